This is an optimization exercise on Yosys and OpenROAD, whose aim is small area, a short achievable clock period and few clock cycles, not a production implementation.
In this exercise RTL edits were held to simulation tests only and were not proved equivalent to the original.
Order is by start time. A run may have started before the one above it ended, and the first run may already hold edits.
Not every run is shown, and edits may drop behaviour that the tests do not exercise.

==> flow/design.v <==
module execute_calc_mc #(
    parameter int XLEN   = 32,
    parameter int MASK_W = XLEN / 8
) (
    input  logic              clk,
    input  logic              reset,
    input  logic              flush,
    input  logic              in_valid,
    output logic              in_ready,
    input  logic [3:0]        in_alu_op,
    input  logic [3:0]        in_br_op,
    input  logic [1:0]        in_mem_op,
    input  logic [2:0]        in_funct3,
    input  logic              in_use_rs2,
    input  logic [XLEN-1:0]   in_rs1_val,
    input  logic [XLEN-1:0]   in_rs2_val,
    input  logic [XLEN-1:0]   in_imm,
    input  logic [XLEN-1:0]   in_pc,
    output logic              out_valid,
    input  logic              out_ready,
    output logic [XLEN-1:0]   out_alu_result,
    output logic              out_cmp_eq,
    output logic              branch_taken_out,
    output logic [XLEN-1:0]   branch_target_out,
    output logic              mem_write_out,
    output logic              mem_read_out,
    output logic [XLEN-1:0]   mem_addr_out,
    output logic [XLEN-1:0]   mem_data_out,
    output logic [MASK_W-1:0] mem_mask_out,
    output logic              busy_out
);
    localparam logic [3:0] ALU_NONE = 4'd0,  ALU_ADD  = 4'd1,  ALU_SUB  = 4'd2,  ALU_AND  = 4'd3;
    localparam logic [3:0] ALU_OR   = 4'd4,  ALU_XOR  = 4'd5,  ALU_SLL  = 4'd6,  ALU_SRL  = 4'd7;
    localparam logic [3:0] ALU_SRA  = 4'd8,  ALU_SLT  = 4'd9,  ALU_SLTU = 4'd10, ALU_MUL  = 4'd11;
    localparam logic [3:0] ALU_MULH = 4'd12, ALU_DIV  = 4'd13, ALU_REM  = 4'd14, ALU_PASS = 4'd15;
    localparam logic [3:0] BR_NONE = 4'd0, BR_BEQ  = 4'd1, BR_BNE  = 4'd2,  BR_BLT  = 4'd3;
    localparam logic [3:0] BR_BGE  = 4'd4, BR_BLTU = 4'd5, BR_BGEU = 4'd6,  BR_BEQZ = 4'd7;
    localparam logic [3:0] BR_BNEZ = 4'd8, BR_JAL  = 4'd9, BR_JALR = 4'd10, BR_JR   = 4'd11;
    localparam logic [1:0] MEM_NONE = 2'd0, MEM_LOAD = 2'd1, MEM_STORE = 2'd2;
    localparam int SH_W  = $clog2(XLEN);
    localparam int CNT_W = $clog2(XLEN + 1);
    localparam logic [CNT_W-1:0] CNT_LAST = CNT_W'(XLEN);
    typedef enum logic [1:0] {
        S_IDLE = 2'd0,
        S_DIV  = 2'd1,
        S_HOLD = 2'd2
    } state_t;
    state_t            r_state;
    logic [CNT_W-1:0]  r_cnt;
    logic [XLEN-1:0]   r_a, r_b, r_rs2, r_imm, r_pc, r_quo, r_rem;
    logic [3:0]        r_alu_op, r_br_op;
    logic [1:0]        r_mem_op;
    logic [2:0]        r_funct3;
    logic              r_valid, r_eq, r_taken, r_mem_wr, r_mem_rd;
    logic [XLEN-1:0]   r_result, r_target, r_addr, r_data;
    logic [MASK_W-1:0] r_mask;
    logic              w_in_div, w_out_free, w_accept, w_is_div, w_div_done, w_load;
    logic [XLEN-1:0]   w_b_in, w_alu, w_a, w_b, w_imm, w_pc, w_rs2, w_result, w_target, w_sum_jr;
    logic [2*XLEN-1:0] w_prod;
    logic [SH_W-1:0]   w_shamt;
    logic [3:0]        w_br_op;
    logic [1:0]        w_mem_op;
    logic [2:0]        w_funct3;
    logic              w_eq, w_taken, w_mem_wr, w_mem_rd, w_q_bit;
    logic [MASK_W-1:0] w_mask;
    logic [XLEN:0]     w_rem_sh;
    logic [XLEN-1:0]   w_rem_sub;
    assign w_in_div   = (r_state == S_DIV);
    assign w_out_free = !r_valid || out_ready;
    assign in_ready   = (r_state == S_IDLE) && w_out_free && reset;
    assign w_accept   = in_valid && in_ready && !flush;
    assign w_is_div   = (in_alu_op == ALU_DIV) || (in_alu_op == ALU_REM);
    assign w_div_done = w_in_div && (r_cnt == CNT_LAST);
    assign w_load     = (w_accept && !w_is_div) || (w_div_done && w_out_free);
    always_comb begin
        w_b_in = in_imm;
        if (in_alu_op == ALU_ADD && in_mem_op != MEM_NONE)
            w_b_in = in_imm;
        else if (in_use_rs2 || in_br_op == BR_BEQZ || in_br_op == BR_BNEZ)
            w_b_in = in_rs2_val;
    end
    assign w_shamt = w_b_in[SH_W-1:0];
    assign w_prod  = {{XLEN{1'b0}}, in_rs1_val} * {{XLEN{1'b0}}, w_b_in};
    always_comb begin
        w_alu = '0;
        case (in_alu_op)
            ALU_ADD:  w_alu = in_rs1_val + w_b_in;
            ALU_SUB:  w_alu = in_rs1_val - w_b_in;
            ALU_AND:  w_alu = in_rs1_val & w_b_in;
            ALU_OR:   w_alu = in_rs1_val | w_b_in;
            ALU_XOR:  w_alu = in_rs1_val ^ w_b_in;
            ALU_SLL:  w_alu = in_rs1_val << w_shamt;
            ALU_SRL:  w_alu = in_rs1_val >> w_shamt;
            ALU_SRA:  w_alu = $unsigned($signed(in_rs1_val) >>> w_shamt);
            ALU_SLT:  w_alu = {{(XLEN-1){1'b0}}, ($signed(in_rs1_val) < $signed(w_b_in))};
            ALU_SLTU: w_alu = {{(XLEN-1){1'b0}}, (in_rs1_val < w_b_in)};
            ALU_MUL:  w_alu = w_prod[XLEN-1:0];
            ALU_MULH: w_alu = w_prod[2*XLEN-1:XLEN];
            ALU_PASS: w_alu = w_b_in;
            ALU_NONE: w_alu = '0;
            default:  w_alu = '0;
        endcase
    end
    assign w_a      = w_in_div ? r_a      : in_rs1_val;
    assign w_b      = w_in_div ? r_b      : w_b_in;
    assign w_imm    = w_in_div ? r_imm    : in_imm;
    assign w_pc     = w_in_div ? r_pc     : in_pc;
    assign w_rs2    = w_in_div ? r_rs2    : in_rs2_val;
    assign w_br_op  = w_in_div ? r_br_op  : in_br_op;
    assign w_mem_op = w_in_div ? r_mem_op : in_mem_op;
    assign w_funct3 = w_in_div ? r_funct3 : in_funct3;
    assign w_result = w_in_div ? ((r_alu_op == ALU_REM) ? r_rem : r_quo) : w_alu;
    assign w_eq     = (w_a == w_b);
    assign w_sum_jr = w_a + w_imm;
    always_comb begin
        w_taken  = 1'b0;
        w_target = w_pc + w_imm;
        case (w_br_op)
            BR_BEQ, BR_BEQZ:  w_taken = w_eq;
            BR_BNE, BR_BNEZ:  w_taken = !w_eq;
            BR_BLT, BR_BLTU:  w_taken = w_result[0];
            BR_BGE, BR_BGEU:  w_taken = !w_result[0];
            BR_JAL:           w_taken = 1'b1;
            BR_JALR, BR_JR: begin
                w_taken  = 1'b1;
                w_target = w_sum_jr & {{(XLEN-1){1'b1}}, 1'b0};
            end
            BR_NONE:          w_target = '0;
            default:          w_taken = 1'b0;
        endcase
    end
    always_comb begin
        w_mem_wr = 1'b0;
        w_mem_rd = 1'b0;
        w_mask   = '0;
        if (w_mem_op == MEM_STORE) begin
            case (w_funct3)
                3'd0: begin w_mem_wr = 1'b1; w_mask = MASK_W'(8'h01); end
                3'd1: begin w_mem_wr = 1'b1; w_mask = MASK_W'(8'h03); end
                3'd2: begin w_mem_wr = 1'b1; w_mask = MASK_W'(8'h0F); end
                3'd3: if (XLEN == 64) begin w_mem_wr = 1'b1; w_mask = MASK_W'(8'hFF); end
                default: w_mem_wr = 1'b0;
            endcase
        end else if (w_mem_op == MEM_LOAD) begin
            case (w_funct3)
                3'd0, 3'd1, 3'd2, 3'd4, 3'd5: w_mem_rd = 1'b1;
                3'd3, 3'd6:                   w_mem_rd = (XLEN == 64);
                default:                      w_mem_rd = 1'b0;
            endcase
        end
    end
    assign w_rem_sh  = {r_rem, r_quo[XLEN-1]};
    assign w_q_bit   = (w_rem_sh >= {1'b0, r_b});
    assign w_rem_sub = w_rem_sh[XLEN-1:0] - r_b;
    always_ff @(posedge clk) begin
        if (!reset) begin
            r_state  <= S_IDLE;
            r_cnt    <= '0;
            r_a      <= '0;
            r_b      <= '0;
            r_rs2    <= '0;
            r_imm    <= '0;
            r_pc     <= '0;
            r_quo    <= '0;
            r_rem    <= '0;
            r_alu_op <= ALU_NONE;
            r_br_op  <= BR_NONE;
            r_mem_op <= MEM_NONE;
            r_funct3 <= '0;
            r_valid  <= 1'b0;
            r_eq     <= 1'b0;
            r_taken  <= 1'b0;
            r_mem_wr <= 1'b0;
            r_mem_rd <= 1'b0;
            r_result <= '0;
            r_target <= '0;
            r_addr   <= '0;
            r_data   <= '0;
            r_mask   <= '0;
        end else if (flush) begin
            r_state <= S_IDLE;
            r_cnt   <= '0;
            r_valid <= 1'b0;
        end else begin
            if (w_load) begin
                r_valid  <= 1'b1;
                r_result <= w_result;
                r_eq     <= w_eq;
                r_taken  <= w_taken;
                r_target <= w_target;
                r_mem_wr <= w_mem_wr;
                r_mem_rd <= w_mem_rd;
                r_addr   <= w_result;
                r_data   <= w_rs2;
                r_mask   <= w_mask;
            end else if (r_valid && out_ready) begin
                r_valid <= 1'b0;
            end
            case (r_state)
                S_IDLE: begin
                    if (w_accept && w_is_div) begin
                        r_state  <= S_DIV;
                        r_cnt    <= '0;
                        r_a      <= in_rs1_val;
                        r_b      <= w_b_in;
                        r_rs2    <= in_rs2_val;
                        r_imm    <= in_imm;
                        r_pc     <= in_pc;
                        r_quo    <= in_rs1_val;
                        r_rem    <= '0;
                        r_alu_op <= in_alu_op;
                        r_br_op  <= in_br_op;
                        r_mem_op <= in_mem_op;
                        r_funct3 <= in_funct3;
                    end
                end
                S_DIV: begin
                    if (!w_div_done) begin
                        r_rem <= w_q_bit ? w_rem_sub : w_rem_sh[XLEN-1:0];
                        r_quo <= {r_quo[XLEN-2:0], w_q_bit};
                        r_cnt <= r_cnt + 1'b1;
                    end else if (w_out_free) begin
                        r_state <= S_IDLE;
                    end
                end
                default: r_state <= S_IDLE;
            endcase
        end
    end
    assign out_valid         = r_valid;
    assign out_alu_result    = r_result;
    assign out_cmp_eq        = r_eq;
    assign branch_taken_out  = r_taken;
    assign branch_target_out = r_target;
    assign mem_write_out     = r_valid && r_mem_wr;
    assign mem_read_out      = r_valid && r_mem_rd;
    assign mem_addr_out      = r_addr;
    assign mem_data_out      = r_data;
    assign mem_mask_out      = r_mask;
    assign busy_out          = w_in_div;
endmodule
==> flow/run.sh <==
#!/bin/bash
# synth_recipe.tcl (not shown) runs the flow's synth.tcl, then flattens the netlist and writes it again
# the make line also repeats each setting of config.mk as NAME=value (left out here)
make -C /OpenROAD-flow-scripts/flow DESIGN_CONFIG=/design/flow/config.mk WORK_HOME=/design/flow/orfs CLKGATE_MAP_FILE= SYNTH_SCRIPT=/design/flow/synth_recipe.tcl finish
==> flow/config.mk <==
export PLATFORM = sky130hd
export DESIGN_NAME = execute_calc_mc
export DESIGN_NICKNAME = execute_calc_mc
export VERILOG_FILES = /design/flow/design.v
export SDC_FILE = /design/flow/constraint.sdc
export NUM_CORES = 4
export LEC_CHECK = 0
export CAP_MARGIN = 20
export CORE_MARGIN = 2
export CORE_UTILIZATION = 40
export SLEW_MARGIN = 20
==> flow/constraint.sdc <==
create_clock -name core_clock -period 12.0 [get_ports {clk}]
set_input_delay 2.4000 -clock core_clock [delete_from_list [all_inputs] [get_ports {clk}]]
set_output_delay 2.4000 -clock core_clock [all_outputs]
set_load 0.01 [all_outputs]
==> results of run 1 <==
==> critical path: cells and delay by family <==
kind,cells,cell delay (ns)
AO/OA/AOI/OAI,7,1.16
adder cells (fa/ha/maj),9,4.24
buffers and inverters,13,2.14
multiplexers,2,0.60
AND/OR/NAND/NOR,7,1.65
==> final cells by class <==
type                       instances  area [sq um]
clock buffer                      60          1229
timing repair buffer             960          8673
antenna                            8         20.02
sequential                       348          6970
fill                           15410         82340
inverter                        1052          3958
tap                             2058          2575
clock inverter                    14         162.7
multi-input combinational       5884         49920
==> per-layer routing <==
layer	vias up	global-route usage, %	part of all wire (%)
li1	26440	-	-
met1	30690	52.25	41
met2	3491	57.53	42
met3	808	10.71	11
met4	20	20.64	6.6
met5	-	0	0.11
==> timing repair <==
action                                  in CTS  in global routing
cloned                                       0                  0
pin swaps                                    0                  3
setup buffers                                2                  2
endpoints found under the setup margin       7                 14
resized for setup                            9                 18
==> flip-flops by register name, indices dropped and copies added (netlist names), 6 cells and up <==
signal	cells
r_pc	32
r_target	32
r_a	32
r_data	32
r_rem	32
r_imm	32
r_cnt	6
r_b	32
r_quo	32
r_result	32
r_rs2	32
==> through the flow <==
step / worst slack (ns) / instance area (sq um) / utilization, %
floorplan: 0.003005 / 62630 / -
global placement: -1.125 / 71950 / 46.17
detailed placement: -1.143 / 71950 / 46.17
CTS: 0.06819 / 73380 / 47.09
global route: -0.007185 / 73490 / 47.16
finish: 0.2166 / 73510 / 47.17
==> kinds of logic (layout without fill, tap and decap cells) <==
family                     count (synthesis)  after routing  synth area share, %
and+or+nand+nor                         2471           2471                16.36
buffers and inverters                   1607           2086                9.926
AOI/OAI and AO/OA                       1556           1556                16.87
adders and majority gates               1360           1360                37.98
DFF                                      348            348                11.13
muxes                                    298            298                4.944
xor gates and xnor gates                 199            199                2.784
other                                      0              8                    0
==> Yosys cell counts (all sizes together), types with 27 or more instances <==
| cell | n |
|---|---|
| mux2 | 70 |
| o211a | 97 |
| o211ai | 77 |
| dfxtp | 348 |
| a31oi | 50 |
| ha | 459 |
| xnor2 | 135 |
| xor2 | 64 |
| nand2b | 44 |
| nor2 | 783 |
| nor2b | 33 |
| a211oi | 46 |
| o21bai | 44 |
| o21a | 31 |
| nand2 | 1267 |
| fa | 901 |
| o21ai | 292 |
| a21boi | 156 |
| buf | 119 |
| or3 | 29 |
| o22ai | 27 |
| inv | 1034 |
| nand3 | 68 |
| a221oi | 57 |
| nor3 | 76 |
| nand4 | 37 |
| a21o | 114 |
| mux2i | 227 |
| a21oi | 341 |
| clkbuf | 436 |
| a22oi | 35 |
| o31ai | 32 |
==> worst max path at each step <==
stage | cells after the start | start | end | slack, ns
6_report | 38 | in_alu_op[1] | r_result[18] | 0.22
5_1_grt | 38 | in_alu_op[1] | r_result[18] | -0.007
4_1_cts | 38 | in_alu_op[1] | r_result[18] | 0.07
3_5_place_dp | 38 | in_alu_op[1] | r_result[18] | -1.14
3_3_place_gp | 38 | in_alu_op[1] | r_result[18] | -1.13
2_1_floorplan | 37 | in_alu_op[1] | r_result[30] | 0.003
==> cell usage in the layout (no fill, tap or decap), types with 50 or more instances in the layout <==
cell	Yosys	layout
clkdlybuf4s50_1	0	272
fa_1	901	901
o21ai_0	291	284
dfxtp_1	348	347
a221oi_1	57	55
a21oi_1	341	339
ha_1	459	458
nor2_1	783	778
o211ai_1	77	77
nand2_1	1267	1267
buf_4	37	609
nand3_1	68	67
xor2_1	64	64
nor3_1	76	72
mux2_2	70	70
a21o_1	114	114
a31oi_1	50	50
inv_1	1032	1029
o211a_1	97	97
xnor2_1	135	135
a21boi_0	156	156
mux2i_1	226	195
buf_12	0	64
==> impl_metrics.yaml, run 1 <==
detailed_routing:
  wl_per_cell_um: 30.56
  num_vias: 61450
  antenna_left: 0
  post-route-drc-count: 0
  drt_iter0_drc: 7020
  routed_wl_mm: 317.3
  via_per_inst: 5.918
  dr.pass1.iters: 8
hold_path:
  hold_path_end: "r_pc[6]"
  min_from: "r_pc[6]"
  hold_class: "reg -> reg"
  holdPathStages: 2
worst_setup_path:
  max_stage_delay_ns: 0.59
  regToRegSetupSlack_ns: 6.14
  r2r_cells: 14
  cp_data_required_time_ns: 12.46
  startpoint_type: "primary input"
  cpMostUsedCell: "fa_1"
  cp-end-kind: "flip-flop"
  critPathMaxFanout: 7
  critPathArrivalTime_ns: 12.24
  cp_slowest_cell: "or4b_4"
  crit_type: "in -> reg"
  regToRegEndpoint: "r_target[28]"
  r2r-start: "r_state[0]"
floorplanning:
  core_sq_um: 155800
  fp-row-count: 145
  initial_core_util_pct: 40.17
  fp.dieH_um: 399.6
  dieArea_sq_um: 159700
  io_pins: 286
  die_w_um: 399.6
timing:
  layout_min_cycle_time_ns: 11.78
  tightest_slew_ns: 1.179
  final.setup_skew_ns: 0.04432
  setup_viol: 0
  finalCritPeriodShare_pct: 98.20
  drv_slew: 0
  fmax_mhz: 84.87
  hold_viol: 0
  fin_setup_tns_ns: 0
  fin_hold_ws_ns: 0.4611
  slew_headroom_pct: 20.54
outcome:
  status: "finished clean"
clocking:
  numCtsBuffers: 42
  cts_hold_buf: 0
  clkLatencyLatePin_ns: 0.61
  cts_root_buf: "clkbuf_16"
  cts_sinks: 348
  clk_pin_slew_ns: 0.06
  cts_tree: "done"
  cts_buffer_depth: 3
  ctsHtreeMaxLevel: 2
job:
  max_cap_viol_count: 0
yosys:
  postSynthCellCount: 7839
  syn_nets: 9346
  yosysUniqueCellTypes: 82
  synth_top_cell_area_share_pct: 28.81
  async_flop_share_pct: 0
  avgSynthCellArea_sq_um: 7.987
  yosysTopAreaCell: "fa_1"
  ys_seq_elements: 348
  syn_area_sq_um: 62610
  synth_area_leaders: "fa_1, dfxtp_1, ha_1"
  ys_warn_count: 1
  ys_seq_area_share_pct: 11.13
  synth_edf_count: 0
  synth_flop_cell: "dfxtp_1"
placed_design:
  place_inst: 10300
  place_congestion: 1.087
  portBuffers: 285
  hpwl_mm: 257.7
global_route:
  grt_pass1_vias: 60110
  grt_max_degree: 209
  grt_pass1_wl_mm: 443.9
  grtUsageTotal_pct: 39.14
  grt.overflow.total: 0
  antenna_found_initial: 25
layout:
  area_delta_synth_final_pct: 17.41
  final_nets: 9795
  drive_above_1_share_pct: 11.04
  fin_cells: 10380
Testbench counts, summed over its fixed seeds: cycles 64,843.
Power of run 1 is left out: the tool's default activity adds up to more than one toggle a clock period on the data nets, which glitch-free logic cannot reach.
==> run 2, diff against run 1 <==
==> flow/design.v (replaced) <==
module execute_calc_mc #(
    parameter int XLEN   = 32,
    parameter int MASK_W = XLEN / 8
) (
    input  logic              clk,
    input  logic              reset,
    input  logic              flush,
    input  logic              in_valid,
    output logic              in_ready,
    input  logic [3:0]        in_alu_op,
    input  logic [3:0]        in_br_op,
    input  logic [1:0]        in_mem_op,
    input  logic [2:0]        in_funct3,
    input  logic              in_use_rs2,
    input  logic [XLEN-1:0]   in_rs1_val,
    input  logic [XLEN-1:0]   in_rs2_val,
    input  logic [XLEN-1:0]   in_imm,
    input  logic [XLEN-1:0]   in_pc,
    output logic              out_valid,
    input  logic              out_ready,
    output logic [XLEN-1:0]   out_alu_result,
    output logic              out_cmp_eq,
    output logic              branch_taken_out,
    output logic [XLEN-1:0]   branch_target_out,
    output logic              mem_write_out,
    output logic              mem_read_out,
    output logic [XLEN-1:0]   mem_addr_out,
    output logic [XLEN-1:0]   mem_data_out,
    output logic [MASK_W-1:0] mem_mask_out,
    output logic              busy_out
);
    localparam logic [3:0] ALU_NONE = 4'd0,  ALU_ADD  = 4'd1,  ALU_SUB  = 4'd2,  ALU_AND  = 4'd3;
    localparam logic [3:0] ALU_OR   = 4'd4,  ALU_XOR  = 4'd5,  ALU_SLL  = 4'd6,  ALU_SRL  = 4'd7;
    localparam logic [3:0] ALU_SRA  = 4'd8,  ALU_SLT  = 4'd9,  ALU_SLTU = 4'd10, ALU_MUL  = 4'd11;
    localparam logic [3:0] ALU_MULH = 4'd12, ALU_DIV  = 4'd13, ALU_REM  = 4'd14, ALU_PASS = 4'd15;
    localparam logic [3:0] BR_NONE = 4'd0, BR_BEQ  = 4'd1, BR_BNE  = 4'd2,  BR_BLT  = 4'd3;
    localparam logic [3:0] BR_BGE  = 4'd4, BR_BLTU = 4'd5, BR_BGEU = 4'd6,  BR_BEQZ = 4'd7;
    localparam logic [3:0] BR_BNEZ = 4'd8, BR_JAL  = 4'd9, BR_JALR = 4'd10, BR_JR   = 4'd11;
    localparam logic [1:0] MEM_NONE = 2'd0, MEM_LOAD = 2'd1, MEM_STORE = 2'd2;
    localparam int K  = 8;             
    localparam int NM = XLEN / K;      
    localparam int TW = XLEN + K + 1;  
    typedef enum logic [1:0] {
        S_ONE = 2'd0,    
        S_MUL = 2'd1,    
        S_DAL = 2'd2,    
        S_DIT = 2'd3     
    } state_t;
    logic              p_valid;
    state_t            p_state;
    logic [XLEN-1:0]   p_a, p_b, p_rs2, p_tsum;
    logic [3:0]        p_alu_op, p_br_op;
    logic              p_mem_wr, p_mem_rd, p_mask1, p_mask2;
    logic [4:0]        p_cnt;
    logic              p_first, p_dmode, p_cy;
    logic [5:0]        p_clz_a, p_clz_b;
    logic              p_bz;
    logic              r_valid, r_eq, r_taken, r_mem_wr, r_mem_rd;
    logic [XLEN-1:0]   r_res, r_tgt, r_dat;
    logic [MASK_W-1:0] r_mask;
    logic out_free, p_last, move, accept, step;
    assign out_free = !r_valid || out_ready;
    assign in_ready = reset && (!p_valid || (p_last && out_free));
    assign accept   = in_valid && in_ready && !flush;
    assign move     = reset && !flush && p_valid && p_last && out_free;    
    assign step     = reset && !flush && p_valid && !p_last && out_free;   
    logic [XLEN-1:0] b_in, tsum_in;
    logic            jr_in;
    always_comb begin
        if (in_alu_op == ALU_ADD && in_mem_op != MEM_NONE)
            b_in = in_imm;
        else if (in_use_rs2 || in_br_op == BR_BEQZ || in_br_op == BR_BNEZ)
            b_in = in_rs2_val;
        else
            b_in = in_imm;
    end
    assign jr_in   = (in_br_op == BR_JALR) || (in_br_op == BR_JR);
    assign tsum_in = (jr_in ? in_rs1_val : in_pc) + in_imm;
    logic mem_wr_in, mem_rd_in, mask1_in, mask2_in;
    assign mem_wr_in = (in_mem_op == MEM_STORE) && (in_funct3 == 3'd0 || in_funct3 == 3'd1 ||
                                                     in_funct3 == 3'd2);
    assign mask1_in  = (in_mem_op == MEM_STORE) && (in_funct3 == 3'd1 || in_funct3 == 3'd2);
    assign mask2_in  = (in_mem_op == MEM_STORE) && (in_funct3 == 3'd2);
    assign mem_rd_in = (in_mem_op == MEM_LOAD) && (in_funct3 == 3'd0 || in_funct3 == 3'd1 ||
                                                    in_funct3 == 3'd2 || in_funct3 == 3'd4 ||
                                                    in_funct3 == 3'd5);
    logic is_mul_in, is_div_in;
    assign is_mul_in = (in_alu_op == ALU_MUL) || (in_alu_op == ALU_MULH);
    assign is_div_in = (in_alu_op == ALU_DIV) || (in_alu_op == ALU_REM);
    logic            do_sub;
    logic [XLEN:0]   addsub;
    logic            lt_u, lt_s;
    assign do_sub = (p_alu_op != ALU_ADD);
    assign addsub = {1'b0, p_a} + {1'b0, p_b ^ {XLEN{do_sub}}} + {{XLEN{1'b0}}, do_sub};
    assign lt_u   = !addsub[XLEN];
    assign lt_s   = (p_a[XLEN-1] ^ p_b[XLEN-1]) ? p_a[XLEN-1] : addsub[XLEN-1];
    function automatic logic [5:0] clz(input logic [XLEN-1:0] v);
        clz = 6'd32;
        for (int i = 0; i < XLEN; i++) if (v[i]) clz = XLEN - 1 - i;
    endfunction
    logic [6:0] shift_d;
    logic       dal_noiter;
    assign shift_d     = {1'b0, p_clz_b} - {1'b0, p_clz_a};
    assign dal_noiter  = p_bz || shift_d[6];
    logic            dal, sh_left, sh_fill;
    logic [XLEN-1:0] sh_src, sh_x, sh_r, sh_out;
    logic [4:0]      sh_amt;
    logic [2*XLEN-1:0] sh_w;
    assign dal     = (p_state == S_DAL);
    assign sh_left = dal || (p_alu_op == ALU_SLL);
    assign sh_fill = !dal && (p_alu_op == ALU_SRA) && p_a[XLEN-1];
    assign sh_src  = dal ? p_b : p_a;
    assign sh_amt  = dal ? (dal_noiter ? 5'd0 : shift_d[4:0]) : p_b[4:0];
    always_comb begin
        for (int i = 0; i < XLEN; i++) sh_x[i] = sh_left ? sh_src[XLEN-1-i] : sh_src[i];
    end
    assign sh_w = {{XLEN{sh_fill}}, sh_x} >> sh_amt;
    assign sh_r = sh_w[XLEN-1:0];
    always_comb begin
        for (int i = 0; i < XLEN; i++) sh_out[i] = sh_left ? sh_r[XLEN-1-i] : sh_r[i];
    end
    logic [XLEN-1:0] alu;
    always_comb begin
        case (p_alu_op)
            ALU_ADD, ALU_SUB:          alu = addsub[XLEN-1:0];
            ALU_AND:                   alu = p_a & p_b;
            ALU_OR:                    alu = p_a | p_b;
            ALU_XOR:                   alu = p_a ^ p_b;
            ALU_SLL, ALU_SRL, ALU_SRA: alu = sh_out;
            ALU_SLT:                   alu = {{(XLEN-1){1'b0}}, lt_s};
            ALU_SLTU:                  alu = {{(XLEN-1){1'b0}}, lt_u};
            ALU_PASS:                  alu = p_b;
            default:                   alu = '0;
        endcase
    end
    localparam int NR = K + 2;           
    logic [TW-2:0]   rows [NR];          
    logic [XLEN-1:0] hs, hc;
    logic            cy_in;
    assign hs    = p_first ? '0 : r_dat;
    assign hc    = p_first ? '0 : r_tgt;
    assign cy_in = p_first ? 1'b0 : p_cy;
    always_comb begin
        rows[0] = {{K{1'b0}}, hs};
        rows[1] = {{K{1'b0}}, hc};
        for (int i = 0; i < K; i++)
            rows[i+2] = ({{K{1'b0}}, p_a & {XLEN{p_b[i]}}}) << i;
    end
    function automatic logic [2*(TW-1)-1:0] fa3(input logic [TW-2:0] x, input logic [TW-2:0] y,
                                                 input logic [TW-2:0] z);
        logic [TW-2:0] sm, cr;
        sm = x ^ y ^ z;
        cr = ((x & y) | (x & z) | (y & z)) << 1;
        fa3 = {cr, sm};
    endfunction
    logic [TW-2:0] l1 [7];
    logic [TW-2:0] l2 [5];
    logic [TW-2:0] l3 [4];
    logic [TW-2:0] l4 [3];
    logic [TW-2:0] cs_s, cs_c;
    always_comb begin
        {l1[1], l1[0]} = fa3(rows[0], rows[1], rows[2]);
        {l1[3], l1[2]} = fa3(rows[3], rows[4], rows[5]);
        {l1[5], l1[4]} = fa3(rows[6], rows[7], rows[8]);
        l1[6] = rows[9];
        {l2[1], l2[0]} = fa3(l1[0], l1[1], l1[2]);
        {l2[3], l2[2]} = fa3(l1[3], l1[4], l1[5]);
        l2[4] = l1[6];
        {l3[1], l3[0]} = fa3(l2[0], l2[1], l2[2]);
        l3[2] = l2[3];
        l3[3] = l2[4];
        {l4[1], l4[0]} = fa3(l3[0], l3[1], l3[2]);
        l4[2] = l3[3];
        {cs_c, cs_s} = fa3(l4[0], l4[1], l4[2]);
    end
    logic [K:0]      low;                
    assign low = {1'b0, cs_s[K-1:0]} + {1'b0, cs_c[K-1:0]} + {{K{1'b0}}, cy_in};
    logic [XLEN:0]   cpa;
    logic            qbit, cnt_zero;
    logic [XLEN-1:0] rem_nx, quo_nx, mlo_nx, md_res;
    assign cpa    = {1'b0, r_dat} + {1'b0, r_tgt} + {{XLEN{1'b0}}, (p_dmode ? 1'b1 : p_cy)};
    assign qbit   = cpa[XLEN];
    assign rem_nx = qbit ? cpa[XLEN-1:0] : r_dat;
    assign quo_nx = {r_res[XLEN-2:0], qbit};
    assign mlo_nx = {low[K-1:0], p_b[XLEN-1:K]};
    assign cnt_zero = (p_cnt == 5'd0);
    always_comb begin
        case (p_state)
            S_MUL:   md_res = (p_alu_op == ALU_MULH) ? cpa[XLEN-1:0] : mlo_nx;
            default: md_res = (p_alu_op == ALU_REM) ? rem_nx : quo_nx;
        endcase
    end
    always_comb begin
        case (p_state)
            S_ONE:   p_last = 1'b1;
            S_DAL:   p_last = 1'b0;
            default: p_last = cnt_zero;
        endcase
    end
    logic [XLEN-1:0] res, tgt;
    logic            eq_now, eq, taken, p_eq;
    assign res    = (p_state == S_ONE) ? alu : md_res;
    assign eq_now = (p_a == p_b);
    assign eq     = (p_state == S_ONE) ? eq_now : p_eq;
    always_comb begin
        case (p_br_op)
            BR_BEQ, BR_BEQZ:        taken = eq;
            BR_BNE, BR_BNEZ:        taken = !eq;
            BR_BLT, BR_BLTU:        taken = res[0];
            BR_BGE, BR_BGEU:        taken = !res[0];
            BR_JAL, BR_JALR, BR_JR: taken = 1'b1;
            default:                taken = 1'b0;
        endcase
    end
    assign tgt = (p_br_op == BR_NONE) ? '0 :
                 {p_tsum[XLEN-1:1], p_tsum[0] && !(p_br_op == BR_JALR || p_br_op == BR_JR)};
    always_ff @(posedge clk) begin
        if (!reset || flush) begin
            p_valid <= 1'b0;
            r_valid <= 1'b0;
        end else begin
            if (accept)    p_valid <= 1'b1;
            else if (move) p_valid <= 1'b0;
            if (move)                      r_valid <= 1'b1;
            else if (step || out_ready)    r_valid <= 1'b0;
        end
    end
    always_ff @(posedge clk) begin
        if (accept) begin
            p_a      <= in_rs1_val;
            p_b      <= b_in;
            p_rs2    <= in_rs2_val;
            p_tsum   <= tsum_in;
            p_alu_op <= in_alu_op;
            p_br_op  <= in_br_op;
            p_mem_wr <= mem_wr_in;
            p_mem_rd <= mem_rd_in;
            p_mask1  <= mask1_in;
            p_mask2  <= mask2_in;
            p_state  <= is_mul_in ? S_MUL : (is_div_in ? S_DAL : S_ONE);
            p_cnt    <= (in_alu_op == ALU_MULH) ? NM : NM - 1;
            p_first  <= is_mul_in;
            p_dmode  <= is_div_in;
            p_clz_a  <= clz(in_rs1_val);
            p_clz_b  <= clz(b_in);
            p_bz     <= (b_in == '0);
        end else if (step) begin
            if (p_first || dal) p_eq <= eq_now;
            case (p_state)
                S_MUL: begin
                    p_cnt   <= p_cnt - 5'd1;
                    p_first <= 1'b0;
                    p_b     <= mlo_nx;
                    p_cy    <= low[K];
                end
                S_DAL: begin
                    p_state <= S_DIT;
                    p_cnt   <= dal_noiter ? 5'd0 : shift_d[4:0];
                end
                S_DIT: begin
                    p_cnt <= p_cnt - 5'd1;
                end
                default: ;
            endcase
        end
    end
    always_ff @(posedge clk) begin
        if (move) begin
            r_res    <= res;
            r_tgt    <= tgt;
            r_dat    <= p_rs2;
            r_eq     <= eq;
            r_taken  <= taken;
            r_mem_wr <= p_mem_wr;
            r_mem_rd <= p_mem_rd;
            r_mask   <= {p_mask2, p_mask2, p_mask1, p_mem_wr};
        end else if (step) begin
            case (p_state)
                S_MUL: begin
                    r_dat <= cs_s[TW-2:K];
                    r_tgt <= cs_c[TW-2:K];
                end
                S_DAL: begin
                    r_dat <= p_a;
                    r_tgt <= ~sh_out;
                    r_res <= {XLEN{p_bz}};
                end
                S_DIT: begin
                    r_dat <= rem_nx;
                    r_res <= quo_nx;
                    r_tgt <= {1'b1, r_tgt[XLEN-1:1]};
                end
                default: ;
            endcase
        end
    end
    assign out_valid         = r_valid;
    assign out_alu_result    = r_res;
    assign out_cmp_eq        = r_eq;
    assign branch_taken_out  = r_taken;
    assign branch_target_out = r_tgt;
    assign mem_write_out     = r_valid && r_mem_wr;
    assign mem_read_out      = r_valid && r_mem_rd;
    assign mem_addr_out      = r_res;
    assign mem_data_out      = r_dat;
    assign mem_mask_out      = r_mask;
    assign busy_out          = p_valid;
endmodule
==> flow/flow/run.sh (new file) <==
#!/bin/bash
# The standard ORFS layout (standard.sh, unchanged synthesis), with two settings of
# how the layout is made: the resizer repairs setup timing toward a tighter target
# (SETUP_SLACK_MARGIN, an optimisation margin only; the SDC and clock are the standard flow's), and the
# port buffers that the flow inserts on every input and output are buf_1 cells.
# The full tool output goes to standard.log in this folder.
set -o pipefail
export SETUP_SLACK_MARGIN=6.5
export BUFFER_PORTS_ARGS="-buffer_cell sky130_fd_sc_hd__buf_1"
bash standard.sh > standard.log 2>&1
==> flow/standard.sh (new file) <==
#!/bin/bash
# synth_recipe.tcl (not shown) runs the flow's synth.tcl, then flattens the netlist and writes it again
# the make line also repeats each setting of config.mk as NAME=value (left out here)
make -C /OpenROAD-flow-scripts/flow DESIGN_CONFIG=/design/flow/config.mk WORK_HOME=/design/flow/orfs CLKGATE_MAP_FILE= SYNTH_SCRIPT=/design/flow/synth_recipe.tcl "${@:-finish}"
removed: flow/run.sh
==> run 2 against run 1 <==
Compared with the run above: still clean; register-to-register slack better by 0.50 ns; sequential share of layout area up 13 points; clock-buffer cell count down 20; via count down 50%; area after synthesis down 48%; critical path type unchanged; highest routed layer unchanged.
==> impl_metrics.yaml, run 2 <==
outcome:
  status: "finished clean"
layout:
  final_common_cell: "nor2_1"
  fin_util_pct: 45.22
  area_delta_synth_final_pct: 11.87
  final_nets: 4512
  drive_above_1_share_pct: 8.302
  n_antenna_cell: 0
  layout_common_cells: "nor2_1, inv_1, nand2_1, buf_1"
detailed_routing:
  num_vias: 30950
  via_per_inst: 6.177
  antenna_left: 0
  post-route-drc-count: 0
  drt_iter0_drc: 3810
  wl_per_cell_um: 29.91
  dr.pass1.iters: 6
  routed_wl_mm: 149.9
global_route:
  antenna_found_initial: 3
  grt.overflow.total: 0
  grtUsageTotal_pct: 35.34
  grt_max_degree: 80
  grt_pass1_wl_mm: 211.8
  grt_pass1_vias: 29280
yosys:
  ys_top_cells_by_count: "nor2_1, inv_1, nand2_1"
  avgSynthCellArea_sq_um: 8.759
  yosysTopAreaCell: "edfxtp_1"
  syn_nets: 4304
  ys_seq_elements: 268
  synth_flop_cell: "edfxtp_1"
  ys_seq_area_share_pct: 24.66
  ys_warn_count: 6
  syn_area_sq_um: 32560
  synth_edf_count: 266
  synth_area_leaders: "edfxtp_1, fa_1, ha_1"
  yosysUniqueCellTypes: 93
  async_flop_share_pct: 0
  yosysMostFrequentCell: "nor2_1"
  postSynthCellCount: 3717
  synth_top_cell_area_share_pct: 24.53
worst_setup_path:
  cp-end-kind: "flip-flop"
  cp_data_required_time_ns: 12.32
  cp_slowest_cell: "o41a_1"
  critPathMaxFanout: 8
  startpoint_type: "primary input"
  critPathArrivalTime_ns: 5.85
  max_stage_delay_ns: 0.38
  crit_chain: "buf_1, nand3b_1, buf_12, mux2_4, ha_4, fa_2, a21o_1, a21oi_2, a21boi_2, o41a_1, o221a_4, a311oi_4, o31ai_4, nor4_4, o21bai_1, a21oi_1, xnor2_1"
  crit_type: "in -> reg"
floorplanning:
  fp-row-count: 104
  initial_core_util_pct: 40.42
  die_w_um: 289.3
  dieArea_sq_um: 83690
  core_sq_um: 80550
  fp.dieH_um: 289.3
  io_pins: 286
timing:
  fmax_mhz: 181.1
  layout_min_cycle_time_ns: 5.522
  hold_viol: 0
  rsz0062_at_grt: "yes"
  drv_slew: 0
  finalCritPeriodShare_pct: 46.02
  slew_headroom_pct: 20.07
  tightest_slew_ns: 1.195
  layout_setup_ws_ns: 6.478
  setup_viol: 0
  fin_setup_tns_ns: 0
  final.setup_skew_ns: 0.02144
placed_design:
  portBuffers: 285
  dp_slack_ns: 5.230
  hpwl_mm: 117.4
  place_congestion: 1.089
hold_path:
  hold_class: "reg -> reg"
job:
  max_cap_viol_count: 0
clocking:
  cts_hold_buf: 0
  clk_pin_slew_ns: 0.06
  cts_sinks: 268
  cts_tree: "done"
  clkLatencyLatePin_ns: 0.58
  cts_buffer_depth: 3
  cts_root_buf: "clkbuf_16"
  ctsHtreeMaxLevel: 2
  numCtsBuffers: 34
run 2: cell types whose count changed after synthesis, sizes merged, moves of 147 or more:
| cell | previous run | this run |
|---|---|---|
| nand2 | 1267 | 323 |
| inv | 1034 | 336 |
| fa | 901 | 252 |
| dfxtp | 348 | 2 |
| clkbuf | 436 | 133 |
| nor2 | 783 | 486 |
| ha | 459 | 188 |
| edfxtp | 0 | 266 |
| a21boi | 156 | 9 |
run 2: metrics by stage:
step,area (sq um),hold slack (ns),std cells
6_report,36420,0.4186,5011
5_1_grt,36420,0.4338,5011
4_1_cts,36000,0.4210,4987
3_5_place_dp,34600,0.4071,4910
3_3_place_gp,34600,0.4018,4910
2_1_floorplan,32660,0.4003,3717
run 2: metal layers:
layer	part of all wire, %	global-route usage, %	vias up
met5	0.13	1.477	-
met4	5.8	16.55	4
met1	40	47.85	15260
li1	-	-	13430
met2	42	51.89	1909
met3	12	10.03	354
run 2: cells by family after synthesis:
logic type,count (synthesis),share of synthesized area [%]
simple gates,1105,14.87
compound gates,921,18.13
buf+inv,583,7.421
fa+ha+maj,440,22.72
mux,274,8.816
flops,268,24.66
xor+xnor,126,3.389
run 2: worst max-delay path: cells and delay by family:
| family | cells | cell delay [ns] |
|---|---|---|
| AO/OA/AOI/OAI | 9 | 1.84 |
| multiplexers | 1 | 0.31 |
| XOR/XNOR | 1 | 0.08 |
| buffers and inverters | 2 | 0.34 |
| adder cells (fa/ha/maj) | 2 | 0.53 |
| AND/OR/NAND/NOR | 2 | 0.34 |
run 2: worst paths after layout:
path,cells past startpoint,slack (ns),startpoint,endpoint
min reg2reg,0,0.42,p_mask1,r_mask[1]
max,17,6.48,in_br_op[3],p_tsum[30]
max reg2reg,15,6.64,p_a[2],r_res[31]
min,0,0.42,p_mask1,r_mask[1]
run 2: final cells by class:
type | count | area [sq um]
fillers | 8048 | 44120
multi-input cells | 2866 | 22510
flip-flops and latches | 268 | 8028
repair buffers | 389 | 1966
inverters | 366 | 1418
well taps | 1060 | 1326
clock buffers | 40 | 893.4
clock inverters | 22 | 285.3
run 2: repair_timing:
item                                    in CTS  in global routing
pin swaps                                    6                 16
gates cloned                                 2                  0
endpoints found under the setup margin      16                 15
gates resized for setup                     13                 51
setup buffers                               13                 23
endpoints found under the hold margin        0                  0
Testbench counts for the RTL of run 2, summed over its fixed seeds: cycles 46,361.
Power of run 2 is not shown: the default activity estimate is doubtful for this run.
==> run 3, diff against run 2 <==
--- a/flow/design.v
+++ b/flow/design.v
@@ -54,6 +54,6 @@
     logic [4:0]        p_cnt;
     logic              p_first, p_dmode, p_cy;
-    logic [5:0]        p_clz_a, p_clz_b;
-    logic              p_bz;
+    logic [4:0]        p_shift;
+    logic              p_bz, p_noiter;
     logic              r_valid, r_eq, r_taken, r_mem_wr, r_mem_rd;
     logic [XLEN-1:0]   r_res, r_tgt, r_dat;
@@ -99,8 +99,6 @@
         for (int i = 0; i < XLEN; i++) if (v[i]) clz = XLEN - 1 - i;
     endfunction
-    logic [6:0] shift_d;
-    logic       dal_noiter;
-    assign shift_d     = {1'b0, p_clz_b} - {1'b0, p_clz_a};
-    assign dal_noiter  = p_bz || shift_d[6];
+    logic [6:0] shift_in;
+    assign shift_in = {1'b0, clz(b_in)} - {1'b0, clz(in_rs1_val)};
     logic            dal, sh_left, sh_fill;
     logic [XLEN-1:0] sh_src, sh_x, sh_r, sh_out;
@@ -111,5 +109,5 @@
     assign sh_fill = !dal && (p_alu_op == ALU_SRA) && p_a[XLEN-1];
     assign sh_src  = dal ? p_b : p_a;
-    assign sh_amt  = dal ? (dal_noiter ? 5'd0 : shift_d[4:0]) : p_b[4:0];
+    assign sh_amt  = dal ? p_shift : p_b[4:0];
     always_comb begin
         for (int i = 0; i < XLEN; i++) sh_x[i] = sh_left ? sh_src[XLEN-1-i] : sh_src[i];
@@ -188,4 +186,5 @@
         case (p_state)
             S_MUL:   md_res = (p_alu_op == ALU_MULH) ? cpa[XLEN-1:0] : mlo_nx;
+            S_DAL:   md_res = (p_alu_op == ALU_REM) ? p_a : {XLEN{p_bz}};
             default: md_res = (p_alu_op == ALU_REM) ? rem_nx : quo_nx;
         endcase
@@ -194,5 +193,5 @@
         case (p_state)
             S_ONE:   p_last = 1'b1;
-            S_DAL:   p_last = 1'b0;
+            S_DAL:   p_last = p_noiter;
             default: p_last = cnt_zero;
         endcase
@@ -202,5 +201,5 @@
     assign res    = (p_state == S_ONE) ? alu : md_res;
     assign eq_now = (p_a == p_b);
-    assign eq     = (p_state == S_ONE) ? eq_now : p_eq;
+    assign eq     = (p_state == S_ONE || p_state == S_DAL) ? eq_now : p_eq;
     always_comb begin
         case (p_br_op)
@@ -242,7 +241,7 @@
             p_first  <= is_mul_in;
             p_dmode  <= is_div_in;
-            p_clz_a  <= clz(in_rs1_val);
-            p_clz_b  <= clz(b_in);
+            p_shift  <= shift_in[4:0];
             p_bz     <= (b_in == '0);
+            p_noiter <= (b_in == '0) || shift_in[6];
         end else if (step) begin
             if (p_first || dal) p_eq <= eq_now;
@@ -256,5 +255,5 @@
                 S_DAL: begin
                     p_state <= S_DIT;
-                    p_cnt   <= dal_noiter ? 5'd0 : shift_d[4:0];
+                    p_cnt   <= p_shift;
                 end
                 S_DIT: begin
@@ -284,5 +283,5 @@
                     r_dat <= p_a;
                     r_tgt <= ~sh_out;
-                    r_res <= {XLEN{p_bz}};
+                    r_res <= '0;
                 end
                 S_DIT: begin
==> run 3 against run 2 <==
Compared with the run above: still clean; non-clock buffer count rose by 23; synthesized cell count grew 1.3%; wire length rose by 2.1%.
==> impl_metrics.yaml, run 3 <==
layout:
  layout_common_cells: "nor2_1, inv_1, a21oi_1, buf_1, nand2_1"
  nFillCells: 7924
  final_nets: 4570
  final_common_cell: "nor2_1"
  area_delta_synth_final_pct: 12.33
  drive_above_1_share_pct: 9.413
  ff_latch_area_sq_um: 7848
  multi_input_area_sq_um: 22530
placed_design:
  place_congestion: 1.093
  dp_slack_ns: 5.058
  hpwl_mm: 115.7
  portBuffers: 285
yosys:
  ys_seq_elements: 262
  async_flop_share_pct: 0
  ys_top_cells_by_count: "nor2_1, inv_1, a21oi_1"
  syn_nets: 4355
  ys_seq_area_share_pct: 24.13
  yosysTopAreaCell: "edfxtp_1"
  synth_flop_cell: "edfxtp_1"
  avgSynthCellArea_sq_um: 8.639
  yosysMostFrequentCell: "nor2_1"
  synth_edf_count: 260
  synth_top_cell_area_share_pct: 24.01
  ys_warn_count: 6
  yosysUniqueCellTypes: 90
  synth_area_leaders: "edfxtp_1, fa_1, ha_1"
  syn_area_sq_um: 32520
  postSynthCellCount: 3764
timing:
  slew_headroom_pct: 24.95
  setup_viol: 0
  final.setup_skew_ns: 0.02755
  hold_viol: 0
  finalCritPeriodShare_pct: 45.37
  layout_min_cycle_time_ns: 5.444
  fin_setup_tns_ns: 0
  drv_slew: 0
  rsz0062_at_grt: "yes"
  fmax_mhz: 183.7
  tightest_slew_ns: 1.126
  layout_setup_ws_ns: 6.556
floorplanning:
  fp.dieH_um: 289.1
  io_pins: 286
  core_sq_um: 80550
  initial_core_util_pct: 40.37
  die_w_um: 289.1
  dieArea_sq_um: 83590
  fp-row-count: 104
detailed_routing:
  via_per_inst: 6.300
  dr.pass1.iters: 9
  routed_wl_mm: 152.9
  drt_iter0_drc: 4338
  post-route-drc-count: 0
  antenna_left: 0
  wl_per_cell_um: 30.17
  num_vias: 31940
clocking:
  ctsHtreeMaxLevel: 2
  clkLatencyLatePin_ns: 0.60
  cts_hold_buf: 0
  cts_buffer_depth: 3
  cts_tree: "done"
  numCtsBuffers: 34
  cts_root_buf: "clkbuf_16"
  cts_sinks: 262
  clk_pin_slew_ns: 0.07
worst_setup_path:
  max_stage_delay_ns: 0.17
  r2r-start: "r_tgt[0]"
  regToRegEndpoint: "r_res[0]"
  cp_slowest_cell: "and2_1"
  cp_data_required_time_ns: 9.60
  regToRegSetupSlack_ns: 6.62
  critPathArrivalTime_ns: 3.04
  path_delay_family: "simple AND/OR/NAND/NOR gates"
  cp.buffers_inverters: 2
  cp-end-kind: "primary output"
  r2r_cells: 15
  critPathMaxFanout: 3
  startpoint_type: "primary input"
  crit_type: "in -> out"
  crit_chain: "buf_1, nand2b_4, nand2_1, nand2_1, and2_1, buf_1"
job:
  max_cap_viol_count: 0
global_route:
  grt_pass1_vias: 29630
  grt.overflow.total: 0
  antenna_found_initial: 12
  grt_pass1_wl_mm: 212.6
  use_met2_pct: 50.97
  grt-busiest-layer: "met2"
  grtUsageTotal_pct: 35.56
  grt_max_degree: 101
  use_met3_pct: 12.58
  grt_use_met1_pct: 48.61
hold_path:
  hold_path_end: "r_mem_rd"
  holdPathStages: 0
  min_from: "p_mem_rd"
  hold_class: "reg -> reg"
outcome:
  status: "finished clean"
-- run 3: cell count changes in the layout (fill, tap and decap cells not counted), moves of 11 or more --
cell,previous run,this run
a22oi_1,29,40
nand2_1,321,271
o211ai_1,67,54
a22o_1,5,29
inv_1,325,346
a221oi_1,26,39
a21oi_1,266,295
o21ai_0,189,232
mux2i_1,202,102
nor2_1,480,528
buf_4,94,108
-- run 3: cells by family (layout without fill, tap and decap cells) --
group	count (synthesis)	count (layout)	share of synthesized area [%]
AOI/OAI and AO/OA	1015	1015	19.79
xor gates and xnor gates	126	126	3.394
adders and majority gates	444	444	22.90
buffers and inverters	618	859	7.938
DFF	262	262	24.13
muxes	190	190	6.949
other	0	4	0
and+or+nand+nor	1109	1109	14.90
-- run 3: worst max path at each step --
stage,depth (start not counted),slack [ns],end,from
floorplan,16,6.50,p_tsum[28],in_br_op[2]
global placement,21,4.99,p_noiter,in_br_op[3]
detailed placement,21,5.06,p_noiter,in_mem_op[0]
CTS,21,6.34,p_noiter,in_br_op[3]
global route,18,6.44,p_tsum[31],in_br_op[2]
finish,6,6.56,in_ready,out_ready
-- run 3: cell type report --
class / instances / share of cell area, %
antenna: 4 / 0.02740
clock buffer: 38 / 2.370
clock inverter: 24 / 0.6063
inverter: 385 / 4.049
multi-input combinational: 2884 / 61.67
sequential: 262 / 21.48
tap: 1060 / 3.631
timing repair buffer: 412 / 6.159
-- run 3: layer usage --
layer / wire length [um] / part of all wire (%) / vias to the layer above
met5: 31 / 0.020 / -
met4: 8298 / 5.4 / 4
met3: 21580 / 14 / 410
met2: 62690 / 41 / 2223
met1: 60340 / 39 / 15670
li1: - / - / 13630
-- run 3: repair_timing --
action                     CTS  global route
gates cloned                 1             4
setup buffers               13            28
setup endpoints to repair   23            22
resized for setup           29            65
pin swaps                    4            26
-- run 3: per-stage QoR --
step                      area, sq um  instances  hold WS [ns]  utilization (%)
after floorplan                 32610       3764        0.4003                -
after global placement          34560       4957        0.4022            42.91
after detailed placement        34560       4957        0.4059            42.91
after CTS                       35900       5033        0.4075            44.57
after global routing            36520       5065        0.4251            45.34
final                           36530       5069        0.4105            45.35
Testbench counts for the RTL of run 3, summed over its fixed seeds: cycles 45,988.
Power of run 3 is not shown: the default activity estimate is doubtful for this run.
==> run 4, diff against run 3 <==
--- a/flow/design.v
+++ b/flow/design.v
@@ -53,5 +53,5 @@
     logic              p_mem_wr, p_mem_rd, p_mask1, p_mask2;
     logic [4:0]        p_cnt;
-    logic              p_first, p_dmode, p_cy;
+    logic              p_first, p_cy;
     logic [4:0]        p_shift;
     logic              p_bz, p_noiter;
@@ -91,6 +91,8 @@
     logic [XLEN:0]   addsub;
     logic            lt_u, lt_s;
-    assign do_sub = (p_alu_op != ALU_ADD);
-    assign addsub = {1'b0, p_a} + {1'b0, p_b ^ {XLEN{do_sub}}} + {{XLEN{1'b0}}, do_sub};
+    logic            add_cin;
+    assign do_sub  = (p_alu_op != ALU_ADD) && (p_state != S_MUL);
+    assign add_cin = do_sub || ((p_state == S_MUL) && p_cy);
+    assign addsub  = {1'b0, p_a} + {1'b0, p_b ^ {XLEN{do_sub}}} + {{XLEN{1'b0}}, add_cin};
     assign lt_u   = !addsub[XLEN];
     assign lt_s   = (p_a[XLEN-1] ^ p_b[XLEN-1]) ? p_a[XLEN-1] : addsub[XLEN-1];
@@ -174,10 +176,8 @@
     logic [K:0]      low;                
     assign low = {1'b0, cs_s[K-1:0]} + {1'b0, cs_c[K-1:0]} + {{K{1'b0}}, cy_in};
-    logic [XLEN:0]   cpa;
     logic            qbit, cnt_zero;
     logic [XLEN-1:0] rem_nx, quo_nx, mlo_nx, md_res;
-    assign cpa    = {1'b0, r_dat} + {1'b0, r_tgt} + {{XLEN{1'b0}}, (p_dmode ? 1'b1 : p_cy)};
-    assign qbit   = cpa[XLEN];
-    assign rem_nx = qbit ? cpa[XLEN-1:0] : r_dat;
+    assign qbit   = addsub[XLEN];
+    assign rem_nx = qbit ? addsub[XLEN-1:0] : p_a;
     assign quo_nx = {r_res[XLEN-2:0], qbit};
     assign mlo_nx = {low[K-1:0], p_b[XLEN-1:K]};
@@ -185,5 +185,5 @@
     always_comb begin
         case (p_state)
-            S_MUL:   md_res = (p_alu_op == ALU_MULH) ? cpa[XLEN-1:0] : mlo_nx;
+            S_MUL:   md_res = (p_alu_op == ALU_MULH) ? addsub[XLEN-1:0] : mlo_nx;
             S_DAL:   md_res = (p_alu_op == ALU_REM) ? p_a : {XLEN{p_bz}};
             default: md_res = (p_alu_op == ALU_REM) ? rem_nx : quo_nx;
@@ -240,5 +240,4 @@
             p_cnt    <= (in_alu_op == ALU_MULH) ? NM : NM - 1;
             p_first  <= is_mul_in;
-            p_dmode  <= is_div_in;
             p_shift  <= shift_in[4:0];
             p_bz     <= (b_in == '0);
@@ -250,13 +249,21 @@
                     p_cnt   <= p_cnt - 5'd1;
                     p_first <= 1'b0;
-                    p_b     <= mlo_nx;
                     p_cy    <= low[K];
+                    if (p_alu_op == ALU_MULH && p_cnt == 5'd1) begin
+                        p_a <= cs_s[TW-2:K];
+                        p_b <= cs_c[TW-2:K];
+                    end else begin
+                        p_b <= mlo_nx;
+                    end
                 end
                 S_DAL: begin
                     p_state <= S_DIT;
                     p_cnt   <= p_shift;
+                    p_b     <= sh_out;
                 end
                 S_DIT: begin
                     p_cnt <= p_cnt - 5'd1;
+                    p_a   <= rem_nx;
+                    p_b   <= {1'b0, p_b[XLEN-1:1]};
                 end
                 default: ;
@@ -280,14 +287,6 @@
                     r_tgt <= cs_c[TW-2:K];
                 end
-                S_DAL: begin
-                    r_dat <= p_a;
-                    r_tgt <= ~sh_out;
-                    r_res <= '0;
-                end
-                S_DIT: begin
-                    r_dat <= rem_nx;
-                    r_res <= quo_nx;
-                    r_tgt <= {1'b1, r_tgt[XLEN-1:1]};
-                end
+                S_DAL: r_res <= '0;
+                S_DIT: r_res <= quo_nx;
                 default: ;
             endcase
==> run 4 against run 3 <==
Compared with the run above: synthesized cell count decreased by 2.2%; clock skew decreased by 0.0026 ns; sequential share of layout area increased by 0.27 points; wire length increased by 9.1%; fmax decreased by 4.1%; flip-flop and latch count decreased by 1; worst setup slack got worse by 0.23 ns; via count increased by 0.19%; critical path type is now in -> reg; highest routed layer unchanged.
==> impl_metrics.yaml, run 4 <==
worst_setup_path:
  cp-end-kind: "flip-flop"
  max_stage_delay_ns: 0.57
  critPathArrivalTime_ns: 6.00
  startpoint_type: "primary input"
  path_delay_family: "compound AO/OA/AOI/OAI gates"
  critPathMaxFanout: 5
  cp_data_required_time_ns: 12.32
  r2r-start: "p_b[0]"
  cp_slowest_cell: "o31ai_1"
  crit_chain: "buf_1, o31ai_1, a211oi_1, nor3_1, nor3_1, nor3_1, o31ai_1, nand2_1, a211oi_1, nor3_1, o31ai_1, inv_1, fa_2, inv_1, a21o_1, a21oi_2, o21bai_1, a21oi_1, or2_4"
  cpMostUsedCell: "nor3_1"
  crit_type: "in -> reg"
  regToRegSetupSlack_ns: 6.47
  cp.buffers_inverters: 3
  crit_path_start: "in_rs1_val[3]"
global_route:
  grt_pass1_vias: 30420
  grt.overflow.total: 0
  grtUsageTotal_pct: 39.89
  antenna_found_initial: 9
  grt_pass1_wl_mm: 229.7
  grt_max_degree: 84
timing:
  hold_viol: 0
  slew_headroom_pct: 13.76
  tightest_slew_ns: 1.294
  setup_viol: 0
  layout_min_cycle_time_ns: 5.675
  drv_slew: 0
  rsz0062_at_grt: "yes"
  final.setup_skew_ns: 0.02494
  fmax_mhz: 176.2
  fin_setup_tns_ns: 0
  finalCritPeriodShare_pct: 47.29
  fin_hold_ws_ns: 0.4155
detailed_routing:
  antenna_left: 0
  routed_wl_mm: 166.8
  drt_iter0_drc: 4737
  dr_wl_met2_mm: 67.80
  post-route-drc-count: 0
  wl_met1_mm: 60.14
  dr.pass1.iters: 8
  wl_per_cell_um: 33.68
  num_vias: 32000
  top_layer: "met5"
  via_per_inst: 6.460
  wl_met3_mm: 23.26
floorplanning:
  initial_core_util_pct: 40.19
  core_sq_um: 78610
  io_pins: 286
  fp.dieH_um: 285.0
  die_w_um: 285.0
  dieArea_sq_um: 81240
  fp-row-count: 103
clocking:
  cts_sinks: 261
  cts_buffer_depth: 3
  clk_pin_slew_ns: 0.06
  clkLatencyLatePin_ns: 0.58
  numCtsBuffers: 35
  cts_hold_buf: 0
  cts_root_buf: "clkbuf_16"
  cts_tree: "done"
  ctsHtreeMaxLevel: 2
layout:
  area_delta_synth_final_pct: 13.74
  fin_cells: 4953
  layout_common_cells: "nand2_1, nor2_1, buf_1, inv_1, edfxtp_1"
  final_common_cell: "nand2_1"
  final_nets: 4436
  fin_area_sq_um: 35930
  drive_above_1_share_pct: 9.897
yosys:
  ys_warn_count: 6
  syn_nets: 4243
  yosysTopAreaCell: "edfxtp_1"
  yosysUniqueCellTypes: 81
  postSynthCellCount: 3683
  ys_top_cells_by_count: "nand2_1, nor2_1, inv_1"
  yosysMostFrequentCell: "nand2_1"
  synth_top_cell_area_share_pct: 24.62
  synth_flop_cell: "edfxtp_1"
  async_flop_share_pct: 0
  synth_area_leaders: "edfxtp_1, fa_1, ha_1"
  ys_seq_area_share_pct: 24.75
  synth_edf_count: 259
  syn_area_sq_um: 31590
  ys_seq_elements: 261
  avgSynthCellArea_sq_um: 8.578
hold_path:
  hold_class: "reg -> reg"
  min_from: "p_mem_wr"
placed_design:
  placed_area_sq_um: 33720
  place_inst: 4841
  portBuffers: 285
  hpwl_mm: 125.8
  place_congestion: 1.072
outcome:
  status: "finished clean"
job:
  max_cap_viol_count: 0
[run 4: worst paths after layout]
| check | cells after the start | end |
|---|---|---|
| worst max-delay path | 19 | p_noiter |
| worst min-delay path | 0 | r_mask[0] |
| worst max register to register | 17 | r_res[29] |
| worst min register to register | 0 | r_mask[0] |
[run 4: metal layers]
metal  vias up  track usage, %
met5         -               0
met4         6           29.90
met3       639           14.42
met2      2562           56.53
met1     15570           49.61
li1      13220               -
[run 4: layout make-up]
class / instances / area [sq um]
tap: 1050 / 1314
multi-input combinational: 2865 / 22070
sequential: 261 / 7818
antenna: 3 / 7.507
fill: 7851 / 42680
inverter: 292 / 1131
timing repair buffer: 421 / 2459
clock inverter: 20 / 209.0
clock buffer: 41 / 919.6
[run 4: kinds of logic after synthesis]
kind of cell,Yosys count,share of synthesized area (%)
xor gates and xnor gates,101,2.800
and+or+nand+nor,1247,16.99
buffers and inverters,557,7.105
DFF,261,24.75
AOI/OAI and AO/OA,864,17.45
muxes,240,8.586
adders and majority gates,413,22.32
[run 4: through the flow]
step,utilization (%),setup WS [ns]
3_3_place_gp,42.89,5.355
6_report,45.71,6.325
2_1_floorplan,-,6.005
5_1_grt,45.70,6.198
4_1_cts,45.14,6.359
3_5_place_dp,42.89,5.329
[run 4: worst reg2reg max path, cell delays in order, from the launching register on]
cell and delay (ns):
edfxtp_1 0.40, buf_8 0.21, clkinvlp_4 0.18, buf_12 0.19
nor2_1 0.10, fa_1 0.54, inv_1 0.05, fa_1 0.52
inv_1 0.07, fa_1 0.48, fa_1 0.56, ha_4 0.22
ha_4 0.30, xor2_1 0.54, o221ai_1 0.30, a21oi_1 0.20
a2111oi_0 0.09, a221o_1 0.33
[run 4: repair_timing]
action | in CTS | in global routing
setup endpoints to repair | 82 | 76
setup buffers | 27 | 12
gates resized for setup | 67 | 68
cloned | 5 | 3
pin swaps | 14 | 17
hold endpoints to repair | 0 | 0
Testbench counts for the RTL of run 4, summed over its fixed seeds: cycles 45,988.
Power of run 4 is not shown: the default activity estimate is doubtful for this run.
==> run 5, diff against run 4 <==
--- a/flow/design.v
+++ b/flow/design.v
@@ -60,6 +60,7 @@
     logic [MASK_W-1:0] r_mask;
     logic out_free, p_last, move, accept, step;
+    logic r_rdy_a, r_rdy_b;
     assign out_free = !r_valid || out_ready;
-    assign in_ready = reset && (!p_valid || (p_last && out_free));
+    assign in_ready = reset && (r_rdy_a || (r_rdy_b && out_ready));
     assign accept   = in_valid && in_ready && !flush;
     assign move     = reset && !flush && p_valid && p_last && out_free;    
@@ -214,4 +215,27 @@
     assign tgt = (p_br_op == BR_NONE) ? '0 :
                  {p_tsum[XLEN-1:1], p_tsum[0] && !(p_br_op == BR_JALR || p_br_op == BR_JR)};
+    logic p_valid_nx, r_valid_nx, p_last_nx;
+    always_comb begin
+        if (!reset || flush) begin
+            p_valid_nx = 1'b0;
+            r_valid_nx = 1'b0;
+        end else begin
+            p_valid_nx = accept ? 1'b1 : (move ? 1'b0 : p_valid);
+            r_valid_nx = move ? 1'b1 : ((step || out_ready) ? 1'b0 : r_valid);
+        end
+        if (accept)
+            p_last_nx = is_mul_in ? 1'b0 : (is_div_in ? ((b_in == '0) || shift_in[6]) : 1'b1);
+        else if (step)
+            case (p_state)
+                S_DAL:   p_last_nx = (p_shift == 5'd0);
+                default: p_last_nx = (p_cnt == 5'd1);
+            endcase
+        else
+            p_last_nx = p_last;
+    end
+    always_ff @(posedge clk) begin
+        r_rdy_a <= !p_valid_nx || (p_last_nx && !r_valid_nx);
+        r_rdy_b <= p_valid_nx && p_last_nx;
+    end
     always_ff @(posedge clk) begin
         if (!reset || flush) begin
==> run 5 against run 4 <==
Compared with the run above: still clean on timing, DRC and antenna; area after synthesis rose by 0.82%; worst setup slack improved by 0.15 ns; clock-buffer cell count up 1; largest cell class unchanged.
==> impl_metrics.yaml, run 5 <==
outcome:
  status: "finished clean"
worst_setup_path:
  cpMostUsedCell: "fa_1"
  max_stage_delay_ns: 0.79
  cp-end-kind: "flip-flop"
  cp_slowest_cell: "a2111oi_0"
  critPathMaxFanout: 44
  startpoint_type: "flip-flop"
  crit_type: "reg -> reg"
  crit_chain: "buf_4, buf_4, nor2b_1, fa_1, inv_1, fa_1, fa_1, inv_1, fa_1, fa_1, nand2_1, a21oi_1, a2111oi_0, a31oi_1"
  cp_data_required_time_ns: 12.30
  critPathArrivalTime_ns: 5.83
timing:
  drv_slew: 0
  tightest_slew_ns: 1.285
  hold_viol: 0
  layout_min_cycle_time_ns: 5.528
  slew_headroom_pct: 12.13
  setup_viol: 0
  final.setup_skew_ns: 0.02497
  fin_setup_tns_ns: 0
  rsz0062_at_grt: "yes"
  fmax_mhz: 180.9
  finalCritPeriodShare_pct: 46.07
yosys:
  yosysMostFrequentCell: "nand2_1"
  synth_edf_count: 259
  synth_area_leaders: "edfxtp_1, fa_1, nand2_1"
  synth_flop_cell: "edfxtp_1"
  ys_top_cells_by_count: "nand2_1, nor2_1, inv_1"
  syn_nets: 4341
  syn_area_sq_um: 31850
  ys_seq_area_share_pct: 24.67
  ys_seq_elements: 263
  yosysTopAreaCell: "edfxtp_1"
  synth_top_cell_area_share_pct: 24.42
  avgSynthCellArea_sq_um: 8.424
  postSynthCellCount: 3781
  async_flop_share_pct: 0
  ys_warn_count: 6
  yosysUniqueCellTypes: 91
detailed_routing:
  routed_wl_mm: 168.0
  drt_iter0_drc: 4690
  num_vias: 32260
  wl_per_cell_um: 33.23
  dr.pass1.iters: 6
  via_per_inst: 6.380
  antenna_left: 0
  post-route-drc-count: 0
floorplanning:
  die_w_um: 286.2
  io_pins: 286
  fp-row-count: 103
  fp.dieH_um: 286.2
  initial_core_util_pct: 40.38
  core_sq_um: 78870
  dieArea_sq_um: 81900
clocking:
  clk_pin_slew_ns: 0.06
  cts_tree: "done"
  numCtsBuffers: 36
  ctsHtreeMaxLevel: 2
  cts_sinks: 263
  cts_buffer_depth: 3
  cts_root_buf: "clkbuf_16"
  clkLatencyLatePin_ns: 0.58
layout:
  multi_input_area_sq_um: 22150
  final_nets: 4540
  final_common_cell: "nand2_1"
  drive_above_1_share_pct: 10.11
  ff_latch_area_sq_um: 7858
  nFillCells: 7925
  area_delta_synth_final_pct: 13.40
  layout_common_cells: "nand2_1, nor2_1, inv_1, buf_1, edfxtp_1"
global_route:
  antenna_found_initial: 5
  grt.overflow.total: 0
  grt_max_degree: 100
  grt_pass1_wl_mm: 230.7
  grt_pass1_vias: 30320
  grtUsageTotal_pct: 39.92
placed_design:
  portBuffers: 285
  place_congestion: 1.063
  hpwl_mm: 129.6
job:
  max_cap_viol_count: 0
hold_path:
  hold_class: "reg -> reg"
run 5: layer usage:
layer	vias up	global-route usage, %	part of all wire, %
met5	-	0	0.023
met4	6	24.18	7.8
met3	544	11.50	13
met2	2340	58.65	42
met1	15800	51.98	38
li1	13560	-	-
run 5: cells by family (layout without fill, tap and decap cells):
family / Yosys count / in the layout / synth area share (%)
buf+inv: 574 / 798 / 7.538
simple gates: 1349 / 1349 / 18.39
mux: 155 / 155 / 5.814
compound gates: 929 / 929 / 18.75
xor+xnor: 98 / 98 / 2.695
fa+ha+maj: 413 / 413 / 22.14
other cells: 0 / 1 / 0
flops: 263 / 263 / 24.67
run 5: what timing repair did:
item / 4_1_cts / 5_1_grt
cloned: 2 / 4
setup endpoints to repair: 76 / 74
setup buffers: 11 / 34
resized for setup: 56 / 65
hold buffers: 0 / 0
pin swaps: 7 / 35
run 5: worst max-delay path: cells and delay by family (launching register included):
kind                     cells  cell delay (ns)
buffers and inverters        4             0.98
AO/OA/AOI/OAI                3             0.97
flip-flops                   1             0.33
AND/OR/NAND/NOR              2             0.37
adder cells (fa/ha/maj)      5             2.52
run 5: layout make-up:
class                   count  share of cell area, %
clock buffers              42                  2.615
well taps                1050                  3.637
inverters                 309                  3.284
flip-flops and latches    263                  21.75
clock inverters            21                 0.7240
repair buffers            426                  6.668
multi-input cells        2944                  61.31
diodes                      1               0.006928
run 5: per-stage QoR:
stage	hold slack (ns)	instances	setup slack [ns]	cell area (sq um)	util [%]
after floorplan	0.4003	3781	6.292	32030	-
after CTS	0.4169	5017	6.499	35500	45.02
after global routing	0.4230	5055	6.395	36120	45.79
after detailed placement	0.4062	4941	5.439	33940	43.03
after global placement	0.4024	4940	5.456	33910	42.99
final	0.4102	5056	6.472	36120	45.80
run 5: path summary, 6_finish.rpt:
| check | start | end | slack, ns | depth (start not counted) |
|---|---|---|---|---|
| min | p_mem_wr | r_mask[0] | 0.41 | 0 |
| min reg2reg | p_mem_wr | r_mask[0] | 0.41 | 0 |
| max reg2reg | p_first | p_b[8] | 6.47 | 14 |
| max | p_first | p_b[8] | 6.47 | 14 |
Testbench counts for the RTL of run 5, summed over its fixed seeds: cycles 45,988.
Power of run 5 is not shown: the default activity estimate is doubtful for this run.
==> run 6, diff against run 5 <==
==> flow/design.v: back to that of run 3 <==
--- a/flow/flow/run.sh
+++ b/flow/flow/run.sh
@@ -6,5 +6,5 @@
 # The full tool output goes to standard.log in this folder.
 set -o pipefail
-export SETUP_SLACK_MARGIN=6.5
+export SETUP_SLACK_MARGIN=6.75
 export BUFFER_PORTS_ARGS="-buffer_cell sky130_fd_sc_hd__buf_1"
 bash standard.sh > standard.log 2>&1
==> run 6 against run 5 <==
Compared with the run above: critical path depth down 5; non-clock buffer count is 14 higher; clock skew decreased by 0.0055 ns; synthesized cell count decreased by 0.45%; register-to-register slack better by 0.095 ns; cell count rose by 0.69%; highest routed layer unchanged; clock-buffer cell count decreased by 3; wire length fell by 6.9%; sequential share of layout area down 0.64 points; via count down 1.2%.
==> impl_metrics.yaml, run 6 <==
outcome:
  status: "finished clean"
timing:
  fmax_mhz: 184.1
  final.setup_skew_ns: 0.01943
  layout_min_cycle_time_ns: 5.433
  setup_viol: 0
  finalCritPeriodShare_pct: 45.28
  tightest_slew_ns: 1.343
  fin_setup_tns_ns: 0
  drv_slew: 0
  rsz0062_at_grt: "yes"
  slew_headroom_pct: 9.644
  layout_setup_ws_ns: 6.567
  hold_viol: 0
floorplanning:
  io_pins: 286
  dieArea_sq_um: 83590
  fp-row-count: 104
  fp.dieH_um: 289.1
  core_sq_um: 80550
  die_w_um: 289.1
  initial_core_util_pct: 40.37
placed_design:
  portBuffers: 285
  hpwl_mm: 118.0
  place_inst: 4960
  place_congestion: 1.071
  dp_slack_ns: 5.290
  placed_area_sq_um: 34650
worst_setup_path:
  crit_chain: "inv_2, ha_1, nor4_1, nand4_1, o31ai_1, a21oi_1, a2111oi_0, o21ai_1, a311oi_1"
  path_delay_family: "simple AND/OR/NAND/NOR gates"
  crit_type: "reg -> reg"
  crit_path_start: "p_b[7]"
  r2r-start: "p_b[7]"
  cp_slowest_cell: "nor4_1"
  cp-end-kind: "flip-flop"
  cp.buffers_inverters: 1
  cp_data_required_time_ns: 12.37
  critPathMaxFanout: 32
  critPathArrivalTime_ns: 5.80
  startpoint_type: "flip-flop"
  max_stage_delay_ns: 1.12
global_route:
  grt_pass1_vias: 29930
  grt.overflow.total: 0
  use_met3_pct: 12.31
  grt_pass1_wl_mm: 217.3
  antenna_found_initial: 9
  use_met2_pct: 51.98
  grt_max_degree: 101
  grt_use_met1_pct: 49.30
  grtUsageTotal_pct: 36.42
  grt-busiest-layer: "met2"
detailed_routing:
  dr.pass1.iters: 9
  routed_wl_mm: 156.4
  drt_iter0_drc: 4151
  num_vias: 31880
  via_per_inst: 6.262
  antenna_left: 0
  wl_per_cell_um: 30.71
  post-route-drc-count: 0
clocking:
  cts_tree: "done"
  cts_sinks: 262
  cts_root_buf: "clkbuf_16"
  clkLatencyLatePin_ns: 0.57
  cts_buffer_depth: 3
  clk_pin_slew_ns: 0.06
  ctsHtreeMaxLevel: 2
  numCtsBuffers: 34
yosys:
  ys_top_cells_by_count: "nor2_1, inv_1, a21oi_1"
  ys_seq_elements: 262
  ys_seq_area_share_pct: 24.13
  syn_nets: 4355
  synth_top_cell_area_share_pct: 24.01
  synth_area_leaders: "edfxtp_1, fa_1, ha_1"
  ys_warn_count: 6
  avgSynthCellArea_sq_um: 8.639
  postSynthCellCount: 3764
  syn_area_sq_um: 32520
  yosysMostFrequentCell: "nor2_1"
  synth_edf_count: 260
  synth_flop_cell: "edfxtp_1"
  async_flop_share_pct: 0
  yosysUniqueCellTypes: 90
  yosysTopAreaCell: "edfxtp_1"
layout:
  final_common_cell: "nor2_1"
  area_delta_synth_final_pct: 14.33
  fin_cells: 5091
  fin_area_sq_um: 37180
  layout_common_cells: "nor2_1, inv_1, a21oi_1, buf_1, nand2_1"
  drive_above_1_share_pct: 10.50
  final_nets: 4598
hold_path:
  min_from: "p_mem_wr"
  hold_class: "reg -> reg"
job:
  max_cap_viol_count: 0
[run 6: final cells by class]
cell class	instances	area [sq um]
Multi-Input combinational cell	2884	22760
Sequential cell	262	7848
Tap cell	1060	1326
Inverter	385	1486
Fill cell	7894	43370
Clock buffer	39	869.6
Timing Repair Buffer	440	2670
Antenna cell	1	2.502
Clock inverter	20	217.7
[run 6: worst paths after layout]
check	end	slack [ns]	depth (start not counted)
hold / removal	r_mask[0]	0.43	0
setup reg to reg	r_taken	6.57	9
hold reg to reg	r_mask[0]	0.43	0
setup / recovery	r_taken	6.57	9
[run 6: metal layers]
metal | vias up | share of wire [%] | wire length, um
li1 | 13660 | - | -
met1 | 15700 | 39 | 61760
met2 | 2106 | 41 | 64180
met3 | 406 | 13 | 20930
met4 | 10 | 6.0 | 9455
met5 | - | 0.027 | 42
[run 6: timing repair]
item,4_1_cts,5_1_grt
setup buffers,29,32
resized for setup,82,59
pin swaps,26,44
setup endpoints to repair,38,27
gates cloned,6,4
hold buffers,0,0
[run 6: per-stage QoR]
| step | utilization (%) | hold slack (ns) |
|---|---|---|
| finish | 46.15 | 0.4257 |
| global route | 46.15 | 0.4375 |
| CTS | 45.38 | 0.4275 |
| detailed placement | 43.02 | 0.4110 |
| global placement | 43.02 | 0.4013 |
| floorplan | - | 0.4003 |
[run 6: cell families (layout without fill, tap and decap cells)]
group                      Yosys count  count (layout)  synth area share (%)
AOI/OAI and AO/OA                 1015            1015                 19.79
xor gates and xnor gates           126             126                 3.394
adders and majority gates          444             444                 22.90
buffers and inverters              618             884                 7.938
DFF                                262             262                 24.13
muxes                              190             190                 6.949
other                                0               1                     0
and+or+nand+nor                   1109            1109                 14.90
Testbench counts for the RTL of run 6, summed over its fixed seeds: cycles 45,988.
Power of run 6 is not shown: the default activity estimate is doubtful for this run.
==> run 7, diff against run 6 <==
--- a/flow/flow/run.sh
+++ b/flow/flow/run.sh
@@ -6,5 +6,5 @@
 # The full tool output goes to standard.log in this folder.
 set -o pipefail
-export SETUP_SLACK_MARGIN=6.75
+export SETUP_SLACK_MARGIN=6.5
 export BUFFER_PORTS_ARGS="-buffer_cell sky130_fd_sc_hd__buf_1"
 bash standard.sh > standard.log 2>&1
--- a/flow/config.mk
+++ b/flow/config.mk
@@ -8,4 +8,4 @@
 export CAP_MARGIN = 20
 export CORE_MARGIN = 2
-export CORE_UTILIZATION = 40
+export CORE_UTILIZATION = 50
 export SLEW_MARGIN = 20
==> run 7 against run 6 <==
Compared with the run above: via count decreased by 0.83%; area after synthesis unchanged; fmax decreased by 1.7%; worst setup slack got worse by 0.094 ns; first-iteration DRC count decreased by 0.24%; hold slack got worse by 0.0086 ns; global-route usage increased by 8.3 points; flip-flop and latch count unchanged; sequential share of layout area increased by 0.60 points; cell count decreased by 5.0%; clock skew increased by 0.0092 ns; critical endpoint unchanged; largest cell class unchanged.
==> impl_metrics.yaml, run 7 <==
global_route:
  antenna_found_initial: 5
  grt_pass1_vias: 29820
  grt_pass1_wl_mm: 213.9
  grt_max_degree: 101
  grtUsageTotal_pct: 44.76
  grt.overflow.total: 0
hold_path:
  min_from: "p_mask2"
  hold_path_end: "r_mask[2]"
  holdPathStages: 0
  hold_class: "reg -> reg"
timing:
  fin_setup_tns_ns: 0
  tightest_slew_ns: 1.211
  layout_min_cycle_time_ns: 5.527
  hold_viol: 0
  fmax_mhz: 180.9
  finalCritPeriodShare_pct: 46.06
  drv_slew: 0
  setup_viol: 0
  final.setup_skew_ns: 0.02862
  slew_headroom_pct: 19.07
  rsz0062_at_grt: "yes"
worst_setup_path:
  critPathMaxFanout: 4
  path_depth: 14
  crit_type: "reg -> reg"
  regToRegSetupSlack_ns: 6.47
  r2r-start: "r_dat[0]"
  cp.buffers_inverters: 1
  path_delay_family: "compound AO/OA/AOI/OAI gates"
  r2r_cells: 14
  cp_slowest_cell: "o311ai_1"
  cp-end-kind: "flip-flop"
  critPathArrivalTime_ns: 5.93
  crit_chain: "inv_1, fa_1, fa_1, nor2b_1, o31ai_1, a31oi_1, o21a_1, o31ai_2, a21oi_1, a211o_2, nand2_1, o311ai_1, o2111ai_2, a311oi_1"
  cp_data_required_time_ns: 12.40
  cpMostUsedCell: "fa_1"
  startpoint_type: "flip-flop"
  regToRegEndpoint: "r_taken"
  max_stage_delay_ns: 0.69
clocking:
  cts_sinks: 262
  numCtsBuffers: 35
  cts_tree: "done"
  clk_pin_slew_ns: 0.07
  cts_buffer_depth: 3
  clkLatencyLatePin_ns: 0.59
  ctsHtreeMaxLevel: 2
  cts_root_buf: "clkbuf_16"
yosys:
  ys_seq_area_share_pct: 24.13
  syn_area_sq_um: 32520
  ys_warn_count: 6
  ys_top_cells_by_count: "nor2_1, inv_1, a21oi_1"
  yosysTopAreaCell: "edfxtp_1"
  synth_edf_count: 260
  yosysMostFrequentCell: "nor2_1"
  synth_flop_cell: "edfxtp_1"
  synth_top_cell_area_share_pct: 24.01
  yosysUniqueCellTypes: 90
  avgSynthCellArea_sq_um: 8.639
  syn_nets: 4355
  async_flop_share_pct: 0
  postSynthCellCount: 3764
  synth_area_leaders: "edfxtp_1, fa_1, ha_1"
  ys_seq_elements: 262
job:
  max_cap_viol_count: 0
detailed_routing:
  antenna_left: 0
  dr.pass1.iters: 6
  via_per_inst: 6.536
  post-route-drc-count: 0
  num_vias: 31620
  routed_wl_mm: 153.1
  wl_per_cell_um: 31.66
  drt_iter0_drc: 4141
floorplanning:
  io_pins: 286
  core_sq_um: 64350
  initial_core_util_pct: 50.53
  fp.dieH_um: 259.0
  die_w_um: 259.0
  fp-row-count: 93
  dieArea_sq_um: 67090
placed_design:
  portBuffers: 285
  place_congestion: 1.077
  hpwl_mm: 116.8
layout:
  final_common_cell: "nor2_1"
  area_delta_synth_final_pct: 11.19
  final_nets: 4547
  layout_common_cells: "nor2_1, inv_1, a21oi_1, buf_1, nand2_1"
  drive_above_1_share_pct: 8.673
outcome:
  status: "finished clean"
run 7: cell counts after synthesis:
No cell type changed its count.
run 7: worst reg2reg max path: stages, from the launching register on:
cell,delay (ns)
edfxtp_1,0.53
inv_1,0.13
fa_1,0.57
fa_1,0.58
nor2b_1,0.26
o31ai_1,0.12
a31oi_1,0.30
o21a_1,0.22
o31ai_2,0.14
a21oi_1,0.44
a211o_2,0.24
nand2_1,0.32
o311ai_1,0.69
o2111ai_2,0.41
a311oi_1,0.41
run 7: how the worst max path moves through the flow:
stage | slack [ns] | startpoint | end
floorplan | 6.50 | in_br_op[2] | p_tsum[28]
global placement | 5.29 | in_br_op[1] | p_noiter
detailed placement | 5.30 | in_br_op[1] | p_noiter
CTS | 6.50 | p_a[4] | r_res[29]
global route | 6.45 | in_br_op[2] | p_tsum[31]
finish | 6.47 | r_dat[0] | r_taken
run 7: timing repair:
item,4_1_cts,5_1_grt
setup endpoints to repair,32,13
resized for setup,39,45
cloned,2,2
pin swaps,5,15
endpoints found under the hold margin,0,0
setup buffers,10,17
hold buffers,0,0
run 7: area by class of cell:
type,count,area [sq um]
tap,855,1070
antenna,4,10.01
multi-input combinational,2884,22490
sequential,262,7848
clock buffer,43,925.9
inverter,385,1484
fill,6089,28190
timing repair buffer,388,2036
clock inverter,16,296.5
run 7: cells by family after synthesis:
logic type	Yosys count	share of synthesized area, %
compound gates	1015	19.79
buf+inv	618	7.938
xor+xnor	126	3.394
simple gates	1109	14.90
flops	262	24.13
mux	190	6.949
fa+ha+maj	444	22.90
run 7: layer usage:
metal  share of wire (%)  track usage, %
met1                  38           59.46
met2                  42           65.49
met3                  13           13.90
met4                 6.2           22.99
met5                0.12           1.852
run 7: per-stage QoR:
step	area, sq um	setup slack (ns)	hold slack [ns]	utilization [%]	cells
floorplan	32610	6.503	0.4003	-	3764
global placement	34240	5.293	0.4017	53.22	4743
detailed placement	34250	5.295	0.4160	53.23	4743
CTS	35790	6.497	0.4176	55.61	4814
global route	36140	6.453	0.4255	56.17	4833
finish	36150	6.473	0.4171	56.19	4837
Power of run 7 is not shown: the default activity estimate is doubtful for this run.

-- port drivers added, routing unchanged --
No port has a modelled driver above. Below, the same layouts with a new extraction and two added sets of constraints.
Step 1 assumes that a clkbuf_16 drives the clock port and a buf_2 every other input.
Step 2 adds t to the input delays and takes it off the output delays; t is the mean of the earliest and latest rising clock arrival at the registers after step 1. Input paths then give back, and output paths get back, about the clock's delay inside the block.
Slacks: no drivers / after step 1 / after step 2; pairs: no drivers / after step 1.
run	t, ns	setup WS [ns]	worst setup path after step 2
run 1	0.668	0.217 / 0.268 / -0.400	input to register
run 2	0.636	6.478 / 6.521 / 5.885	input to register
run 3	0.656	6.556 / 6.521 / 5.963	input to register
run 4	0.637	6.325 / 6.368 / 5.730	input to register
run 5	0.645	6.472 / 6.472 / 5.990	input to register
run 6	0.627	6.567 / 6.567 / 6.045	input to register
run 7	0.645	6.473 / 6.473 / 5.932	input to register
With both steps, setup timing fails in run 1, where it was met with ideal ports. The setup slack of run 1, which loses most, moves by +0.051 ns with the drivers and by -0.617 ns with both steps.
